From an optimization exercise on the open Yosys and OpenROAD flow, aimed at a short achievable clock period and few clock cycles; shortcuts taken in it are not production practice. Function was checked by simulation only, so behaviour that the tests miss may differ from the original. Runs are listed by start time; runs that overlapped did not see each other's results, and the first one shown may already differ from the original design. The series may have gaps, and a smaller design here may also do less where the tests do not look. Power figures rest on the tool's default switching activity, not on a simulated workload.

[flow/design.v]
`default_nettype none
package cpuPkg;
  typedef struct packed {
    logic [3:0]                 opcode;
    logic [4-1:0] rd;
    logic [4-1:0] rs;
    logic [4-1:0] rt;
  } regFmt_t;
  typedef struct packed {
    logic [3:0]                 opcode;
    logic [4-1:0] rd;
    logic [7:0]                 imm8;
  } byteFmt_t;
  typedef struct packed {
    logic [3:0]               opcode;
    logic [2:0]               cond;
    logic [9-1:0] offset;
  } brFmt_t;
  typedef union packed {
    regFmt_t  r;
    byteFmt_t imm;
    brFmt_t   br;
  } instWord_t;
  function automatic logic writesReg(input logic [3:0] op);
    case (op)
      4'd0, 4'd1, 4'd2, 4'd4, 4'd5, 4'd6,
      4'd8, 4'd10, 4'd11, 4'd14:
        writesReg = 1'b1;
      default:
        writesReg = 1'b0;
    endcase
  endfunction
  function automatic logic setsFlags(input logic [3:0] op);
    case (op)
      4'd0, 4'd1, 4'd2, 4'd4, 4'd5, 4'd6:
        setsFlags = 1'b1;
      default:
        setsFlags = 1'b0;
    endcase
  endfunction
endpackage
`default_nettype wire
`timescale 1ns/10ps
`default_nettype none
module registerFile (
  input  logic                       clk,
  input  logic                       arstN,
  input  logic [4-1:0] rsAddr,
  input  logic [4-1:0] rtAddr,
  output logic [16-1:0]     rsData,
  output logic [16-1:0]     rtData,
  input  logic                       wrEn,
  input  logic [4-1:0] wrAddr,
  input  logic [16-1:0]     wrData
);
  localparam int Depth = 1 << 4;
  logic [16-1:0] regs [Depth];
  assign rsData = (rsAddr == '0) ? '0 :
                  (wrEn && wrAddr == rsAddr) ? wrData : regs[rsAddr];
  assign rtData = (rtAddr == '0) ? '0 :
                  (wrEn && wrAddr == rtAddr) ? wrData : regs[rtAddr];
  always_ff @(posedge clk or negedge arstN) begin
    if (!arstN) begin
      for (int i = 0; i < Depth; i++)
        regs[i] <= '0;
    end else if (wrEn && wrAddr != '0) begin
      regs[wrAddr] <= wrData;   
    end
  end
endmodule
`default_nettype wire
`timescale 1ns/10ps
`default_nettype none
module fetchStage (
  input  logic                   clk,
  input  logic                   arstN,
  input  logic [16-1:0] instData,
  input  logic                   stall,
  input  logic                   brTaken,
  input  logic [16-1:0] brTarget,
  output logic [16-1:0] pc,
  output cpuPkg::instWord_t      ifIdInst,
  output logic [16-1:0] ifIdPcInc,
  output logic                   ifIdValid
);
  cpuPkg::instWord_t              fetched;
  logic [16-1:0] pcInc;
  logic [16-1:0] pcNext;
  logic                   isHalt;
  assign fetched = instData;
  assign pcInc   = pc + 2;
  assign isHalt  = fetched.r.opcode == 4'd15;
  always_comb begin
    if (brTaken)
      pcNext = brTarget;
    else if (stall || isHalt)
      pcNext = pc;   
    else
      pcNext = pcInc;
  end
  always_ff @(posedge clk or negedge arstN) begin
    if (!arstN) begin
      pc        <= '0;
      ifIdValid <= 1'b0;
    end else begin
      pc <= pcNext;
      if (!stall)
        ifIdValid <= !brTaken;   
    end
  end
  always_ff @(posedge clk) begin
    if (!stall) begin
      ifIdInst  <= fetched;
      ifIdPcInc <= pcInc;
    end
  end
endmodule
`default_nettype wire
`timescale 1ns/10ps
`default_nettype none
module decodeStage (
  input  logic                       clk,
  input  logic                       arstN,
  input  cpuPkg::instWord_t          ifIdInst,
  input  logic [16-1:0]     ifIdPcInc,
  input  logic                       ifIdValid,
  input  logic                       zFlag,
  input  logic                       vFlag,
  input  logic                       nFlag,
  input  cpuPkg::instWord_t          exMemInst,
  input  logic                       exMemValid,
  input  logic                       wbWrite,
  input  logic [4-1:0] wbReg,
  input  logic [16-1:0]     wbData,
  output logic                       stall,
  output logic                       brTaken,
  output logic [16-1:0]     brTarget,
  output cpuPkg::instWord_t          idExInst,
  output logic [16-1:0]     idExRsData,
  output logic [16-1:0]     idExRtData,
  output logic [16-1:0]     idExPcInc,
  output logic                       idExValid
);
  logic [3:0]                 op;
  logic [3:0]                 exOp;
  logic [4-1:0] exRd;
  logic [4-1:0] rtSel;
  logic [16-1:0]     rsData;
  logic [16-1:0]     rtData;
  logic [16-1:0]     brOffset;
  logic                       readsRs;
  logic                       readsRt;
  logic                       useRd;
  logic                       isB;
  logic                       isBr;
  logic                       condMet;
  logic                       loadUse;
  logic                       flagHazard;
  logic                       brRegHazard;
  assign op   = ifIdInst.r.opcode;
  assign exOp = idExInst.r.opcode;
  assign exRd = idExInst.r.rd;
  assign isB  = op == 4'd12;
  assign isBr = op == 4'd13;
  always_comb begin
    readsRs = 1'b0;
    readsRt = 1'b0;
    useRd   = 1'b0;
    case (op)
      4'd0, 4'd1, 4'd2: begin
        readsRs = 1'b1;
        readsRt = 1'b1;
      end
      4'd4, 4'd5, 4'd6, 4'd8, 4'd13:
        readsRs = 1'b1;
      4'd9: begin
        readsRs = 1'b1;
        useRd   = 1'b1;
      end
      4'd10, 4'd11:
        useRd = 1'b1;   
      default: ;
    endcase
  end
  assign rtSel = useRd ? ifIdInst.r.rd : ifIdInst.r.rt;
  registerFile regFile (
    .clk    (clk),
    .arstN  (arstN),
    .rsAddr (ifIdInst.r.rs),
    .rtAddr (rtSel),
    .rsData (rsData),
    .rtData (rtData),
    .wrEn   (wbWrite),
    .wrAddr (wbReg),
    .wrData (wbData)
  );
  always_comb begin
    case (ifIdInst.br.cond)
      3'd0: condMet = !zFlag;
      3'd1: condMet = zFlag;
      3'd2: condMet = !zFlag && !nFlag;
      3'd3: condMet = nFlag;
      3'd4: condMet = zFlag || !nFlag;
      3'd5: condMet = zFlag || nFlag;
      3'd6: condMet = vFlag;
      default:    condMet = 1'b1;
    endcase
  end
  assign brOffset = {{(16 - 9 - 1){ifIdInst.br.offset[9-1]}},
                     ifIdInst.br.offset, 1'b0};
  assign brTarget = isBr ? rsData : ifIdPcInc + brOffset;
  assign loadUse = idExValid && exOp == 4'd8 &&
                   ((readsRs && ifIdInst.r.rs == exRd) ||
                    (readsRt && ifIdInst.r.rt == exRd) ||
                    (useRd && op != 4'd9 && ifIdInst.r.rd == exRd));
  assign flagHazard = (isB || isBr) && idExValid && ((exOp) <= 4'd6 && (exOp) != 4'd3);
  assign brRegHazard = isBr &&
                       ((idExValid && ((exOp) != 4'd3 && (exOp) != 4'd7 && (exOp) != 4'd9 && 
                            (exOp) != 4'd12 && (exOp) != 4'd13 && (exOp) != 4'd15) && exRd == ifIdInst.r.rs) ||
                        (exMemValid && ((exMemInst.r.opcode) != 4'd3 && (exMemInst.r.opcode) != 4'd7 && (exMemInst.r.opcode) != 4'd9 && 
                            (exMemInst.r.opcode) != 4'd12 && (exMemInst.r.opcode) != 4'd13 && (exMemInst.r.opcode) != 4'd15) &&
                         exMemInst.r.rd == ifIdInst.r.rs));
  assign stall   = ifIdValid && (loadUse || flagHazard || brRegHazard);
  assign brTaken = ifIdValid && (isB || isBr) && condMet && !stall;
  always_ff @(posedge clk or negedge arstN) begin
    if (!arstN)
      idExValid <= 1'b0;
    else
      idExValid <= ifIdValid && !stall;   
  end
  always_ff @(posedge clk) begin
    idExInst   <= ifIdInst;
    idExRsData <= rsData;
    idExRtData <= rtData;
    idExPcInc  <= ifIdPcInc;
  end
endmodule
`default_nettype wire
`timescale 1ns/10ps
`default_nettype none
module executeStage (
  input  logic                       clk,
  input  logic                       arstN,
  input  cpuPkg::instWord_t          idExInst,
  input  logic [16-1:0]     idExRsData,
  input  logic [16-1:0]     idExRtData,
  input  logic [16-1:0]     idExPcInc,
  input  logic                       idExValid,
  input  logic                       wbWrite,
  input  logic [4-1:0] wbReg,
  input  logic [16-1:0]     wbData,
  output logic                       zFlag,
  output logic                       vFlag,
  output logic                       nFlag,
  output cpuPkg::instWord_t          exMemInst,
  output logic                       exMemValid,
  output logic [16-1:0]     exMemResult,
  output logic [16-1:0]     exMemStoreData
);
  localparam int W = 16;
  logic [3:0]                 op;
  logic [4-1:0] srcB;
  logic [4-1:0]  offset;
  logic                       exFwd;
  logic                       wbFwd;
  logic [W-1:0]               a;
  logic [W-1:0]               b;
  logic [W-1:0]               sum;
  logic [W-1:0]               diff;
  logic [W-1:0]               satVal;
  logic [W-1:0]               memOff;
  logic [2*W-1:0]             rotPair;
  logic                       addOvf;
  logic                       subOvf;
  logic                       ovf;
  logic [W-1:0]               result;
  assign op     = idExInst.r.opcode;
  assign offset = idExInst.r.rt[4-1:0];
  assign srcB   = (op == 4'd9 || op == 4'd10 || op == 4'd11) ?
                  idExInst.r.rd : idExInst.r.rt;
  assign exFwd = exMemValid && ((exMemInst.r.opcode) != 4'd3 && (exMemInst.r.opcode) != 4'd7 && (exMemInst.r.opcode) != 4'd9 && 
                            (exMemInst.r.opcode) != 4'd12 && (exMemInst.r.opcode) != 4'd13 && (exMemInst.r.opcode) != 4'd15) &&
                 exMemInst.r.opcode != 4'd8 && exMemInst.r.rd != '0;
  assign wbFwd = wbWrite && wbReg != '0;
  assign a = (exFwd && exMemInst.r.rd == idExInst.r.rs) ? exMemResult :
             (wbFwd && wbReg == idExInst.r.rs) ? wbData : idExRsData;
  assign b = (exFwd && exMemInst.r.rd == srcB) ? exMemResult :
             (wbFwd && wbReg == srcB) ? wbData : idExRtData;
  assign sum    = a + b;
  assign diff   = a - b;
  assign addOvf = (a[W-1] == b[W-1]) && (sum[W-1] != a[W-1]);
  assign subOvf = (a[W-1] != b[W-1]) && (diff[W-1] != a[W-1]);
  assign satVal = a[W-1] ? {1'b1, {(W-1){1'b0}}} : {1'b0, {(W-1){1'b1}}};
  assign rotPair = {a, a} >> idExInst.r.rt;
  assign memOff = {{(W - 4 - 1){offset[4-1]}}, offset, 1'b0};
  always_comb begin
    ovf = 1'b0;
    case (op)
      4'd0: begin
        ovf    = addOvf;
        result = addOvf ? satVal : sum;
      end
      4'd1: begin
        ovf    = subOvf;
        result = subOvf ? satVal : diff;
      end
      4'd2: result = a ^ b;
      4'd4: result = a << idExInst.r.rt;
      4'd5: result = $signed(a) >>> idExInst.r.rt;
      4'd6: result = rotPair[W-1:0];
      4'd8, 4'd9:
        result = {a[W-1:1], 1'b0} + memOff;   
      4'd10: result = {b[W-1:8], idExInst.imm.imm8};
      4'd11: result = {idExInst.imm.imm8, b[7:0]};
      4'd14: result = idExPcInc;   
      default:     result = '0;
    endcase
  end
  always_ff @(posedge clk or negedge arstN) begin
    if (!arstN) begin
      zFlag      <= 1'b0;
      vFlag      <= 1'b0;
      nFlag      <= 1'b0;
      exMemValid <= 1'b0;
    end else begin
      exMemValid <= idExValid;
      if (idExValid && ((op) <= 4'd6 && (op) != 4'd3)) begin
        zFlag <= result == '0;
        if (op == 4'd0 || op == 4'd1) begin
          vFlag <= ovf;
          nFlag <= result[W-1];
        end
      end
    end
  end
  always_ff @(posedge clk) begin
    exMemInst      <= idExInst;
    exMemResult    <= result;
    exMemStoreData <= b;
  end
endmodule
`default_nettype wire
`timescale 1ns/10ps
`default_nettype none
module memWriteback (
  input  logic                       clk,
  input  logic                       arstN,
  input  cpuPkg::instWord_t          exMemInst,
  input  logic                       exMemValid,
  input  logic [16-1:0]     exMemResult,
  input  logic [16-1:0]     exMemStoreData,
  input  logic [16-1:0]     memRdData,
  output logic [16-1:0]     memAddr,
  output logic [16-1:0]     memWrData,
  output logic                       memEn,
  output logic                       memWr,
  output logic                       wbWrite,
  output logic [4-1:0] wbReg,
  output logic [16-1:0]     wbData,
  output logic                       hlt
);
  logic [3:0]             op;
  logic [3:0]             wbOp;
  logic                   wbValid;
  cpuPkg::instWord_t              wbInst;
  logic [16-1:0] wbResult;
  logic [16-1:0] wbLoad;
  logic                   storeFwd;
  assign op      = exMemInst.r.opcode;
  assign memAddr = exMemResult;
  assign memEn   = exMemValid && (op == 4'd8 || op == 4'd9);
  assign memWr   = exMemValid && op == 4'd9;
  assign storeFwd  = wbWrite && wbOp == 4'd8 && wbReg != '0 &&
                     wbReg == exMemInst.r.rd;
  assign memWrData = storeFwd ? wbData : exMemStoreData;
  always_ff @(posedge clk or negedge arstN) begin
    if (!arstN) begin
      wbValid <= 1'b0;
      hlt     <= 1'b0;
    end else begin
      wbValid <= exMemValid;
      if (exMemValid && op == 4'd15)
        hlt <= 1'b1;   
    end
  end
  always_ff @(posedge clk) begin
    wbInst   <= exMemInst;
    wbResult <= exMemResult;
    wbLoad   <= memRdData;
  end
  assign wbOp    = wbInst.r.opcode;
  assign wbReg   = wbInst.r.rd;
  assign wbWrite = wbValid && ((wbOp) != 4'd3 && (wbOp) != 4'd7 && (wbOp) != 4'd9 && 
                            (wbOp) != 4'd12 && (wbOp) != 4'd13 && (wbOp) != 4'd15);
  assign wbData  = (wbOp == 4'd8) ? wbLoad : wbResult;
endmodule
`default_nettype wire
`timescale 1ns/10ps
`default_nettype none
module cpu (
  input  logic                   clk,
  input  logic                   arstN,
  output logic [16-1:0] pc,
  input  logic [16-1:0] instData,
  output logic [16-1:0] memAddr,
  output logic [16-1:0] memWrData,
  output logic                   memEn,
  output logic                   memWr,
  input  logic [16-1:0] memRdData,
  output logic                   hlt
);
  cpuPkg::instWord_t              ifIdInst;
  logic [16-1:0] ifIdPcInc;
  logic                   ifIdValid;
  logic                   stall;
  logic                   brTaken;
  logic [16-1:0] brTarget;
  cpuPkg::instWord_t              idExInst;
  logic [16-1:0] idExRsData;
  logic [16-1:0] idExRtData;
  logic [16-1:0] idExPcInc;
  logic                   idExValid;
  logic                   zFlag;
  logic                   vFlag;
  logic                   nFlag;
  cpuPkg::instWord_t                  exMemInst;
  logic                       exMemValid;
  logic [16-1:0]     exMemResult;
  logic [16-1:0]     exMemStoreData;
  logic                       wbWrite;
  logic [4-1:0] wbReg;
  logic [16-1:0]     wbData;
  fetchStage fetch (.*);
  decodeStage decode (.*);
  executeStage execute (.*);
  memWriteback memWb (.*);
endmodule
`default_nettype wire
[flow/run.sh]
#!/bin/bash
# synth_recipe.tcl (not shown) runs the flow's synth.tcl, then flattens the netlist and writes it again
# the make line also repeats each setting of config.mk as NAME=value (left out here)
make -C /OpenROAD-flow-scripts/flow DESIGN_CONFIG=/design/flow/config.mk WORK_HOME=/design/flow/orfs CLKGATE_MAP_FILE= SYNTH_SCRIPT=/design/flow/synth_recipe.tcl finish
[flow/config.mk]
export PLATFORM = sky130hd
export DESIGN_NAME = cpu
export DESIGN_NICKNAME = cpu
export VERILOG_FILES = /design/flow/design.v
export SDC_FILE = /design/flow/constraint.sdc
export NUM_CORES = 4
export LEC_CHECK = 0
export CAP_MARGIN = 20
export CORE_MARGIN = 2
export CORE_UTILIZATION = 40
export SLEW_MARGIN = 20
[flow/constraint.sdc]
create_clock -name core_clock -period 8.0 [get_ports {clk}]
set_input_delay 1.6000 -clock core_clock [delete_from_list [all_inputs] [get_ports {clk}]]
set_output_delay 1.6000 -clock core_clock [all_outputs]
set_load 0.01 [all_outputs]
==> results of run 1 <==
-- synth_stat cells, types with 11 or more instances --
master and count:
nor2_1 278, dfrtp_1 264, o21ai_0 261, nand2_1 259
a21oi_1 208, clkbuf_1 184, a22oi_1 178, dfxtp_1 147
nand3_1 126, nor3_1 62, inv_1 61, a221oi_1 59
ha_1 59, xnor2_1 58, xor2_1 54, a22o_1 32
edfxtp_1 32, o22ai_1 31, a31oi_1 30, mux2i_1 29
nand2b_1 27, nand4_1 27, nor4_1 25, and3_1 24
a222oi_1 22, buf_2 22, o211ai_1 21, a21o_1 19
nor2b_1 19, o221ai_1 17, and2_1 15, or3_1 14
a211oi_1 12, a32oi_1 11, mux4_2 11
-- worst register-to-register path: cells and delay by family, from the launching register on --
family | cells | cell delay, ns
DFF | 1 | 0.61
xor gates and xnor gates | 1 | 0.49
buffers and inverters | 1 | 0.11
adders and majority gates | 2 | 0.82
AOI/OAI and AO/OA | 11 | 3.09
and+or+nand+nor | 10 | 2.18
-- how the worst max path moves through the flow --
| stage | end |
|---|---|
| after floorplan | execute.zFlag |
| after global placement | execute.zFlag |
| after detailed placement | execute.zFlag |
| after CTS | execute.zFlag |
| after global routing | execute.zFlag |
| final | execute.zFlag |
-- where the power goes --
group | leakage (nW) | total [W] | internal [W] | switching, W
registers | 4.85 | 0.00416 | 0.00319 | 0.000974
logic | 5.93 | 0.00512 | 0.00182 | 0.00330
clock network | 0.783 | 0.00229 | 0.00130 | 0.000983
total | 11.6 | 0.0116 | 0.00632 | 0.00525
-- through the flow --
stage / std cells / cell area [um2] / util / hold slack, ns
global placement: 3706 / 27270 / 0.4338 / 0.3556
finish: 3800 / 28900 / 0.4598 / 0.3663
detailed placement: 3706 / 27270 / 0.4338 / 0.3537
CTS: 3797 / 28860 / 0.4592 / 0.3671
floorplan: 2898 / 25340 / - / 0.3258
global route: 3799 / 28900 / 0.4598 / 0.3850
-- metal layers --
metal,vias up,global-route usage
met5,-,0.003655
met4,0,0.1767
met3,407,0.08774
met2,1769,0.5114
met1,12070,0.4771
li1,10810,-
-- layout make-up --
type | count | share of cell area
clock buffers | 74 | 0.04957
clock inverters | 17 | 0.005715
inverters | 67 | 0.008875
diodes | 1 | 0.00008658
repair buffers | 188 | 0.05697
flip-flops and latches | 443 | 0.3637
well taps | 846 | 0.03663
multi-input cells | 2164 | 0.4785
-- kinds of logic after synthesis --
family          after synthesis  synth area share
simple gates                921            0.1696
xor+xnor                    112           0.03870
fa+ha+maj                    64           0.03308
mux                          43           0.02256
flops                       443            0.4147
compound gates             1023            0.2738
buf+inv                     292           0.04754
==> qor.yml, run 1 <==
run_status:
  outcome: "finished clean"
place:
  pre_cts_slack_ns: 0.6528
  dp_hpwl_um: 83340
  portBuffers: 84
  gp_congestion: 1.057
power:
  p_leak_nw: 11.56
  ir_worst_vdd_mv: 0.2123
  power.density_nw_per_um2: 400.3
  finalPower_w: 0.01157
cells_and_area:
  final_common_cell: "dfrtp_1"
  top_register: "decode.regFile.regs"
  fillCellCount: 6118
  nNetsFinal: 3011
  largest_register_ffs: 240
  layout-drive-gt1-share: 0.1023
  most-common-layout-cells: "dfrtp_1 (264), nor2_1 (260), o21ai_0 (260)"
  multiInputGateArea_um2: 13830
  ff_latch_area_um2: 10510
  area_growth_pct: 14.04
worst_setup_path:
  critPathTopFamily: "compound AO/OA/AOI/OAI gates"
  crit_buf_inv: 1
  cp.required_ns: 8.52
  critPathSlowestCell: "o21ai_0"
  startpoint_type: "flip-flop"
  cp-end-kind: "flip-flop"
  r2r-end: "execute.zFlag"
  regToRegSetupSlack_ns: 0.62
  cp_data_arrival_time_ns: 7.90
  cpPeakStageDelay_ns: 0.74
  r2r_cells: 25
  critPathLaunch: "decode.idExInst[15]"
  cp.depth: 25
  path_class: "flip-flop to flip-flop"
  reg2reg_from: "decode.idExInst[15]"
  cp_max_fo: 13
sta:
  hold_viol: 0
  fin_ws_ns: 0.6175
  min_period_over_period: 0.9228
  finalCriticalPeriod_ns: 7.383
  worstMarginPinSlew_ns: 1.339
  skew_ns: 0.02599
  maxSlewHeadroom: 0.1073
  final_max_slew_viol_count: 0
  setup_tns_ns: 0
  setup_viol: 0
  rsz0062_at_grt: "no"
  fmax_ghz: 0.1355
die:
  initial_utilization: 0.4032
  io_pins: 85
  rows: 92
  die-width_um: 255.7
  core_um2: 62850
  chipHeight_um: 255.7
  die_area_um2: 65390
routing:
  wl_met2_um: 49230
  top_layer: "met4"
  wire_per_inst_um: 30.80
  drt-met1-wl_um: 46640
  vias_per_cell: 6.593
  wl_met3_um: 14250
  post-route-drc-count: 0
  drt-initial-drc-count: 4023
  antenna_left: 0
  vias: 25050
  dr.pass1.iters: 8
  routed_wirelength_um: 117000
synth:
  async_reset_ff_frac: 0.5959
  synthesis.area_um2: 25340
  synth_area_leader_cell: "dfrtp_1"
  netlist_instances: 2898
  ys_ff_latch: 443
  synth_edf_count: 32
  synth_top_area_frac: 0.2607
  ys.flop_type: "dfrtp_1"
  synth_area_leaders: "dfrtp_1 (26%), dfxtp_1 (12%), a22oi_1 (5.3%), o21ai_0 (5.2%), nor2_1 (4.1%)"
  synth_cell_type_count: 107
  yosysWarnings: 6
  seq_area_frac_synth: 0.4147
  syn_avg_cell_area_um2: 8.745
min_path:
  min_from: "fetch.ifIdPcInc[0]"
  hold_path_depth: 0
  holdPathEnd: "decode.idExPcInc[0]"
  hold_path_class: "flip-flop to flip-flop"
run:
  drv_cap: 0
cts:
  clk_pin_slew_worst_paths_ns: 0.07
  clock_path_buffers: 3
  clock-sinks: 443
  root_buffer: "clkbuf_16"
  cts_hold_buf: 0
  ctsResizeCount: 0
  insertion_delay_ns: 0.62
  htreeDepth: 2
  cts-buffers-inserted: 49
  post_cts.repair.setup_buffers: 0
  cts_tree: "done"
grt:
  grt_start_max_net_pins: 144
  globalRoute.totalOverflow: 0
  antenna_found_initial: 2
  grt_pass1_vias: 23880
  grt_usage: 0.3492
  grt_pass1_wl_um: 168900
Testbench counts, summed over its fixed seeds: cycles 21,404.
==> run 2, diff against run 1 <==
==> flow/design.v (replaced) <==
`default_nettype none
package cpuPkg;
  typedef struct packed {
    logic [3:0]                 opcode;
    logic [4-1:0] rd;
    logic [4-1:0] rs;
    logic [4-1:0] rt;
  } regFmt_t;
  typedef struct packed {
    logic [3:0]                 opcode;
    logic [4-1:0] rd;
    logic [7:0]                 imm8;
  } byteFmt_t;
  typedef struct packed {
    logic [3:0]               opcode;
    logic [2:0]               cond;
    logic [9-1:0] offset;
  } brFmt_t;
  typedef union packed {
    regFmt_t  r;
    byteFmt_t imm;
    brFmt_t   br;
  } instWord_t;
  function automatic logic writesReg(input logic [3:0] op);
    case (op)
      4'd0, 4'd1, 4'd2, 4'd4, 4'd5, 4'd6,
      4'd8, 4'd10, 4'd11, 4'd14:
        writesReg = 1'b1;
      default:
        writesReg = 1'b0;
    endcase
  endfunction
  function automatic logic setsFlags(input logic [3:0] op);
    case (op)
      4'd0, 4'd1, 4'd2, 4'd4, 4'd5, 4'd6:
        setsFlags = 1'b1;
      default:
        setsFlags = 1'b0;
    endcase
  endfunction
endpackage
`default_nettype wire
`timescale 1ns/10ps
`default_nettype none
module registerFile (
  input  logic                       clk,
  input  logic                       arstN,
  input  logic [4-1:0] rsAddr,
  input  logic [4-1:0] rtAddr,
  input  logic [4-1:0] rdAddr,
  output logic [16-1:0]     rsData,
  output logic [16-1:0]     rtData,
  output logic [16-1:0]     rdData,
  input  logic                       wrEn,
  input  logic [4-1:0] wrAddr,
  input  logic [16-1:0]     wrData
);
  localparam int Depth = 1 << 4;
  logic [16-1:0] regs [Depth];
  assign regs[0] = '0;
  assign rsData  = regs[rsAddr];
  assign rtData  = regs[rtAddr];
  assign rdData  = regs[rdAddr];
  for (genvar i = 1; i < Depth; i++) begin : gReg
    always_ff @(posedge clk or negedge arstN) begin
      if (!arstN)
        regs[i] <= '0;
      else if (wrEn && wrAddr == i)
        regs[i] <= wrData;
    end
  end
endmodule
`default_nettype wire
`timescale 1ns/10ps
`default_nettype none
module ksAdd #(
  parameter int W = 16
) (
  input  logic [W-1:0] a,
  input  logic [W-1:0] b,
  input  logic         cin,
  output logic [W-1:0] s,
  output logic [W:0]   c
);
  localparam int L = (W <= 2) ? 1 : (W <= 4) ? 2 : (W <= 8) ? 3 : (W <= 16) ? 4 : 5;
  logic [W-1:0] g [L+1];
  logic [W-1:0] p [L+1];
  logic [W-1:0] x;
  assign x    = a ^ b;
  assign g[0] = (a & b) | {{(W-1){1'b0}}, x[0] & cin};
  assign p[0] = x;
  for (genvar l = 1; l <= L; l++) begin : gLvl
    localparam int D = 1 << (l - 1);
    for (genvar i = 0; i < W; i++) begin : gBit
      if (i >= D) begin : gMerge
        assign g[l][i] = g[l-1][i] | (p[l-1][i] & g[l-1][i-D]);
        assign p[l][i] = p[l-1][i] & p[l-1][i-D];
      end else begin : gPass
        assign g[l][i] = g[l-1][i];
        assign p[l][i] = p[l-1][i];
      end
    end
  end
  assign c = {g[L], cin};
  assign s = x ^ c[W-1:0];
endmodule
module incDec #(
  parameter int W = 11
) (
  input  logic [W-1:0] a,
  output logic [W-1:0] inc,
  output logic [W-1:0] dec
);
  for (genvar i = 0; i < W; i++) begin : gBit
    if (i == 0) begin : gLsb
      assign inc[i] = !a[i];
      assign dec[i] = !a[i];
    end else begin : gUp
      assign inc[i] = a[i] ^ (&a[i-1:0]);
      assign dec[i] = a[i] ^ !(|a[i-1:0]);
    end
  end
endmodule
module addSext #(
  parameter int W = 16,
  parameter int K = 4
) (
  input  logic [W-1:0] a,
  input  logic [K-1:0] b,
  output logic [W-1:0] s
);
  logic [K-1:0] lo;
  logic [K:0]   c;
  logic [W-K-1:0] hi, hiInc, hiDec;
  ksAdd #(.W(K)) loAdd (.a(a[K-1:0]), .b(b), .cin(1'b0), .s(lo), .c(c));
  incDec #(.W(W-K)) hiAdj (.a(a[W-1:K]), .inc(hiInc), .dec(hiDec));
  always_comb begin
    if (c[K] && !b[K-1])
      hi = hiInc;
    else if (!c[K] && b[K-1])
      hi = hiDec;
    else
      hi = a[W-1:K];
  end
  assign s = {hi, lo};
endmodule
`default_nettype wire
`timescale 1ns/10ps
`default_nettype none
module cpu (
  input  logic                   clk,
  input  logic                   arstN,
  output logic [16-1:0] pc,
  input  logic [16-1:0] instData,
  output logic [16-1:0] memAddr,
  output logic [16-1:0] memWrData,
  output logic                   memEn,
  output logic                   memWr,
  input  logic [16-1:0] memRdData,
  output logic                   hlt
);
  localparam int W = 16;
  logic         xWr;      
  logic         xAdd, xSub, xXor, xSll, xSra, xRor;
  logic         xLw, xSw, xLlb, xLhb, xPcs, xBr, xHlt;
  logic [3:0]   xRd;
  logic [3:0]   xImm4;
  logic [7:0]   xImm8;
  logic [2:0]   xCond;
  logic [W-1:0] xA;
  logic [W-1:0] xB;
  logic [W-1:0] xPcInc;
  logic [W-1:0] xZMask;   
  logic         zFlag, vFlag, nFlag;
  logic         mWr;      
  logic         mLoad;    
  logic [3:0]   mRd;
  logic [W-1:0] mRes;     
  logic [W-1:0] mVal;
  logic [W-1:0]   sum, diff, sat, shl, sra, ror, xRes;
  logic [W:0]     sumC, diffC;
  logic [2*W-1:0] rotPair;
  logic           addOvf, subOvf, ovf, arith;
  logic           zAdd, zEq, zShift, zNew, nZ, nV, nN;
  logic           xRedirect;
  logic [W-1:1]   xAddr;
  ksAdd #(.W(W)) addU (.a(xA), .b(xB), .cin(1'b0), .s(sum), .c(sumC));
  ksAdd #(.W(W)) subU (.a(xA), .b(~xB), .cin(1'b1), .s(diff), .c(diffC));
  assign addOvf  = sumC[W] ^ sumC[W-1];
  assign subOvf  = diffC[W] ^ diffC[W-1];
  assign sat     = {xA[W-1], {(W-1){!xA[W-1]}}};
  assign shl     = xA << xImm4;
  assign sra     = $signed(xA) >>> xImm4;
  assign rotPair = {xA, xA} >> xImm4;
  assign ror     = rotPair[W-1:0];
  assign xRes = ({W{xAdd}} & (addOvf ? sat : sum)) |
                ({W{xSub}} & (subOvf ? sat : diff)) |
                ({W{xXor}} & (xA ^ xB)) |
                ({W{xSll}} & shl) |
                ({W{xSra}} & sra) |
                ({W{xRor}} & ror) |
                ({W{xLlb}} & {xB[W-1:8], xImm8}) |
                ({W{xLhb}} & {xImm8, xB[7:0]}) |
                ({W{xPcs}} & xPcInc);
  assign zAdd   = ((xA ^ xB) == {xA[W-2:0] | xB[W-2:0], 1'b0}) &&
                  !(xA == 16'h8000 && xB == 16'h8000);
  assign zEq    = xA == xB;
  assign zShift = (xA & xZMask) == '0;
  assign zNew   = xAdd ? zAdd : (xSub || xXor) ? zEq : zShift;
  assign arith  = xAdd || xSub;
  assign ovf    = xAdd ? addOvf : subOvf;
  assign nZ     = (arith || xXor || xSll || xSra || xRor) ? zNew : zFlag;
  assign nV     = arith ? ovf : vFlag;
  assign nN     = arith ? (ovf ? xA[W-1] : (xAdd ? sum[W-1] : diff[W-1])) : nFlag;
  assign xRedirect = xBr && 
  (((xCond) == 3'd0) ? !(zFlag) : 
   ((xCond) == 3'd1) ? (zFlag) : 
   ((xCond) == 3'd2) ? (!(zFlag) && !(nFlag)) : 
   ((xCond) == 3'd3) ? (nFlag) : 
   ((xCond) == 3'd4) ? ((zFlag) || !(nFlag)) : 
   ((xCond) == 3'd5) ? ((zFlag) || (nFlag)) : 
   ((xCond) == 3'd6) ? (vFlag) : 1'b1);
  addSext #(.W(W-1), .K(4)) memAdd (
    .a (xA[W-1:1]),
    .b (xImm4),
    .s (xAddr)
  );
  logic [3:0]   fOp, fRd, fRs, fRt;
  logic [W-1:0] rfRs, rfRt, rfRd;
  logic [W-1:0] aNext, bNext, bRaw, zMask;
  logic         fUseRd, fUseRs, fUseRt, fTake, fValid, stall;
  logic         aX, aM, bX, bM;
  logic [W-1:0] pcInc, target, pcNext;
  logic [W-1:1] pcUp, pcDec;
  assign fOp = instData[15:12];
  assign fRd = instData[11:8];
  assign fRs = instData[7:4];
  assign fRt = instData[3:0];
  registerFile regFile (
    .clk     (clk),
    .arstN   (arstN),
    .rsAddr  (fRs),
    .rtAddr  (fRt),
    .rdAddr  (fRd),
    .rsData  (rfRs),
    .rtData  (rfRt),
    .rdData  (rfRd),
    .wrEn    (mWr),
    .wrAddr  (mRd),
    .wrData  (mVal)
  );
  always_comb begin
    fUseRs = 1'b0;
    fUseRt = 1'b0;
    fUseRd = 1'b0;
    case (fOp)
      4'd0, 4'd1, 4'd2: begin
        fUseRs = 1'b1;
        fUseRt = 1'b1;
      end
      4'd4, 4'd5, 4'd6, 4'd8, 4'd13:
        fUseRs = 1'b1;
      4'd9: begin
        fUseRs = 1'b1;
        fUseRd = 1'b1;
      end
      4'd10, 4'd11:
        fUseRd = 1'b1;
      default: ;
    endcase
  end
  assign mVal  = mLoad ? memRdData : mRes;
  assign aX    = xWr && xRd == fRs;
  assign aM    = mWr && mRd == fRs;
  assign bX    = fUseRd ? xWr && xRd == fRd : xWr && xRd == fRt;
  assign bM    = fUseRd ? mWr && mRd == fRd : mWr && mRd == fRt;
  assign aNext = aX ? xRes : aM ? mVal : rfRs;
  assign bRaw  = fUseRd ? rfRd : rfRt;
  assign bNext = bX ? xRes : bM ? mVal : bRaw;
  assign stall = xLw && xRd != '0 &&
                 ((fUseRs && xRd == fRs) || (fUseRt && xRd == fRt) ||
                  (fUseRd && fOp != 4'd9 && xRd == fRd));
  assign fValid = !xRedirect && !stall;
  always_comb begin
    case (fOp)
      4'd4: zMask = 16'hffff >> fRt;
      4'd5: zMask = 16'hffff << fRt;
      default:     zMask = 16'hffff;
    endcase
  end
  assign fTake = fOp == 4'd12 && 
  (((instData[11:9]) == 3'd0) ? !(nZ) : 
   ((instData[11:9]) == 3'd1) ? (nZ) : 
   ((instData[11:9]) == 3'd2) ? (!(nZ) && !(nN)) : 
   ((instData[11:9]) == 3'd3) ? (nN) : 
   ((instData[11:9]) == 3'd4) ? ((nZ) || !(nN)) : 
   ((instData[11:9]) == 3'd5) ? ((nZ) || (nN)) : 
   ((instData[11:9]) == 3'd6) ? (nV) : 1'b1);
  incDec #(.W(W-1)) pcStep (.a(pc[W-1:1]), .inc(pcUp), .dec(pcDec));
  assign pcInc = {pcUp, pc[0]};
  addSext #(.W(W-1), .K(9)) brAdd (
    .a (pcUp),
    .b (instData[9-1:0]),
    .s (target[W-1:1])
  );
  assign target[0] = pc[0];
  always_comb begin
    if (xRedirect)
      pcNext = xA;
    else if (fOp == 4'd15 || stall)
      pcNext = pc;   
    else if (fTake)
      pcNext = target;
    else
      pcNext = pcInc;
  end
  always_ff @(posedge clk or negedge arstN) begin
    if (!arstN) begin
      pc     <= '0;
      xWr    <= 1'b0;
      xAdd   <= 1'b0;
      xSub   <= 1'b0;
      xXor   <= 1'b0;
      xSll   <= 1'b0;
      xSra   <= 1'b0;
      xRor   <= 1'b0;
      xLw    <= 1'b0;
      xSw    <= 1'b0;
      xLlb   <= 1'b0;
      xLhb   <= 1'b0;
      xPcs   <= 1'b0;
      xBr    <= 1'b0;
      xHlt   <= 1'b0;
      zFlag  <= 1'b0;
      vFlag  <= 1'b0;
      nFlag  <= 1'b0;
      mWr    <= 1'b0;
      mLoad  <= 1'b0;
      memEn  <= 1'b0;
      memWr  <= 1'b0;
      hlt    <= 1'b0;
    end else begin
      pc     <= pcNext;
      xWr    <= fValid && ((fOp) != 4'd3 && (fOp) != 4'd7 && (fOp) != 4'd9 && 
                            (fOp) != 4'd12 && (fOp) != 4'd13 && (fOp) != 4'd15) && fOp != 4'd8 && fRd != '0;
      xAdd   <= fValid && fOp == 4'd0;
      xSub   <= fValid && fOp == 4'd1;
      xXor   <= fValid && fOp == 4'd2;
      xSll   <= fValid && fOp == 4'd4;
      xSra   <= fValid && fOp == 4'd5;
      xRor   <= fValid && fOp == 4'd6;
      xLw    <= fValid && fOp == 4'd8;
      xSw    <= fValid && fOp == 4'd9;
      xLlb   <= fValid && fOp == 4'd10;
      xLhb   <= fValid && fOp == 4'd11;
      xPcs   <= fValid && fOp == 4'd14;
      xBr    <= fValid && fOp == 4'd13;
      xHlt   <= fValid && fOp == 4'd15;
      zFlag  <= nZ;
      vFlag  <= nV;
      nFlag  <= nN;
      mWr    <= xWr || (xLw && xRd != '0);
      mLoad  <= xLw;
      memEn  <= xLw || xSw;
      memWr  <= xSw;
      if ((fValid && fOp == 4'd15 && !xSw) || xHlt)
        hlt <= 1'b1;   
    end
  end
  always_ff @(posedge clk) begin
    xRd       <= fRd;
    xImm4     <= fRt;
    xImm8     <= instData[7:0];
    xCond     <= instData[11:9];
    xA        <= aNext;
    xB        <= bNext;
    xPcInc    <= pcInc;
    xZMask    <= zMask;
    mRd       <= xRd;
    mRes      <= xRes;
    memAddr   <= {xAddr, 1'b0};
    memWrData <= (xSw && mWr && mLoad && mRd == xRd) ? memRdData : xB;
  end
endmodule
`default_nettype wire
--- a/flow/config.mk
+++ b/flow/config.mk
@@ -5,7 +5,9 @@
 export SDC_FILE = /design/flow/constraint.sdc
 export NUM_CORES = 4
 export LEC_CHECK = 0
+export ABC_CLOCK_PERIOD_IN_PS = 2500
 export CAP_MARGIN = 20
 export CORE_MARGIN = 2
 export CORE_UTILIZATION = 40
+export SETUP_SLACK_MARGIN = 5
 export SLEW_MARGIN = 20
==> run 2 against run 1 <==
  * Hold slack improved by 0.066 ns
  * Setup slack improved by 3.3 ns
  * Register-to-register slack improved by 3.3 ns
  * Sequential cell count decreased by 38
  * Largest cell class unchanged
  * Design area increased by 14%
  * Synthesized cell count increased by 2.8%
  * Sequential power decreased by 13%
  * Non-clock buffer count increased by 231
  * Critical path type unchanged
  * Still clean on timing, DRC and antenna
  * Fmax increased by 82%
  * Highest routed layer is now met5
==> qor.yml, run 2 <==
die:
  io_pins: 85
  core_um2: 61710
  die-width_um: 254.0
  chipHeight_um: 254.0
  initial_utilization: 0.4052
  rows: 91
  die_area_um2: 64540
cts:
  root_buffer: "clkbuf_16"
  htreeDepth: 2
  cts-buffers-inserted: 48
  insertion_delay_ns: 0.63
  cts_tree: "done"
  clock_path_buffers: 3
  clock-sinks: 405
  clk_pin_slew_worst_paths_ns: 0.06
  cts_hold_buf: 0
synth:
  synth_cell_type_count: 93
  syn_avg_cell_area_um2: 8.392
  synthesis.area_um2: 25010
  ys_ff_latch: 405
  seq_area_frac_synth: 0.3798
  netlist_instances: 2980
  yosysWarnings: 14
  synth_edf_count: 0
  yosysMostFrequentCell: "nor2_1"
  synth_xor_area_frac: 0.03117
  ys.flop_type: "dfrtp_1"
  async_reset_ff_frac: 0.6864
  yosys-top-cells-count: "nor2_1 (391), a21oi_1 (296), dfrtp_1 (278)"
  synth_compound_area_frac: 0.2808
  synth_comb_area_leader: "compound AO/OA/AOI/OAI gates"
  synth_area_leader_cell: "dfrtp_1"
  synth_simple_gate_area_share: 0.1640
  synth_area_leaders: "dfrtp_1 (28%), dfxtp_1 (10%), a21oi_1 (5.9%), nor2_1 (5.9%), a22oi_1 (5.4%)"
  synthAdderAreaFrac: 0.04223
  synth_top_area_frac: 0.2782
  synthMuxAreaShare: 0.05028
grt:
  globalRoute.totalOverflow: 0
  grt_start_max_net_pins: 147
  grt_pass1_vias: 26450
  grt_pass1_wl_um: 191500
  antenna_found_initial: 5
  grt_usage: 0.4125
worst_setup_path:
  cp-end-kind: "flip-flop"
  cp_data_arrival_time_ns: 4.52
  startpoint_type: "flip-flop"
  cp.required_ns: 8.47
  cp_max_fo: 8
  path_class: "flip-flop to flip-flop"
sta:
  maxSlewHeadroom: 0.2394
  hold_viol: 0
  worstMarginPinSlew_ns: 1.129
  rsz0062_at_grt: "yes"
  finalCriticalPeriod_ns: 4.052
  setup_viol: 0
  min_period_over_period: 0.5065
  fmax_ghz: 0.2468
  final_max_slew_viol_count: 0
  skew_ns: 0.02408
  setup_tns_ns: 0
power:
  finalPower_w: 0.01141
  ir_worst_vdd_mv: 0.2250
  p_leak_nw: 13.41
  power.density_nw_per_um2: 346.4
cells_and_area:
  largest_register_ffs: 240
  most-common-layout-cells: "nor2_1 (345), dfrtp_1 (267), a21oi_1 (261)"
  final_common_cell: "nor2_1"
  area_growth_pct: 31.75
  ff_latch_area_um2: 9604
  layout-drive-gt1-share: 0.2587
  multiInputGateArea_um2: 16170
  top_register: "regFile.regs"
  fin_cells: 4096
  final_util: 0.5339
  nNetsFinal: 3332
  fillCellCount: 5669
  final_cell_area_um2: 32950
routing:
  wire_per_inst_um: 33.17
  dr.pass1.iters: 10
  post-route-drc-count: 0
  routed_wirelength_um: 135900
  vias: 27760
  antenna_left: 0
  drt-initial-drc-count: 3980
  vias_per_cell: 6.776
place:
  dp.cells: 3763
  gp_congestion: 1.065
  post_dp_cell_area_um2: 27340
  dp_hpwl_um: 86440
  portBuffers: 83
run:
  drv_cap: 0
min_path:
  hold_path_class: "flip-flop to flip-flop"
run_status:
  outcome: "finished clean"
==> run 2: worst paths after layout <==
kind / slack, ns / start / depth (start not counted) / end
setup / recovery: 3.95 / xB[14] / 14 / pc[10]
hold / removal: 0.43 / xLw / 0 / mLoad
setup reg to reg: 3.95 / xB[14] / 14 / pc[10]
hold reg to reg: 0.43 / xLw / 0 / mLoad
max in group asynchronous: 5.62 / arstN / 2 / pc[15]
min in group asynchronous: 0.97 / arstN / 1 / regFile.regs[9][3]
==> run 2: stage by stage <==
step                hold slack [ns]  worst slack (ns)
floorplan                    0.3290             4.412
global placement             0.4128             2.305
detailed placement           0.4103             2.257
CTS                          0.4228             4.075
global route                 0.4428             3.924
finish                       0.4320             3.948
==> run 2: logic make-up (layout without fill, tap and decap cells) <==
logic type / after synthesis / in the layout
muxes: 116 / 116
DFF: 405 / 405
AOI/OAI and AO/OA: 1050 / 1050
and+or+nand+nor: 911 / 912
xor gates and xnor gates: 89 / 89
other: 1 / 5
adders and majority gates: 82 / 82
buffers and inverters: 326 / 600
==> run 2: cell type report <==
cell class | instances | area share
Sequential cell | 405 | 0.2915
Inverter | 92 | 0.01230
Tap cell | 837 | 0.03179
Clock inverter | 21 | 0.008582
Timing Repair Buffer | 419 | 0.1221
Multi-Input combinational cell | 2250 | 0.4908
Clock buffer | 68 | 0.04268
Antenna cell | 4 | 0.0003038
==> run 2: critical path: stages, from the launching register on <==
cell      delay (ns)
dfxtp_1         0.39
inv_1           0.14
ha_4            0.36
nor2_1          0.08
a221o_1         0.36
a21o_1          0.20
a31o_4          0.23
mux2i_2         0.14
buf_4           0.17
a311oi_4        0.50
o21a_2          0.27
mux2i_4         0.42
nor3_2          0.12
a211oi_4        0.36
o211ai_1        0.13
==> run 2: per-layer routing <==
layer	up-vias	GRT usage	part of all wire
met3	771	0.1100	0.11
met1	13250	0.4869	0.35
li1	11510	-	-
met2	2222	0.6407	0.44
met5	-	0.005405	0.000096
met4	2	0.3129	0.10
==> run 2: power breakdown <==
group,internal [W],switching (W)
clock network,0.00139,0.000985
registers,0.00272,0.000884
logic,0.00228,0.00316
total,0.00639,0.00503
==> run 2: repair_timing <==
action                     4_1_cts  5_1_grt
setup endpoints to repair      152       77
gates resized for setup        422      124
pin swaps                       97       68
gates cloned                     9        0
setup buffers                  147       84
Testbench counts for the RTL of run 2, summed over its fixed seeds: cycles 16,950.
==> run 3, diff against run 2 <==
--- a/flow/design.v
+++ b/flow/design.v
@@ -161,58 +161,60 @@
 );
   localparam int W = 16;
   logic         xWr;      
+  logic         xLate;    
   logic         xAdd, xSub, xXor, xSll, xSra, xRor;
-  logic         xLw, xSw, xLlb, xLhb, xPcs, xBr, xHlt;
+  logic         xLw, xSw, xLlb, xLhb, xPcs, xBr, xBu, xHlt;
   logic [3:0]   xRd;
   logic [3:0]   xImm4;
   logic [7:0]   xImm8;
   logic [2:0]   xCond;
   logic [W-1:0] xA;
-  logic [W-1:0] xB;
+  logic [W-1:0] xB;       
+  logic [W-1:0] xD;       
   logic [W-1:0] xPcInc;
+  logic [W-1:0] xTarget;  
   logic [W-1:0] xZMask;   
   logic         zFlag, vFlag, nFlag;
   logic         mWr;      
   logic         mLoad;    
+  logic         mArith;   
   logic [3:0]   mRd;
   logic [W-1:0] mRes;     
+  logic         mOvf;
+  logic         mSign;    
   logic [W-1:0] mVal;
-  logic [W-1:0]   sum, diff, sat, shl, sra, ror, xRes;
+  logic [W-1:0]   sum, diff, shl, sra, ror, xRes;
   logic [W:0]     sumC, diffC;
   logic [2*W-1:0] rotPair;
   logic           addOvf, subOvf, ovf, arith;
-  logic           zAdd, zEq, zShift, zNew, nZ, nV, nN;
+  logic           zAdd, zEq, zShift, nZ;
   logic           xRedirect;
   logic [W-1:1]   xAddr;
   ksAdd #(.W(W)) addU (.a(xA), .b(xB), .cin(1'b0), .s(sum), .c(sumC));
   ksAdd #(.W(W)) subU (.a(xA), .b(~xB), .cin(1'b1), .s(diff), .c(diffC));
   assign addOvf  = sumC[W] ^ sumC[W-1];
   assign subOvf  = diffC[W] ^ diffC[W-1];
-  assign sat     = {xA[W-1], {(W-1){!xA[W-1]}}};
+  assign arith   = xAdd || xSub;
+  assign ovf     = xAdd ? addOvf : subOvf;
   assign shl     = xA << xImm4;
   assign sra     = $signed(xA) >>> xImm4;
   assign rotPair = {xA, xA} >> xImm4;
   assign ror     = rotPair[W-1:0];
-  assign xRes = ({W{xAdd}} & (addOvf ? sat : sum)) |
-                ({W{xSub}} & (subOvf ? sat : diff)) |
-                ({W{xXor}} & (xA ^ xB)) |
+  assign xRes = ({W{xXor}} & (xA ^ xB)) |
                 ({W{xSll}} & shl) |
                 ({W{xSra}} & sra) |
                 ({W{xRor}} & ror) |
-                ({W{xLlb}} & {xB[W-1:8], xImm8}) |
-                ({W{xLhb}} & {xImm8, xB[7:0]}) |
+                ({W{xLlb}} & {xD[W-1:8], xImm8}) |
+                ({W{xLhb}} & {xImm8, xD[7:0]}) |
                 ({W{xPcs}} & xPcInc);
   assign zAdd   = ((xA ^ xB) == {xA[W-2:0] | xB[W-2:0], 1'b0}) &&
                   !(xA == 16'h8000 && xB == 16'h8000);
   assign zEq    = xA == xB;
   assign zShift = (xA & xZMask) == '0;
-  assign zNew   = xAdd ? zAdd : (xSub || xXor) ? zEq : zShift;
-  assign arith  = xAdd || xSub;
-  assign ovf    = xAdd ? addOvf : subOvf;
-  assign nZ     = (arith || xXor || xSll || xSra || xRor) ? zNew : zFlag;
-  assign nV     = arith ? ovf : vFlag;
-  assign nN     = arith ? (ovf ? xA[W-1] : (xAdd ? sum[W-1] : diff[W-1])) : nFlag;
-  assign xRedirect = xBr && 
+  assign nZ     = xAdd ? zAdd :
+                  (xSub || xXor) ? zEq :
+                  (xSll || xSra || xRor) ? zShift : zFlag;
+  assign xRedirect = (xBr || xBu) && 
   (((xCond) == 3'd0) ? !(zFlag) : 
    ((xCond) == 3'd1) ? (zFlag) : 
    ((xCond) == 3'd2) ? (!(zFlag) && !(nFlag)) : 
@@ -225,11 +227,13 @@
     .b (xImm4),
     .s (xAddr)
   );
+  assign mVal = mLoad ? memRdData :
+                (mArith && mOvf) ? {mSign, {(W-1){!mSign}}} : mRes;
   logic [3:0]   fOp, fRd, fRs, fRt;
   logic [W-1:0] rfRs, rfRt, rfRd;
-  logic [W-1:0] aNext, bNext, bRaw, zMask;
-  logic         fUseRd, fUseRs, fUseRt, fTake, fValid, stall;
-  logic         aX, aM, bX, bM;
+  logic [W-1:0] aNext, bNext, dNext, zMask;
+  logic         fUseRd, fUseRs, fUseRt, fIsB, fHold, fTake, fValid, stall;
+  logic         aX, aM, bX, bM, dX, dM;
   logic [W-1:0] pcInc, target, pcNext;
   logic [W-1:1] pcUp, pcDec;
   assign fOp = instData[15:12];
@@ -269,15 +273,16 @@
       default: ;
     endcase
   end
-  assign mVal  = mLoad ? memRdData : mRes;
   assign aX    = xWr && xRd == fRs;
   assign aM    = mWr && mRd == fRs;
-  assign bX    = fUseRd ? xWr && xRd == fRd : xWr && xRd == fRt;
-  assign bM    = fUseRd ? mWr && mRd == fRd : mWr && mRd == fRt;
+  assign bX    = xWr && xRd == fRt;
+  assign bM    = mWr && mRd == fRt;
+  assign dX    = xWr && xRd == fRd;
+  assign dM    = mWr && mRd == fRd;
   assign aNext = aX ? xRes : aM ? mVal : rfRs;
-  assign bRaw  = fUseRd ? rfRd : rfRt;
-  assign bNext = bX ? xRes : bM ? mVal : bRaw;
-  assign stall = xLw && xRd != '0 &&
+  assign bNext = bX ? xRes : bM ? mVal : rfRt;
+  assign dNext = dX ? xRes : dM ? mVal : rfRd;
+  assign stall = xLate &&
                  ((fUseRs && xRd == fRs) || (fUseRt && xRd == fRt) ||
                   (fUseRd && fOp != 4'd9 && xRd == fRd));
   assign fValid = !xRedirect && !stall;
@@ -288,14 +293,16 @@
       default:     zMask = 16'hffff;
     endcase
   end
-  assign fTake = fOp == 4'd12 && 
+  assign fIsB  = fOp == 4'd12;
+  assign fHold = arith && ((instData[11:9]) != 3'd0 && (instData[11:9]) != 3'd1 && (instData[11:9]) != 3'd7);
+  assign fTake = fIsB && !fHold && 
   (((instData[11:9]) == 3'd0) ? !(nZ) : 
    ((instData[11:9]) == 3'd1) ? (nZ) : 
-   ((instData[11:9]) == 3'd2) ? (!(nZ) && !(nN)) : 
-   ((instData[11:9]) == 3'd3) ? (nN) : 
-   ((instData[11:9]) == 3'd4) ? ((nZ) || !(nN)) : 
-   ((instData[11:9]) == 3'd5) ? ((nZ) || (nN)) : 
-   ((instData[11:9]) == 3'd6) ? (nV) : 1'b1);
+   ((instData[11:9]) == 3'd2) ? (!(nZ) && !(nFlag)) : 
+   ((instData[11:9]) == 3'd3) ? (nFlag) : 
+   ((instData[11:9]) == 3'd4) ? ((nZ) || !(nFlag)) : 
+   ((instData[11:9]) == 3'd5) ? ((nZ) || (nFlag)) : 
+   ((instData[11:9]) == 3'd6) ? (vFlag) : 1'b1);
   incDec #(.W(W-1)) pcStep (.a(pc[W-1:1]), .inc(pcUp), .dec(pcDec));
   assign pcInc = {pcUp, pc[0]};
   addSext #(.W(W-1), .K(9)) brAdd (
@@ -306,7 +313,7 @@
   assign target[0] = pc[0];
   always_comb begin
     if (xRedirect)
-      pcNext = xA;
+      pcNext = xBr ? xA : xTarget;
     else if (fOp == 4'd15 || stall)
       pcNext = pc;   
     else if (fTake)
@@ -318,6 +325,7 @@
     if (!arstN) begin
       pc     <= '0;
       xWr    <= 1'b0;
+      xLate  <= 1'b0;
       xAdd   <= 1'b0;
       xSub   <= 1'b0;
       xXor   <= 1'b0;
@@ -330,19 +338,25 @@
       xLhb   <= 1'b0;
       xPcs   <= 1'b0;
       xBr    <= 1'b0;
+      xBu    <= 1'b0;
       xHlt   <= 1'b0;
       zFlag  <= 1'b0;
       vFlag  <= 1'b0;
       nFlag  <= 1'b0;
       mWr    <= 1'b0;
       mLoad  <= 1'b0;
+      mArith <= 1'b0;
       memEn  <= 1'b0;
       memWr  <= 1'b0;
       hlt    <= 1'b0;
     end else begin
       pc     <= pcNext;
-      xWr    <= fValid && ((fOp) != 4'd3 && (fOp) != 4'd7 && (fOp) != 4'd9 && 
-                            (fOp) != 4'd12 && (fOp) != 4'd13 && (fOp) != 4'd15) && fOp != 4'd8 && fRd != '0;
+      xWr    <= fValid && fRd != '0 &&
+                (fOp == 4'd2 || fOp == 4'd4 || fOp == 4'd5 ||
+                 fOp == 4'd6 || fOp == 4'd10 || fOp == 4'd11 ||
+                 fOp == 4'd14);
+      xLate  <= fValid && fRd != '0 &&
+                (fOp == 4'd8 || fOp == 4'd0 || fOp == 4'd1);
       xAdd   <= fValid && fOp == 4'd0;
       xSub   <= fValid && fOp == 4'd1;
       xXor   <= fValid && fOp == 4'd2;
@@ -355,12 +369,16 @@
       xLhb   <= fValid && fOp == 4'd11;
       xPcs   <= fValid && fOp == 4'd14;
       xBr    <= fValid && fOp == 4'd13;
+      xBu    <= fValid && fIsB && fHold;
       xHlt   <= fValid && fOp == 4'd15;
       zFlag  <= nZ;
-      vFlag  <= nV;
-      nFlag  <= nN;
-      mWr    <= xWr || (xLw && xRd != '0);
+      if (arith) begin
+        vFlag <= ovf;
+        nFlag <= ovf ? xA[W-1] : (xAdd ? sum[W-1] : diff[W-1]);
+      end
+      mWr    <= xWr || xLate;
       mLoad  <= xLw;
+      mArith <= arith;
       memEn  <= xLw || xSw;
       memWr  <= xSw;
       if ((fValid && fOp == 4'd15 && !xSw) || xHlt)
@@ -374,12 +392,16 @@
     xCond     <= instData[11:9];
     xA        <= aNext;
     xB        <= bNext;
+    xD        <= dNext;
     xPcInc    <= pcInc;
+    xTarget   <= target;
     xZMask    <= zMask;
     mRd       <= xRd;
-    mRes      <= xRes;
+    mRes      <= xAdd ? sum : xSub ? diff : xRes;
+    mOvf      <= ovf;
+    mSign     <= xA[W-1];
     memAddr   <= {xAddr, 1'b0};
-    memWrData <= (xSw && mWr && mLoad && mRd == xRd) ? memRdData : xB;
+    memWrData <= (xSw && mWr && mRd == xRd) ? mVal : xD;
   end
 endmodule
 `default_nettype wire
==> run 3 against run 2 <==
  * First-iteration DRC count up 4.9%
  * Via count is 1.4% lower
  * Hold slack worse by 0.045 ns
  * Largest cell class unchanged
  * Power fell by 6.2%
  * Design area is 2.6% higher
==> qor.yml, run 3 <==
grt:
  grt_start_max_net_pins: 129
  globalRoute.totalOverflow: 0
  grt_usage: 0.3604
  grt_pass1_wl_um: 178700
  antenna_found_initial: 1
  grt_pass1_vias: 26080
power:
  swShare: 0.4084
  pwr-share-seq: 0.359
  power.share.combinational: 0.412
  power.density_nw_per_um2: 316.6
  p_leak_nw: 14.20
  ir_worst_vdd_mv: 0.1644
  p_clk_frac: 0.228
  intPower_w: 0.006333
  finalPower_w: 0.01070
  p_sw_w: 0.004372
cts:
  clk_pin_slew_worst_paths_ns: 0.06
  htreeDepth: 2
  clock-sinks: 441
  root_buffer: "clkbuf_16"
  cts-buffers-inserted: 51
  clock_path_buffers: 3
  insertion_delay_ns: 0.63
  cts_tree: "done"
cells_and_area:
  nNetsFinal: 3308
  fin_cells: 4089
  area_growth_pct: 31.25
  final_util: 0.5273
  most-common-layout-cells: "nand2_1 (369), o21ai_0 (290), a22oi_1 (284)"
  largest_register_ffs: 240
  layout-drive-gt1-share: 0.2351
  final_common_cell: "nand2_1"
  top_register: "regFile.regs"
synth:
  synth_simple_gate_area_share: 0.1654
  yosysMostFrequentCell: "nand2_1"
  synth_edf_count: 0
  synth_cell_type_count: 82
  synth_area_leaders: "dfrtp_1 (27%), dfxtp_1 (12%), a22oi_1 (8.4%), o21ai_0 (6.0%), nand2_1 (5.6%)"
  yosys-top-cells-count: "nand2_1 (385), o21ai_0 (309), a22oi_1 (289)"
  syn_avg_cell_area_um2: 8.587
  synth_compound_area_frac: 0.2675
  yosysWarnings: 14
  netlist_instances: 3000
  synth_xor_area_frac: 0.03026
  ys.flop_type: "dfrtp_1"
  synthesis.area_um2: 25760
  synth_comb_area_leader: "compound AO/OA/AOI/OAI gates"
  synthAdderAreaFrac: 0.04099
  synth_area_leader_cell: "dfrtp_1"
  async_reset_ff_frac: 0.6372
  synth_top_area_frac: 0.2730
  ys_ff_latch: 441
  synthMuxAreaShare: 0.04886
  seq_area_frac_synth: 0.3973
worst_setup_path:
  cp_max_fo: 15
  crit_buf_inv: 3
  critPathTopFamily: "compound AO/OA/AOI/OAI gates"
  critPathSlowestCell: "nor4_4"
  path_class: "flip-flop to flip-flop"
  cp_data_arrival_time_ns: 3.85
  cp.required_ns: 8.50
  startpoint_type: "flip-flop"
  cpMostUsedCell: "buf_12"
  cpPeakStageDelay_ns: 0.41
  cp-end-kind: "flip-flop"
  worstPathCellList: "buf_12, clkinvlp_4, ha_4, xor2_1, nand4_1, nor4_4, a211oi_4, a211oi_2, o21ai_4, buf_12, mux2_4, a221o_1"
routing:
  antenna_left: 0
  wire_per_inst_um: 30.42
  post-route-drc-count: 0
  drt-initial-drc-count: 4176
  dr.pass1.iters: 11
  vias_per_cell: 6.694
  vias: 27370
  routed_wirelength_um: 124400
sta:
  setup_viol: 0
  worstMarginPinSlew_ns: 1.063
  whs_ns: 0.3865
  final_max_slew_viol_count: 0
  skew_ns: 0.03444
  maxSlewHeadroom: 0.2914
  hold_viol: 0
  min_period_over_period: 0.4194
  setup_tns_ns: 0
  fmax_ghz: 0.2981
  rsz0062_at_grt: "yes"
  finalCriticalPeriod_ns: 3.355
run:
  drv_cap: 0
die:
  rows: 93
  io_pins: 85
  chipHeight_um: 257.8
  die_area_um2: 66450
  die-width_um: 257.8
  initial_utilization: 0.4018
  core_um2: 64120
min_path:
  hold_path_class: "flip-flop to flip-flop"
place:
  portBuffers: 83
  gp_congestion: 1.011
  dp_hpwl_um: 74550
  dp.cells: 3773
run_status:
  outcome: "finished clean"
==> run 3: final cells by class <==
| type | instances | area [um2] |
|---|---|---|
| fillers | 5690 | 30310 |
| multi-input cells | 2233 | 16090 |
| flip-flops and latches | 441 | 10270 |
| repair buffers | 393 | 4323 |
| clock buffers | 69 | 1479 |
| well taps | 855 | 1070 |
| inverters | 70 | 302.8 |
| clock inverters | 25 | 261.5 |
| repair inverters | 2 | 12.51 |
| diodes | 1 | 2.502 |
==> run 3: power groups by stage <==
| stage | clock [W] | combinational [W] | sequential, W |
|---|---|---|---|
| finish | 0.00245 | 0.00441 | 0.00384 |
| global placement | 0 | 0.00336 | 0.00379 |
| detailed placement | 0 | 0.00343 | 0.00380 |
| floorplan | 0 | 0.00231 | 0.00350 |
| global route | 0.00256 | 0.00473 | 0.00388 |
| CTS | 0.00247 | 0.00399 | 0.00377 |
==> run 3: metal layers <==
| metal | GRT usage | vias to the layer above | routed length, um |
|---|---|---|---|
| li1 | - | 11480 | - |
| met1 | 0.4437 | 13080 | 45740 |
| met2 | 0.5564 | 2165 | 54510 |
| met3 | 0.1104 | 635 | 14670 |
| met4 | 0.2145 | 4 | 9379 |
| met5 | 0.004274 | - | 86 |
==> run 3: final timing paths <==
kind	startpoint	to	slack, ns	cells past startpoint
setup reg to reg	xA[8]	pc[14]	4.65	12
hold reg to reg	xLw	mLoad	0.39	0
hold / removal	xLw	mLoad	0.39	0
setup / recovery	xA[8]	pc[14]	4.65	12
max in group asynchronous	arstN	regFile.regs[14][15]	5.65	2
min in group asynchronous	arstN	regFile.regs[5][11]	0.97	1
==> run 3: kinds of logic (layout without fill, tap and decap cells) <==
family | after synthesis | after routing
compound gates | 1036 | 1036
xor+xnor | 89 | 89
fa+ha+maj | 82 | 82
buf+inv | 326 | 559
flops | 441 | 441
mux | 87 | 87
other cells | 1 | 2
simple gates | 938 | 938
==> run 3: repair_timing <==
| item | CTS | global route |
|---|---|---|
| gates cloned | 9 | 3 |
| pin swaps | 69 | 121 |
| hold buffers | 0 | 0 |
| setup buffers | 109 | 100 |
| resized for setup | 369 | 175 |
| setup endpoints to repair | 164 | 98 |
==> run 3: stage by stage <==
| stage | setup WS (ns) | instance area (um2) |
|---|---|---|
| 2_1_floorplan | 4.541 | 26710 |
| 5_1_grt | 4.636 | 33810 |
| 3_5_place_dp | 2.845 | 28170 |
| 3_3_place_gp | 2.908 | 28150 |
| 6_report | 4.645 | 33810 |
| 4_1_cts | 4.735 | 32170 |
Testbench counts for the RTL of run 3, summed over its fixed seeds: cycles 17,398.
==> run 4, diff against run 3 <==
--- a/flow/design.v
+++ b/flow/design.v
@@ -127,12 +127,13 @@
 ) (
   input  logic [W-1:0] a,
   input  logic [K-1:0] b,
+  input  logic         cin,
   output logic [W-1:0] s
 );
   logic [K-1:0] lo;
   logic [K:0]   c;
   logic [W-K-1:0] hi, hiInc, hiDec;
-  ksAdd #(.W(K)) loAdd (.a(a[K-1:0]), .b(b), .cin(1'b0), .s(lo), .c(c));
+  ksAdd #(.W(K)) loAdd (.a(a[K-1:0]), .b(b), .cin(cin), .s(lo), .c(c));
   incDec #(.W(W-K)) hiAdj (.a(a[W-1:K]), .inc(hiInc), .dec(hiDec));
   always_comb begin
     if (c[K] && !b[K-1])
@@ -160,10 +161,29 @@
   output logic                   hlt
 );
   localparam int W = 16;
+  logic         xV;
+  logic         xWrR, xLateR, xAddR, xSubR, xXorR, xSllR, xSraR, xRorR;
+  logic         xLwR, xSwR, xLlbR, xLhbR, xPcsR, xBrR, xBuR, xHltR;
   logic         xWr;      
   logic         xLate;    
   logic         xAdd, xSub, xXor, xSll, xSra, xRor;
   logic         xLw, xSw, xLlb, xLhb, xPcs, xBr, xBu, xHlt;
+  assign xWr = xV && xWrR;
+  assign xLate = xV && xLateR;
+  assign xAdd = xV && xAddR;
+  assign xSub = xV && xSubR;
+  assign xXor = xV && xXorR;
+  assign xSll = xV && xSllR;
+  assign xSra = xV && xSraR;
+  assign xRor = xV && xRorR;
+  assign xLw = xV && xLwR;
+  assign xSw = xV && xSwR;
+  assign xLlb = xV && xLlbR;
+  assign xLhb = xV && xLhbR;
+  assign xPcs = xV && xPcsR;
+  assign xBr = xV && xBrR;
+  assign xBu = xV && xBuR;
+  assign xHlt = xV && xHltR;
   logic [3:0]   xRd;
   logic [3:0]   xImm4;
   logic [7:0]   xImm8;
@@ -179,15 +199,21 @@
   logic         mLoad;    
   logic         mArith;   
   logic [3:0]   mRd;
+  logic         mAdd;     
   logic [W-1:0] mRes;     
-  logic         mOvf;
+  logic [W-1:0] mSum;     
+  logic [W-1:0] mDiff;
+  logic         mAddOvf;
+  logic         mSubOvf;
   logic         mSign;    
-  logic [W-1:0] mVal;
+  logic         mOvf, mN;
+  logic [W-1:0] mArithVal, mVal;
+  logic         effV, effN;
   logic [W-1:0]   sum, diff, shl, sra, ror, xRes;
   logic [W:0]     sumC, diffC;
   logic [2*W-1:0] rotPair;
-  logic           addOvf, subOvf, ovf, arith;
-  logic           zAdd, zEq, zShift, nZ;
+  logic           addOvf, subOvf, arith;
+  logic           zAdd, zEq, zShift, nZ, nZf;
   logic           xRedirect;
   logic [W-1:1]   xAddr;
   ksAdd #(.W(W)) addU (.a(xA), .b(xB), .cin(1'b0), .s(sum), .c(sumC));
@@ -195,7 +221,6 @@
   assign addOvf  = sumC[W] ^ sumC[W-1];
   assign subOvf  = diffC[W] ^ diffC[W-1];
   assign arith   = xAdd || xSub;
-  assign ovf     = xAdd ? addOvf : subOvf;
   assign shl     = xA << xImm4;
   assign sra     = $signed(xA) >>> xImm4;
   assign rotPair = {xA, xA} >> xImm4;
@@ -214,21 +239,28 @@
   assign nZ     = xAdd ? zAdd :
                   (xSub || xXor) ? zEq :
                   (xSll || xSra || xRor) ? zShift : zFlag;
+  assign nZf    = (xSub || xXor) ? zEq :
+                  (xSll || xSra || xRor) ? zShift : zFlag;
   assign xRedirect = (xBr || xBu) && 
   (((xCond) == 3'd0) ? !(zFlag) : 
    ((xCond) == 3'd1) ? (zFlag) : 
-   ((xCond) == 3'd2) ? (!(zFlag) && !(nFlag)) : 
-   ((xCond) == 3'd3) ? (nFlag) : 
-   ((xCond) == 3'd4) ? ((zFlag) || !(nFlag)) : 
-   ((xCond) == 3'd5) ? ((zFlag) || (nFlag)) : 
-   ((xCond) == 3'd6) ? (vFlag) : 1'b1);
+   ((xCond) == 3'd2) ? (!(zFlag) && !(effN)) : 
+   ((xCond) == 3'd3) ? (effN) : 
+   ((xCond) == 3'd4) ? ((zFlag) || !(effN)) : 
+   ((xCond) == 3'd5) ? ((zFlag) || (effN)) : 
+   ((xCond) == 3'd6) ? (effV) : 1'b1);
   addSext #(.W(W-1), .K(4)) memAdd (
-    .a (xA[W-1:1]),
-    .b (xImm4),
-    .s (xAddr)
+    .a   (xA[W-1:1]),
+    .b   (xImm4),
+    .cin (1'b0),
+    .s   (xAddr)
   );
-  assign mVal = mLoad ? memRdData :
-                (mArith && mOvf) ? {mSign, {(W-1){!mSign}}} : mRes;
+  assign mOvf      = mAdd ? mAddOvf : mSubOvf;
+  assign mArithVal = mOvf ? {mSign, {(W-1){!mSign}}} : mAdd ? mSum : mDiff;
+  assign mN        = mArithVal[W-1];
+  assign effV      = mArith ? mOvf : vFlag;
+  assign effN      = mArith ? mN : nFlag;
+  assign mVal      = mLoad ? memRdData : mArith ? mArithVal : mRes;
   logic [3:0]   fOp, fRd, fRs, fRt;
   logic [W-1:0] rfRs, rfRt, rfRd;
   logic [W-1:0] aNext, bNext, dNext, zMask;
@@ -294,52 +326,55 @@
     endcase
   end
   assign fIsB  = fOp == 4'd12;
-  assign fHold = arith && ((instData[11:9]) != 3'd0 && (instData[11:9]) != 3'd1 && (instData[11:9]) != 3'd7);
-  assign fTake = fIsB && !fHold && 
-  (((instData[11:9]) == 3'd0) ? !(nZ) : 
-   ((instData[11:9]) == 3'd1) ? (nZ) : 
-   ((instData[11:9]) == 3'd2) ? (!(nZ) && !(nFlag)) : 
-   ((instData[11:9]) == 3'd3) ? (nFlag) : 
-   ((instData[11:9]) == 3'd4) ? ((nZ) || !(nFlag)) : 
-   ((instData[11:9]) == 3'd5) ? ((nZ) || (nFlag)) : 
-   ((instData[11:9]) == 3'd6) ? (vFlag) : 1'b1);
+  assign fHold = (xAdd && instData[11:9] != 3'd7) ||
+                 (xSub && ((instData[11:9]) != 3'd0 && (instData[11:9]) != 3'd1 && (instData[11:9]) != 3'd7));
+  assign fTake = fIsB && !fHold && !xRedirect &&
+  (((instData[11:9]) == 3'd0) ? !(nZf) : 
+   ((instData[11:9]) == 3'd1) ? (nZf) : 
+   ((instData[11:9]) == 3'd2) ? (!(nZf) && !(effN)) : 
+   ((instData[11:9]) == 3'd3) ? (effN) : 
+   ((instData[11:9]) == 3'd4) ? ((nZf) || !(effN)) : 
+   ((instData[11:9]) == 3'd5) ? ((nZf) || (effN)) : 
+   ((instData[11:9]) == 3'd6) ? (effV) : 1'b1);
   incDec #(.W(W-1)) pcStep (.a(pc[W-1:1]), .inc(pcUp), .dec(pcDec));
   assign pcInc = {pcUp, pc[0]};
   addSext #(.W(W-1), .K(9)) brAdd (
-    .a (pcUp),
-    .b (instData[9-1:0]),
-    .s (target[W-1:1])
+    .a   (pc[W-1:1]),
+    .b   (instData[9-1:0]),
+    .cin (1'b1),
+    .s   (target[W-1:1])
   );
   assign target[0] = pc[0];
   always_comb begin
-    if (xRedirect)
+    if (fTake)
+      pcNext = target;
+    else if (xRedirect)
       pcNext = xBr ? xA : xTarget;
     else if (fOp == 4'd15 || stall)
       pcNext = pc;   
-    else if (fTake)
-      pcNext = target;
     else
       pcNext = pcInc;
   end
   always_ff @(posedge clk or negedge arstN) begin
     if (!arstN) begin
       pc     <= '0;
-      xWr    <= 1'b0;
-      xLate  <= 1'b0;
-      xAdd   <= 1'b0;
-      xSub   <= 1'b0;
-      xXor   <= 1'b0;
-      xSll   <= 1'b0;
-      xSra   <= 1'b0;
-      xRor   <= 1'b0;
-      xLw    <= 1'b0;
-      xSw    <= 1'b0;
-      xLlb   <= 1'b0;
-      xLhb   <= 1'b0;
-      xPcs   <= 1'b0;
-      xBr    <= 1'b0;
-      xBu    <= 1'b0;
-      xHlt   <= 1'b0;
+      xV     <= 1'b0;
+      xWrR    <= 1'b0;
+      xLateR  <= 1'b0;
+      xAddR   <= 1'b0;
+      xSubR   <= 1'b0;
+      xXorR   <= 1'b0;
+      xSllR   <= 1'b0;
+      xSraR   <= 1'b0;
+      xRorR   <= 1'b0;
+      xLwR    <= 1'b0;
+      xSwR    <= 1'b0;
+      xLlbR   <= 1'b0;
+      xLhbR   <= 1'b0;
+      xPcsR   <= 1'b0;
+      xBrR    <= 1'b0;
+      xBuR    <= 1'b0;
+      xHltR   <= 1'b0;
       zFlag  <= 1'b0;
       vFlag  <= 1'b0;
       nFlag  <= 1'b0;
@@ -351,30 +386,31 @@
       hlt    <= 1'b0;
     end else begin
       pc     <= pcNext;
-      xWr    <= fValid && fRd != '0 &&
+      xV     <= fValid;
+      xWrR    <= fRd != '0 &&
                 (fOp == 4'd2 || fOp == 4'd4 || fOp == 4'd5 ||
                  fOp == 4'd6 || fOp == 4'd10 || fOp == 4'd11 ||
                  fOp == 4'd14);
-      xLate  <= fValid && fRd != '0 &&
+      xLateR  <= fRd != '0 &&
                 (fOp == 4'd8 || fOp == 4'd0 || fOp == 4'd1);
-      xAdd   <= fValid && fOp == 4'd0;
-      xSub   <= fValid && fOp == 4'd1;
-      xXor   <= fValid && fOp == 4'd2;
-      xSll   <= fValid && fOp == 4'd4;
-      xSra   <= fValid && fOp == 4'd5;
-      xRor   <= fValid && fOp == 4'd6;
-      xLw    <= fValid && fOp == 4'd8;
-      xSw    <= fValid && fOp == 4'd9;
-      xLlb   <= fValid && fOp == 4'd10;
-      xLhb   <= fValid && fOp == 4'd11;
-      xPcs   <= fValid && fOp == 4'd14;
-      xBr    <= fValid && fOp == 4'd13;
-      xBu    <= fValid && fIsB && fHold;
-      xHlt   <= fValid && fOp == 4'd15;
+      xAddR   <= fOp == 4'd0;
+      xSubR   <= fOp == 4'd1;
+      xXorR   <= fOp == 4'd2;
+      xSllR   <= fOp == 4'd4;
+      xSraR   <= fOp == 4'd5;
+      xRorR   <= fOp == 4'd6;
+      xLwR    <= fOp == 4'd8;
+      xSwR    <= fOp == 4'd9;
+      xLlbR   <= fOp == 4'd10;
+      xLhbR   <= fOp == 4'd11;
+      xPcsR   <= fOp == 4'd14;
+      xBrR    <= fOp == 4'd13;
+      xBuR    <= fIsB && fHold;
+      xHltR   <= fOp == 4'd15;
       zFlag  <= nZ;
-      if (arith) begin
-        vFlag <= ovf;
-        nFlag <= ovf ? xA[W-1] : (xAdd ? sum[W-1] : diff[W-1]);
+      if (mArith) begin
+        vFlag <= mOvf;
+        nFlag <= mN;
       end
       mWr    <= xWr || xLate;
       mLoad  <= xLw;
@@ -397,8 +433,12 @@
     xTarget   <= target;
     xZMask    <= zMask;
     mRd       <= xRd;
-    mRes      <= xAdd ? sum : xSub ? diff : xRes;
-    mOvf      <= ovf;
+    mAdd      <= xAdd;
+    mRes      <= xRes;
+    mSum      <= sum;
+    mDiff     <= diff;
+    mAddOvf   <= addOvf;
+    mSubOvf   <= subOvf;
     mSign     <= xA[W-1];
     memAddr   <= {xAddr, 1'b0};
     memWrData <= (xSw && mWr && mRd == xRd) ? mVal : xD;
--- a/flow/config.mk
+++ b/flow/config.mk
@@ -5,9 +5,10 @@
 export SDC_FILE = /design/flow/constraint.sdc
 export NUM_CORES = 4
 export LEC_CHECK = 0
-export ABC_CLOCK_PERIOD_IN_PS = 2500
 export CAP_MARGIN = 20
 export CORE_MARGIN = 2
 export CORE_UTILIZATION = 40
 export SETUP_SLACK_MARGIN = 5
 export SLEW_MARGIN = 20
+export SYNTH_HIERARCHICAL = 1
+export SYNTH_MINIMUM_KEEP_SIZE = 0
==> run 4 against run 3 <==
  * Still clean on timing, DRC and antenna
  * Combinational power up 15%
  * Sequential cell count up 35
  * Via count up 5.1%
  * Setup slack better by 0.15 ns
  * First-iteration DRC count up 2.0%
  * Die area up 17%
  * Critical path depth down 4
  * Global-route usage down 0.089 points
  * Clock skew down 0.0066 ns
  * Clock-buffer cell count up 9
==> qor.yml, run 4 <==
run_status:
  outcome: "finished clean"
sta:
  hold_viol: 0
  setup_tns_ns: 0
  fmax_ghz: 0.3122
  setup_viol: 0
  fin_ws_ns: 4.797
  rsz0062_at_grt: "yes"
  final_max_slew_viol_count: 0
  whs_ns: 0.4542
  maxSlewHeadroom: 0.2732
  worstMarginPinSlew_ns: 1.088
  finalCriticalPeriod_ns: 3.203
  skew_ns: 0.02785
  min_period_over_period: 0.4004
cts:
  clock-sinks: 476
  cts_tree: "done"
  root_buffer: "clkbuf_16"
  htreeDepth: 2
  cts-buffers-inserted: 55
  clk_pin_slew_worst_paths_ns: 0.06
  insertion_delay_ns: 0.65
  cts_hold_buf: 0
  clock_path_buffers: 3
cells_and_area:
  layout-drive-gt1-share: 0.3114
  nNetsFinal: 3347
  most-common-layout-cells: "mux2_2 (316), dfrtp_1 (267), mux2i_1 (201)"
  area_growth_pct: 25.27
  final_common_cell: "mux2_2"
  top_register: "regFile.regs"
  final_cell_area_um2: 37900
  fillCellCount: 6757
  fin_cells: 4247
  largest_register_ffs: 240
worst_setup_path:
  r2r_cells: 7
  reg2reg_from: "xV"
  cp-end-kind: "flip-flop"
  path_class: "input port to flip-flop"
  startpoint_type: "input port"
  cp_max_fo: 32
  regToRegSetupSlack_ns: 5.02
  cp.required_ns: 8.49
  cp_data_arrival_time_ns: 3.70
  r2r-end: "xB[10]"
routing:
  routed_wirelength_um: 148400
  vias: 28750
  dr.pass1.iters: 7
  antenna_left: 0
  wire_per_inst_um: 34.94
  post-route-drc-count: 0
  drt-initial-drc-count: 4260
  vias_per_cell: 6.770
grt:
  grt_usage: 0.3595
  grt_pass1_vias: 27810
  antenna_found_initial: 2
  grt_pass1_wl_um: 203100
  globalRoute.totalOverflow: 0
  grt_start_max_net_pins: 118
die:
  chipHeight_um: 279.0
  rows: 100
  core_um2: 74700
  die_area_um2: 77850
  initial_utilization: 0.4050
  die-width_um: 279.0
  io_pins: 85
place:
  pre_cts_slack_ns: 3.279
  gp_congestion: 0.9823
  post_dp_cell_area_um2: 32200
  dp.cells: 3935
  dp_hpwl_um: 91450
  portBuffers: 83
synth:
  synthesis.area_um2: 30250
  yosysWarnings: 20
  syn_avg_cell_area_um2: 9.913
  netlist_instances: 3052
power:
  ir_worst_vdd_mv: 0.1714
  power.density_nw_per_um2: 318.1
  p_leak_nw: 16.03
run:
  drv_cap: 0
min_path:
  min_from: "pc[0]"
  hold_path_class: "flip-flop to flip-flop"
  holdPathEnd: "xTarget[0]"
  hold_path_depth: 0
==> run 4: layer usage <==
layer / up-vias / track usage / part of all wire
li1: 11800 / - / -
met1: 14240 / 0.4528 / 0.38
met2: 2030 / 0.5583 / 0.43
met3: 678 / 0.08711 / 0.11
met4: 4 / 0.2170 / 0.084
met5: - / 0 / 0.00094
==> run 4: area by class of cell <==
type	count	area, um2	share of cell area
Timing Repair Buffer	372	4469	0.1179
Clock buffer	78	1553	0.04097
Clock inverter	25	336.6	0.008881
Multi-Input combinational cell	2221	18920	0.4993
Tap cell	969	1212	0.03199
Antenna cell	2	5.005	0.0001321
Sequential cell	476	10990	0.2899
Inverter	104	412.9	0.01089
==> run 4: worst max-delay path by stage <==
stage	from	end
2_1_floorplan	instData[11]	pc[10]
3_3_place_gp	instData[8]	xD[15]
3_5_place_dp	instData[8]	xD[5]
4_1_cts	instData[9]	xD[5]
5_1_grt	instData[0]	pc[9]
6_report	instData[0]	xB[3]
==> run 4: power by group <==
| part | switching, W | internal (W) | total, W |
|---|---|---|---|
| Sequential | 0.00105 | 0.00326 | 0.00431 |
| Combinational | 0.00274 | 0.00230 | 0.00505 |
| Clock | 0.00112 | 0.00158 | 0.00270 |
| Total | 0.00491 | 0.00714 | 0.0121 |
==> run 4: timing repair <==
action,4_1_cts,5_1_grt
gates resized for setup,262,158
setup endpoints to repair,382,70
pin swaps,23,49
setup buffers,90,78
gates cloned,20,18
==> run 4: worst max-delay path, stage by stage <==
cell     delay, ns
buf_16        0.12
buf_12        0.24
mux4_2        0.53
a221o_1       0.30
o21ai_1       0.10
nand4_1       0.36
mux2i_1       0.33
o21ai_1       0.09
==> run 4: per-stage QoR <==
step                      utilization  power (W)
after floorplan                     -   0.006841
after global placement         0.4308   0.008600
after detailed placement       0.4311   0.008660
after CTS                      0.4837    0.01165
after global routing           0.5073    0.01255
final                          0.5074    0.01206
Testbench counts for the RTL of run 4, summed over its fixed seeds: cycles 17,417.
==> run 5, diff against run 4 <==
--- a/flow/design.v
+++ b/flow/design.v
@@ -74,14 +74,16 @@
 `timescale 1ns/10ps
 `default_nettype none
 module ksAdd #(
-  parameter int W = 16
+  parameter int W   = 16,
+  parameter bit CIN = 1'b0
 ) (
   input  logic [W-1:0] a,
   input  logic [W-1:0] b,
-  input  logic         cin,
   output logic [W-1:0] s,
   output logic [W:0]   c
 );
+  logic cin;
+  assign cin = CIN;
   localparam int L = (W <= 2) ? 1 : (W <= 4) ? 2 : (W <= 8) ? 3 : (W <= 16) ? 4 : 5;
   logic [W-1:0] g [L+1];
   logic [W-1:0] p [L+1];
@@ -122,18 +124,18 @@
   end
 endmodule
 module addSext #(
-  parameter int W = 16,
-  parameter int K = 4
+  parameter int W   = 16,
+  parameter int K   = 4,
+  parameter bit CIN = 1'b0
 ) (
   input  logic [W-1:0] a,
   input  logic [K-1:0] b,
-  input  logic         cin,
   output logic [W-1:0] s
 );
   logic [K-1:0] lo;
   logic [K:0]   c;
   logic [W-K-1:0] hi, hiInc, hiDec;
-  ksAdd #(.W(K)) loAdd (.a(a[K-1:0]), .b(b), .cin(cin), .s(lo), .c(c));
+  ksAdd #(.W(K), .CIN(CIN)) loAdd (.a(a[K-1:0]), .b(b), .s(lo), .c(c));
   incDec #(.W(W-K)) hiAdj (.a(a[W-1:K]), .inc(hiInc), .dec(hiDec));
   always_comb begin
     if (c[K] && !b[K-1])
@@ -216,8 +218,8 @@
   logic           zAdd, zEq, zShift, nZ, nZf;
   logic           xRedirect;
   logic [W-1:1]   xAddr;
-  ksAdd #(.W(W)) addU (.a(xA), .b(xB), .cin(1'b0), .s(sum), .c(sumC));
-  ksAdd #(.W(W)) subU (.a(xA), .b(~xB), .cin(1'b1), .s(diff), .c(diffC));
+  ksAdd #(.W(W), .CIN(1'b0)) addU (.a(xA), .b(xB), .s(sum), .c(sumC));
+  ksAdd #(.W(W), .CIN(1'b1)) subU (.a(xA), .b(~xB), .s(diff), .c(diffC));
   assign addOvf  = sumC[W] ^ sumC[W-1];
   assign subOvf  = diffC[W] ^ diffC[W-1];
   assign arith   = xAdd || xSub;
@@ -249,11 +251,10 @@
    ((xCond) == 3'd4) ? ((zFlag) || !(effN)) : 
    ((xCond) == 3'd5) ? ((zFlag) || (effN)) : 
    ((xCond) == 3'd6) ? (effV) : 1'b1);
-  addSext #(.W(W-1), .K(4)) memAdd (
-    .a   (xA[W-1:1]),
-    .b   (xImm4),
-    .cin (1'b0),
-    .s   (xAddr)
+  addSext #(.W(W-1), .K(4), .CIN(1'b0)) memAdd (
+    .a (xA[W-1:1]),
+    .b (xImm4),
+    .s (xAddr)
   );
   assign mOvf      = mAdd ? mAddOvf : mSubOvf;
   assign mArithVal = mOvf ? {mSign, {(W-1){!mSign}}} : mAdd ? mSum : mDiff;
@@ -338,11 +339,10 @@
    ((instData[11:9]) == 3'd6) ? (effV) : 1'b1);
   incDec #(.W(W-1)) pcStep (.a(pc[W-1:1]), .inc(pcUp), .dec(pcDec));
   assign pcInc = {pcUp, pc[0]};
-  addSext #(.W(W-1), .K(9)) brAdd (
-    .a   (pc[W-1:1]),
-    .b   (instData[9-1:0]),
-    .cin (1'b1),
-    .s   (target[W-1:1])
+  addSext #(.W(W-1), .K(9), .CIN(1'b1)) brAdd (
+    .a (pc[W-1:1]),
+    .b (instData[9-1:0]),
+    .s (target[W-1:1])
   );
   assign target[0] = pc[0];
   always_comb begin
==> run 5 against run 4 <==
  * Still clean on timing, DRC and antenna
  * Setup slack better by 0.053 ns
  * Sequential cell count stayed put
  * Clock-buffer cell count fell by 11
  * Via count is 0.71% higher
  * Synthesized area is 0.57% higher
  * Critical path type unchanged
==> qor.yml, run 5 <==
sta:
  worstMarginPinSlew_ns: 1.082
  skew_ns: 0.04109
  maxSlewHeadroom: 0.2767
  hold_viol: 0
  fmax_ghz: 0.3174
  finalCriticalPeriod_ns: 3.150
  setup_viol: 0
  min_period_over_period: 0.3938
  rsz0062_at_grt: "yes"
  setup_tns_ns: 0
  final_max_slew_viol_count: 0
routing:
  vias: 28960
  post-route-drc-count: 0
  vias_per_cell: 6.805
  wl_met3_um: 15160
  dr.pass1.iters: 8
  wl_met2_um: 61050
  routed_wirelength_um: 141300
  top_layer: "met5"
  antenna_left: 0
  drt-initial-drc-count: 4468
  wire_per_inst_um: 33.20
  drt-met1-wl_um: 52720
cells_and_area:
  largest_register_ffs: 240
  nNetsFinal: 3344
  top_register: "regFile.regs"
  layout-drive-gt1-share: 0.3304
  final_common_cell: "mux2_2"
  fin_cells: 4255
  area_growth_pct: 26.25
  most-common-layout-cells: "mux2_2 (300), dfrtp_1 (271), dfxtp_1 (186)"
worst_setup_path:
  critPathSlowestCell: "mux4_2"
  path_class: "input port to flip-flop"
  cp_max_fo: 5
  startpoint_type: "input port"
  worstPathCellList: "buf_16, buf_8, buf_16, buf_6, mux4_2, a221o_1, o21ai_1, nand4_1, mux2i_1, o21ai_1"
  cp-end-kind: "flip-flop"
  reg2reg_from: "xImm8[1]"
  cp.required_ns: 8.49
  critPathLaunch: "instData[0]"
  crit_buf_inv: 4
  cp_data_arrival_time_ns: 3.64
  cpPeakStageDelay_ns: 0.49
  critPathTopFamily: "multiplexers"
place:
  gp_congestion: 1.005
  dp_hpwl_um: 85600
  dp.cells: 3935
  portBuffers: 83
synth:
  syn_avg_cell_area_um2: 9.960
  yosysWarnings: 23
  netlist_instances: 3055
  synthesis.area_um2: 30430
grt:
  grt_pass1_vias: 28120
  grt_pass1_wl_um: 199000
  globalRoute.totalOverflow: 0
  grt_start_max_net_pins: 155
  antenna_found_initial: 7
  grt_usage: 0.3474
die:
  die_area_um2: 78290
  io_pins: 85
  initial_utilization: 0.4026
  core_um2: 75570
  chipHeight_um: 279.8
  die-width_um: 279.8
  rows: 101
cts:
  cts-buffers-inserted: 55
  insertion_delay_ns: 0.64
  clk_pin_slew_worst_paths_ns: 0.06
  root_buffer: "clkbuf_16"
  clock_path_buffers: 3
  htreeDepth: 2
  clock-sinks: 476
  cts_tree: "done"
run:
  drv_cap: 0
power:
  power.share.combinational: 0.420
  power.density_nw_per_um2: 308.3
  p_sw_w: 0.004774
  intPower_w: 0.007070
  p_leak_nw: 16.33
  swShare: 0.4031
  pwr-share-seq: 0.356
  p_clk_frac: 0.225
  ir_worst_vdd_mv: 0.2136
run_status:
  outcome: "finished clean"
min_path:
  hold_path_class: "flip-flop to flip-flop"
  min_from: "xRd[0]"
==> run 5: cell count changes in the layout (fill, tap and decap cells not counted), sizes merged, moves of 17 or more <==
cell and change:
a21oi -51, nor2b -30, nor3 +37, mux2i -21, o21ai -19, mux2 -17
clkbuf -22
==> run 5: routing by layer <==
| layer | global-route usage | vias to the layer above |
|---|---|---|
| li1 | - | 11900 |
| met1 | 0.4229 | 14170 |
| met2 | 0.5335 | 2098 |
| met3 | 0.1008 | 788 |
| met4 | 0.2312 | 8 |
| met5 | 0.004378 | - |
==> run 5: worst paths after layout <==
path | to | slack (ns) | depth (start not counted)
worst max register to register | xB[0] | 5.04 | 7
worst max-delay path | xB[3] | 4.85 | 10
worst min-delay path | mRd[0] | 0.46 | 0
worst min register to register | mRd[0] | 0.46 | 0
max in group asynchronous | pc[9] | 5.68 | 2
min in group asynchronous | regFile.regs[11][11] | 0.87 | 1
==> run 5: timing repair <==
item | in CTS | in global routing
hold buffers | 0 | 0
setup buffers | 120 | 54
pin swaps | 42 | 67
gates cloned | 31 | 7
gates resized for setup | 295 | 189
endpoints found under the hold margin | 0 | 0
setup endpoints to repair | 135 | 72
==> run 5: area by class of cell <==
type / count / area [um2]
inverter: 119 / 480.5
antenna: 5 / 12.51
multi-input combinational: 2203 / 19290
sequential: 476 / 10970
clock buffer: 67 / 1511
tap: 978 / 1224
clock inverter: 35 / 380.4
fill: 6708 / 37160
timing repair buffer: 372 / 4549
==> run 5: power by group through the flow <==
stage | Sequential [W] | Clock [W] | Combinational, W
global route | 0.00424 | 0.00279 | 0.00528
CTS | 0.00412 | 0.00269 | 0.00461
global placement | 0.00420 | 0 | 0.00424
detailed placement | 0.00421 | 0 | 0.00430
finish | 0.00421 | 0.00266 | 0.00497
floorplan | 0.00386 | 0 | 0.00301
==> run 5: through the flow <==
step           hold WS [ns]  power [W]  setup WS [ns]  cell area, um2    util
2_1_floorplan        0.3258   0.006862          4.774           31190       -
3_3_place_gp         0.4359   0.008435          3.381           32220  0.4264
3_5_place_dp         0.4484   0.008508          3.314           32220  0.4264
4_1_cts              0.4563    0.01142          4.876           36900  0.4883
5_1_grt              0.4709    0.01232          4.873           38400  0.5082
6_report             0.4616    0.01184          4.850           38410  0.5083
==> run 5: worst reg2reg max path, stage by stage, from the launching register on <==
cell and delay (ns):
dfxtp_2 0.31, buf_4 0.49, mux2_2 0.47, mux2i_1 0.28
a211oi_1 0.15, nand2b_1 0.18, a21oi_1 0.69, a21oi_1 0.22
Testbench counts for the RTL of run 5, summed over its fixed seeds: cycles 17,417.
==> run 6, diff against run 5 <==
--- a/flow/config.mk
+++ b/flow/config.mk
@@ -7,7 +7,7 @@
 export LEC_CHECK = 0
 export CAP_MARGIN = 20
 export CORE_MARGIN = 2
-export CORE_UTILIZATION = 40
+export CORE_UTILIZATION = 30
 export SETUP_SLACK_MARGIN = 5
 export SLEW_MARGIN = 20
 export SYNTH_HIERARCHICAL = 1
==> run 6 against run 5 <==
  * Clock power is essentially flat
  * Sequential cell count stayed put
  * Still clean
  * Cell count grew 7.8%
==> qor.yml, run 6 <==
sta:
  hold_viol: 0
  skew_ns: 0.03280
  min_period_over_period: 0.3888
  rsz0062_at_grt: "yes"
  whs_ns: 0.4064
  setup_viol: 0
  fmax_ghz: 0.3215
  worstMarginPinSlew_ns: 1.015
  setup_tns_ns: 0
  finalCriticalPeriod_ns: 3.111
  final_max_slew_viol_count: 0
  maxSlewHeadroom: 0.3231
worst_setup_path:
  regToRegSetupSlack_ns: 4.99
  reg2reg_from: "xV"
  r2r-end: "hlt"
  startpoint_type: "input port"
  critPathSlowestCell: "nor2b_1"
  cp.required_ns: 8.57
  cpMostUsedCell: "nor2b_1"
  cp-end-kind: "flip-flop"
  path_class: "input port to flip-flop"
  cp_data_arrival_time_ns: 3.68
  r2r_cells: 8
  cp_max_fo: 22
  worstPathCellList: "buf_12, buf_16, nor2b_1, a22oi_1, o221ai_1, a211o_1, nor2b_1, a211oi_1, a21oi_1"
  cpPeakStageDelay_ns: 0.59
grt:
  grt_pass1_vias: 27060
  grt_start_max_net_pins: 115
  grt_pass1_wl_um: 192100
  globalRoute.totalOverflow: 0
  grt_usage: 0.2521
  antenna_found_initial: 3
cts:
  clock-sinks: 476
  clk_pin_slew_worst_paths_ns: 0.06
  cts_hold_buf: 0
  insertion_delay_ns: 0.66
  clock_path_buffers: 3
  htreeDepth: 2
  cts_tree: "done"
  cts-buffers-inserted: 55
  root_buffer: "clkbuf_16"
die:
  io_pins: 85
  initial_utilization: 0.3034
  core_um2: 100300
  rows: 116
  die_area_um2: 104000
  chipHeight_um: 322.5
  die-width_um: 322.5
synth:
  yosysWarnings: 23
  syn_avg_cell_area_um2: 9.960
  synthesis.area_um2: 30430
  netlist_instances: 3055
run_status:
  outcome: "finished clean"
cells_and_area:
  final_util: 0.3778
  nNetsFinal: 3299
  fillCellCount: 9802
  area_growth_pct: 24.51
  layout-drive-gt1-share: 0.3031
  final_common_cell: "mux2_2"
  largest_register_ffs: 240
  most-common-layout-cells: "mux2_2 (301), dfrtp_1 (268), dfxtp_1 (188)"
  top_register: "regFile.regs"
place:
  gp_congestion: 0.9637
  dp_hpwl_um: 84290
  portBuffers: 83
routing:
  post-route-drc-count: 0
  drt-initial-drc-count: 4224
  dr.pass1.iters: 8
  wire_per_inst_um: 29.62
  vias_per_cell: 6.149
  vias: 28200
  routed_wirelength_um: 135800
  antenna_left: 0
power:
  p_leak_nw: 15.84
  power.density_nw_per_um2: 306.7
  ir_worst_vdd_mv: 0.1810
  finalPower_w: 0.01162
min_path:
  hold_path_class: "flip-flop to flip-flop"
  holdPathEnd: "xTarget[0]"
  min_from: "pc[0]"
  hold_path_depth: 0
run:
  drv_cap: 0
run 6: timing repair:
| action | in CTS | in global routing |
|---|---|---|
| pin swaps | 20 | 39 |
| setup endpoints to repair | 132 | 75 |
| setup buffers | 92 | 39 |
| gates resized for setup | 271 | 122 |
| cloned | 24 | 6 |
run 6: cell type report:
class | count | area, um2 | area share
tap | 1357 | 1698 | 0.04482
clock buffer | 83 | 1613 | 0.04257
antenna | 2 | 5.005 | 0.0001321
sequential | 476 | 10970 | 0.2895
multi-input combinational | 2202 | 18930 | 0.4996
timing repair buffer | 327 | 3959 | 0.1045
timing repair inverter | 1 | 5.005 | 0.0001321
inverter | 119 | 475.5 | 0.01255
clock inverter | 19 | 235.2 | 0.006209
run 6: report_power, final:
group / internal [W] / leakage, nW / switching [W]
clock: 0.00150 / 0.890 / 0.00114
sequential: 0.00325 / 5.16 / 0.000937
combinational: 0.00219 / 9.79 / 0.00261
run 6: worst max-delay path by stage:
stage | startpoint | end | slack, ns | depth (start not counted)
6_report | instData[1] | xB[6] | 4.89 | 9
5_1_grt | instData[0] | xB[7] | 4.87 | 9
4_1_cts | instData[4] | pc[14] | 4.88 | 11
3_5_place_dp | instData[7] | xA[11] | 3.37 | 9
3_3_place_gp | instData[8] | xD[6] | 3.42 | 10
2_1_floorplan | instData[11] | pc[10] | 4.77 | 10
run 6: worst max-delay path: cells and delay by family:
family / cells / cell delay (ns)
AOI/OAI and AO/OA: 5 / 0.88
buffers and inverters: 2 / 0.37
and+or+nand+nor: 2 / 0.79
run 6: stage by stage:
stage,worst slack [ns],cells,cell area [um2]
2_1_floorplan,4.774,3055,31190
3_3_place_gp,3.420,4320,32710
3_5_place_dp,3.371,4320,32710
4_1_cts,4.880,4538,36860
5_1_grt,4.870,4585,37880
6_report,4.889,4586,37890
run 6: per-layer routing:
layer / up-vias / wire (um) / GRT usage
li1: 11790 / - / -
met1: 13820 / 52900 / 0.3227
met2: 1986 / 57120 / 0.3778
met3: 606 / 15860 / 0.07183
met4: 2 / 9936 / 0.1469
met5: - / 36 / 0
==> run 7, diff against run 6 <==
--- a/flow/config.mk
+++ b/flow/config.mk
@@ -7,7 +7,8 @@
 export LEC_CHECK = 0
 export CAP_MARGIN = 20
 export CORE_MARGIN = 2
-export CORE_UTILIZATION = 30
+export CORE_UTILIZATION = 40
+export GPL_ROUTABILITY_DRIVEN = 0
 export SETUP_SLACK_MARGIN = 5
 export SLEW_MARGIN = 20
 export SYNTH_HIERARCHICAL = 1
==> run 7 against run 6 <==
  * Still clean on timing, DRC and antenna
  * Power barely moved
  * Sequential cell count did not move
  * Fmax up 0.46%
  * Non-clock buffer count fell by 2
  * Global-route usage grew 6.8 points
  * First-iteration DRC count grew 7.7%
  * Via count rose by 2.1%
  * Design area down 1.9%
  * Register-to-register slack better by 0.05 ns
  * Wire length shrank 3.9%
  * Synthesized cell count stayed put
  * Sequential share of layout area is 0.63 points higher
  * Highest routed layer unchanged
==> qor.yml, run 7 <==
cts:
  clk_pin_slew_worst_paths_ns: 0.06
  root_buffer: "clkbuf_16"
  clock_path_buffers: 3
  clock-sinks: 476
  cts_hold_buf: 0
  insertion_delay_ns: 0.68
  htreeDepth: 2
  cts-buffers-inserted: 54
  cts_tree: "done"
run:
  drv_cap: 0
power:
  ir_worst_vdd_mv: 0.1796
  pwr-share-seq: 0.366
  p_sw_w: 0.004695
  swShare: 0.4036
  p_clk_frac: 0.224
  intPower_w: 0.006937
  p_leak_nw: 15.77
  power.density_nw_per_um2: 313.1
  power.share.combinational: 0.410
sta:
  rsz0062_at_grt: "yes"
  fmax_ghz: 0.3229
  worstMarginPinSlew_ns: 1.073
  setup_tns_ns: 0
  setup_viol: 0
  maxSlewHeadroom: 0.2830
  min_period_over_period: 0.3871
  finalCriticalPeriod_ns: 3.097
  fin_ws_ns: 4.903
  skew_ns: 0.05166
  hold_viol: 0
  final_max_slew_viol_count: 0
routing:
  vias_per_cell: 6.859
  antenna_left: 0
  vias: 28790
  routed_wirelength_um: 130500
  post-route-drc-count: 0
  drt-initial-drc-count: 4548
  dr.pass1.iters: 12
  wire_per_inst_um: 31.08
grt:
  grt_pass1_wl_um: 186300
  antenna_found_initial: 4
  grt_usage: 0.3196
  globalRoute.totalOverflow: 0
  grt_start_max_net_pins: 146
  grt_pass1_vias: 27690
cells_and_area:
  final_common_cell: "mux2_2"
  top_register: "regFile.regs"
  fin_cells: 4198
  area_growth_pct: 22.10
  fillCellCount: 6797
  final_cell_area_um2: 37150
  largest_register_ffs: 240
  nNetsFinal: 3291
  layout-drive-gt1-share: 0.3038
  most-common-layout-cells: "mux2_2 (300), dfrtp_1 (267), dfxtp_1 (182)"
worst_setup_path:
  r2r-end: "pc[13]"
  cp.required_ns: 8.51
  reg2reg_from: "xA[8]"
  critPathLaunch: "instData[9]"
  path_class: "input port to flip-flop"
  r2r_cells: 11
  regToRegSetupSlack_ns: 5.04
  startpoint_type: "input port"
  cp_max_fo: 24
  cp-end-kind: "flip-flop"
  endpoint: "xD[3]"
  cp_data_arrival_time_ns: 3.61
synth:
  syn_avg_cell_area_um2: 9.960
  netlist_instances: 3055
  yosysWarnings: 23
  synthesis.area_um2: 30430
die:
  die-width_um: 279.8
  core_um2: 75570
  chipHeight_um: 279.8
  die_area_um2: 78290
  rows: 101
  initial_utilization: 0.4026
  io_pins: 85
min_path:
  hold_path_class: "flip-flop to flip-flop"
place:
  post_dp_cell_area_um2: 32150
  pre_cts_slack_ns: 3.237
  dp.cells: 3933
  portBuffers: 83
  dp_hpwl_um: 82170
run_status:
  outcome: "finished clean"
-- run 7: metrics by stage --
stage,total power (W),hold slack (ns),utilization
6_report,0.01163,0.4431,0.4916
5_1_grt,0.01206,0.4568,0.4916
4_1_cts,0.01119,0.4507,0.4748
3_5_place_dp,0.008453,0.4451,0.4254
3_3_place_gp,0.008330,0.4449,0.4254
2_1_floorplan,0.006862,0.3258,-
-- run 7: final cells by class --
cell class,count,area [um2],share of cell area
clock inverters,26,267.8,0.007207
multi-input cells,2198,18820,0.5066
flip-flops and latches,476,10990,0.2958
clock buffers,75,1563,0.04206
well taps,978,1224,0.03294
repair buffers,325,3817,0.1028
inverters,119,467.9,0.01260
diodes,1,2.502,0.00006736
-- run 7: critical path, stage by stage --
cell and delay [ns]:
buf_12 0.19, buf_16 0.21, or3b_4 0.31, buf_4 0.21
o22ai_1 0.09, a221oi_1 0.21, o2111ai_1 0.38, mux2i_1 0.30
o21ai_1 0.08
-- run 7: metal layers --
metal | vias up | global-route usage | wire length [um]
li1 | 11760 | - | -
met1 | 13970 | 0.3900 | 47680
met2 | 2309 | 0.4906 | 55970
met3 | 746 | 0.09425 | 15870
met4 | 12 | 0.2092 | 10850
met5 | - | 0 | 111
-- run 7: worst min-delay path by stage --
stage | start | to | slack (ns) | cells after the start
after floorplan | xCond[0] | mRd[1] | 0.33 | 0
after global placement | pc[0] | xTarget[0] | 0.44 | 0
after detailed placement | xRd[0] | mRd[0] | 0.45 | 0
after CTS | xRd[0] | mRd[0] | 0.45 | 0
after global routing | pc[0] | xTarget[0] | 0.46 | 0
final | pc[0] | xTarget[0] | 0.44 | 0
-- run 7: power by group through the flow --
| stage | Clock, W | Combinational (W) | Sequential, W |
|---|---|---|---|
| after global placement | 0 | 0.00409 | 0.00424 |
| after floorplan | 0 | 0.00301 | 0.00386 |
| after global routing | 0.00272 | 0.00506 | 0.00428 |
| final | 0.00261 | 0.00476 | 0.00426 |
| after detailed placement | 0 | 0.00420 | 0.00425 |
| after CTS | 0.00261 | 0.00441 | 0.00417 |
-- run 7: repair_timing --
item | in CTS | in global routing
pin swaps | 12 | 60
setup buffers | 77 | 58
gates resized for setup | 242 | 140
cloned | 21 | 7
setup endpoints to repair | 373 | 64
==> run 8, diff against run 7 <==
--- a/flow/design.v
+++ b/flow/design.v
@@ -45,9 +45,9 @@
 module registerFile (
   input  logic                       clk,
   input  logic                       arstN,
-  input  logic [4-1:0] rsAddr,
-  input  logic [4-1:0] rtAddr,
-  input  logic [4-1:0] rdAddr,
+  input  logic [(1<<4)-1:0] rsSel,   
+  input  logic [(1<<4)-1:0] rtSel,
+  input  logic [(1<<4)-1:0] rdSel,
   output logic [16-1:0]     rsData,
   output logic [16-1:0]     rtData,
   output logic [16-1:0]     rdData,
@@ -58,9 +58,16 @@
   localparam int Depth = 1 << 4;
   logic [16-1:0] regs [Depth];
   assign regs[0] = '0;
-  assign rsData  = regs[rsAddr];
-  assign rtData  = regs[rtAddr];
-  assign rdData  = regs[rdAddr];
+  always_comb begin
+    rsData = '0;
+    rtData = '0;
+    rdData = '0;
+    for (int i = 1; i < Depth; i++) begin
+      rsData = rsData | ({16{rsSel[i]}} & regs[i]);
+      rtData = rtData | ({16{rtSel[i]}} & regs[i]);
+      rdData = rdData | ({16{rdSel[i]}} & regs[i]);
+    end
+  end
   for (genvar i = 1; i < Depth; i++) begin : gReg
     always_ff @(posedge clk or negedge arstN) begin
       if (!arstN)
@@ -276,9 +283,9 @@
   registerFile regFile (
     .clk     (clk),
     .arstN   (arstN),
-    .rsAddr  (fRs),
-    .rtAddr  (fRt),
-    .rdAddr  (fRd),
+    .rsSel   (16'd1 << fRs),
+    .rtSel   (16'd1 << fRt),
+    .rdSel   (16'd1 << fRd),
     .rsData  (rfRs),
     .rtData  (rfRt),
     .rdData  (rfRd),
--- a/flow/config.mk
+++ b/flow/config.mk
@@ -8,7 +8,6 @@
 export CAP_MARGIN = 20
 export CORE_MARGIN = 2
 export CORE_UTILIZATION = 40
-export GPL_ROUTABILITY_DRIVEN = 0
 export SETUP_SLACK_MARGIN = 5
 export SLEW_MARGIN = 20
 export SYNTH_HIERARCHICAL = 1
==> run 8 against run 7 <==
  * Die area fell by 8.4%
  * Critical path depth rose by 1
  * Largest power group unchanged
  * Register-to-register slack improved by 0.02 ns
  * Utilization fell by 0.47 points
  * Largest cell class unchanged
  * Combinational power fell by 11%
  * Sequential share of layout area rose by 3.2 points
==> qor.yml, run 8 <==
cells_and_area:
  nNetsFinal: 2948
  largest_register_ffs: 240
  final_common_cell: "mux2_2"
  top_register: "regFile.regs"
  most-common-layout-cells: "mux2_2 (277), dfrtp_1 (268), a22oi_1 (229)"
  final_cell_area_um2: 33460
  multiInputGateArea_um2: 16490
  fin_cells: 3808
  area_growth_pct: 20.20
  fillCellCount: 6296
  ff_latch_area_um2: 10970
  layout-drive-gt1-share: 0.2736
cts:
  clock-sinks: 476
  root_buffer: "clkbuf_16"
  cts_tree: "done"
  htreeDepth: 2
  cts_hold_buf: 0
  clk_pin_slew_worst_paths_ns: 0.06
  clock_path_buffers: 3
  insertion_delay_ns: 0.63
  cts-buffers-inserted: 54
synth:
  yosysWarnings: 23
  netlist_instances: 2779
  synthesis.area_um2: 27830
  syn_avg_cell_area_um2: 10.02
place:
  gp_congestion: 0.9632
  dp.cells: 3623
  post_dp_cell_area_um2: 29920
  portBuffers: 83
  dp_hpwl_um: 71030
run:
  drv_cap: 0
worst_setup_path:
  reg2reg_from: "xImm8[0]"
  regToRegSetupSlack_ns: 5.06
  cp-end-kind: "flip-flop"
  r2r-end: "xB[10]"
  cp.required_ns: 8.48
  r2r_cells: 8
  cp_max_fo: 18
  startpoint_type: "input port"
  path_class: "input port to flip-flop"
  cp_data_arrival_time_ns: 3.49
sta:
  setup_viol: 0
  fmax_ghz: 0.3317
  rsz0062_at_grt: "yes"
  hold_viol: 0
  finalCriticalPeriod_ns: 3.015
  min_period_over_period: 0.3769
  worstMarginPinSlew_ns: 1.193
  skew_ns: 0.01473
  final_max_slew_viol_count: 0
  maxSlewHeadroom: 0.2046
  setup_tns_ns: 0
power:
  power.density_nw_per_um2: 327.1
  finalPower_w: 0.01095
  ir_worst_vdd_mv: 0.1847
  p_leak_nw: 14.12
routing:
  post-route-drc-count: 0
  routed_wirelength_um: 106300
  wire_per_inst_um: 27.92
  vias: 24500
  vias_per_cell: 6.434
  drt-initial-drc-count: 2968
  dr.pass1.iters: 7
  antenna_left: 0
die:
  die_area_um2: 71710
  chipHeight_um: 267.8
  io_pins: 85
  initial_utilization: 0.4051
  rows: 96
  core_um2: 68710
  die-width_um: 267.8
min_path:
  hold_path_class: "flip-flop to flip-flop"
  min_from: "pc[0]"
  hold_path_depth: 0
  holdPathEnd: "xTarget[0]"
grt:
  antenna_found_initial: 1
  globalRoute.totalOverflow: 0
  grt_pass1_vias: 24070
  grt_pass1_wl_um: 155000
  grt_start_max_net_pins: 154
  grt_usage: 0.2881
run_status:
  outcome: "finished clean"
-- run 8: through the flow --
stage	hold slack (ns)	util	worst slack [ns]
6_report	0.3946	0.4870	4.985
5_1_grt	0.4198	0.4869	4.960
4_1_cts	0.4029	0.4759	4.981
3_5_place_dp	0.3946	0.4355	2.683
3_3_place_gp	0.3852	0.4355	2.770
2_1_floorplan	0.3290	-	4.713
-- run 8: layer usage --
metal,global-route usage,vias to the layer above,part of all wire
met5,0,-,0.00012
met4,0.1407,2,0.053
met3,0.05122,327,0.083
met2,0.4749,1362,0.47
met1,0.3652,12180,0.40
li1,-,10630,-
-- run 8: power breakdown --
part | internal, W | leakage, nW | switching, W
Clock | 0.00152 | 0.910 | 0.00108
Combinational | 0.00191 | 8.03 | 0.00235
Sequential | 0.00327 | 5.19 | 0.000813
-- run 8: cell type report --
| cell class | count | area share |
|---|---|---|
| Multi-Input combinational cell | 1947 | 0.4927 |
| Clock inverter | 30 | 0.01047 |
| Inverter | 107 | 0.01223 |
| Antenna cell | 1 | 0.00007479 |
| Clock buffer | 71 | 0.04566 |
| Sequential cell | 476 | 0.3279 |
| Tap cell | 931 | 0.03482 |
| Timing Repair Buffer | 245 | 0.07607 |
-- run 8: worst max-delay path by stage --
| stage | end | start | depth (start not counted) | slack [ns] |
|---|---|---|---|---|
| after detailed placement | pc[10] | instData[0] | 9 | 2.68 |
| after global placement | pc[11] | instData[0] | 9 | 2.77 |
| final | xB[6] | instData[1] | 10 | 4.98 |
| after floorplan | xD[9] | instData[11] | 12 | 4.71 |
| after global routing | pc[13] | xA[11] | 11 | 4.96 |
| after CTS | pc[13] | instData[8] | 11 | 4.98 |
-- run 8: critical path: stages --
cell and delay [ns]:
buf_6 0.19, nand2b_4 0.20, buf_4 0.17, nor2_4 0.10, a222oi_1 0.32, and3_1 0.29, nand4_1 0.20, nor2b_4 0.18
a211oi_2 0.16, a21oi_1 0.06
-- run 8: timing repair --
action / 4_1_cts / 5_1_grt
gates resized for setup: 236 / 99
pin swaps: 29 / 49
gates cloned: 4 / 6
setup endpoints to repair: 144 / 51
setup buffers: 44 / 29
Testbench counts for the RTL of run 8, summed over its fixed seeds: cycles 17,417.
==> run 9, diff against run 8 <==
--- a/flow/config.mk
+++ b/flow/config.mk
@@ -7,7 +7,7 @@
 export LEC_CHECK = 0
 export CAP_MARGIN = 20
 export CORE_MARGIN = 2
-export CORE_UTILIZATION = 40
+export CORE_UTILIZATION = 30
 export SETUP_SLACK_MARGIN = 5
 export SLEW_MARGIN = 20
 export SYNTH_HIERARCHICAL = 1
==> run 9 against run 8 <==
  * Non-clock buffer count increased by 33
  * Register-to-register slack got worse by 0.06 ns
  * Sequential share of layout area is 1.2 points lower
  * Critical path type unchanged
  * Largest cell class unchanged
==> qor.yml, run 9 <==
run_status:
  outcome: "finished clean"
sta:
  setup_tns_ns: 0
  worstMarginPinSlew_ns: 1.154
  rsz0062_at_grt: "yes"
  skew_ns: 0.02246
  whs_ns: 0.4111
  final_max_slew_viol_count: 0
  setup_viol: 0
  fmax_ghz: 0.3248
  min_period_over_period: 0.3848
  finalCriticalPeriod_ns: 3.079
  hold_viol: 0
  maxSlewHeadroom: 0.2308
power:
  p_sw_w: 0.004237
  ir_worst_vdd_mv: 0.2382
  pwr-share-seq: 0.370
  swShare: 0.3878
  intPower_w: 0.006689
  finalPower_w: 0.01093
  p_leak_nw: 14.43
  power.share.combinational: 0.396
  power.density_nw_per_um2: 314.5
  p_clk_frac: 0.234
die:
  chipHeight_um: 308.6
  io_pins: 85
  die_area_um2: 95230
  core_um2: 91800
  die-width_um: 308.6
  rows: 111
  initial_utilization: 0.3032
cells_and_area:
  ff_latch_area_um2: 10970
  top_register: "regFile.regs"
  fillCellCount: 8846
  area_growth_pct: 24.81
  fin_cells: 4153
  layout-drive-gt1-share: 0.2939
  final_common_cell: "mux2_2"
  multiInputGateArea_um2: 16890
  most-common-layout-cells: "mux2_2 (277), dfrtp_1 (267), a22oi_1 (228)"
  nNetsFinal: 2982
  largest_register_ffs: 240
routing:
  routed_wirelength_um: 107000
  wire_per_inst_um: 25.76
  drt-met1-wl_um: 42130
  wl_met3_um: 10110
  vias: 24510
  drt-initial-drc-count: 2645
  antenna_left: 0
  dr.pass1.iters: 11
  top_layer: "met5"
  wl_met2_um: 49300
  vias_per_cell: 5.903
  post-route-drc-count: 0
cts:
  htreeDepth: 2
  cts_tree: "done"
  clk_pin_slew_worst_paths_ns: 0.06
  cts-buffers-inserted: 53
  clock_path_buffers: 3
  cts_hold_buf: 0
  root_buffer: "clkbuf_16"
  clock-sinks: 476
  insertion_delay_ns: 0.64
worst_setup_path:
  critPathLaunch: "instData[3]"
  regToRegSetupSlack_ns: 5.00
  reg2reg_from: "xV"
  r2r_cells: 10
  cp_max_fo: 16
  endpoint: "xB[12]"
  r2r-end: "pc[9]"
  cp_data_arrival_time_ns: 3.64
  path_class: "input port to flip-flop"
  startpoint_type: "input port"
  cp.required_ns: 8.56
  cp-end-kind: "flip-flop"
place:
  dp.cells: 3926
  portBuffers: 83
  gp_congestion: 0.9711
  dp_hpwl_um: 67710
synth:
  netlist_instances: 2779
  synthesis.area_um2: 27830
  yosysWarnings: 23
  syn_avg_cell_area_um2: 10.02
grt:
  grt_usage: 0.2158
  antenna_found_initial: 2
  grt_pass1_wl_um: 155200
  globalRoute.totalOverflow: 0
  grt_start_max_net_pins: 112
  grt_pass1_vias: 23410
min_path:
  hold_path_class: "flip-flop to flip-flop"
run:
  drv_cap: 0
run 9: how the worst min path moves through the flow:
| stage | start | to | slack, ns | cells past startpoint |
|---|---|---|---|---|
| CTS | pc[0] | xTarget[0] | 0.41 | 0 |
| floorplan | xCond[0] | mRd[1] | 0.33 | 0 |
| detailed placement | pc[0] | xTarget[0] | 0.40 | 0 |
| global placement | pc[0] | xTarget[0] | 0.39 | 0 |
| finish | pc[0] | xTarget[0] | 0.41 | 0 |
| global route | pc[0] | xTarget[0] | 0.44 | 0 |
run 9: timing repair:
item | 4_1_cts | 5_1_grt
endpoints found under the setup margin | 141 | 64
pin swaps | 40 | 64
gates resized for setup | 255 | 152
gates cloned | 14 | 5
setup buffers | 75 | 33
run 9: layer usage:
| layer | GRT usage | vias up |
|---|---|---|
| met3 | 0.04659 | 347 |
| met2 | 0.3462 | 1451 |
| li1 | - | 10710 |
| met4 | 0.09983 | 4 |
| met5 | 0 | - |
| met1 | 0.2771 | 12000 |
run 9: area by class of cell:
| type | count | share of cell area |
|---|---|---|
| flip-flops and latches | 476 | 0.3157 |
| clock inverters | 24 | 0.008031 |
| inverters | 107 | 0.01163 |
| diodes | 1 | 0.00007203 |
| repair buffers | 278 | 0.08953 |
| well taps | 1243 | 0.04477 |
| clock buffers | 75 | 0.04401 |
| multi-input cells | 1949 | 0.4863 |
run 9: stage by stage:
| stage | cell area [um2] | util | worst slack, ns |
|---|---|---|---|
| floorplan | 28640 | - | 4.713 |
| global placement | 30260 | 0.3297 | 2.711 |
| detailed placement | 30270 | 0.3297 | 2.967 |
| CTS | 33550 | 0.3655 | 5.002 |
| global route | 34740 | 0.3784 | 4.907 |
| finish | 34740 | 0.3784 | 4.921 |
run 9: power groups by stage:
stage / sequential [W] / combinational [W] / clock (W)
floorplan: 0.00391 / 0.00267 / 0
global placement: 0.00407 / 0.00384 / 0
detailed placement: 0.00410 / 0.00388 / 0
CTS: 0.00401 / 0.00406 / 0.00259
global route: 0.00414 / 0.00467 / 0.00270
finish: 0.00404 / 0.00433 / 0.00256
run 9: worst max-delay path, stage by stage:
cell	delay (ns)
buf_8	0.09
buf_12	0.11
buf_4	0.11
nand2b_4	0.12
buf_4	0.17
nor2_4	0.46
a22oi_1	0.14
and3_1	0.27
nand4_1	0.19
nor2b_2	0.19
a211oi_2	0.04
a21oi_1	0.12

==> re-timing with driven ports <==
The results above use ideal ports. As a check the final layouts listed here were re-extracted and re-timed, cells and wires unchanged.
Step 1 sets driving cells, clkbuf_16 on the clock port and buf_2 on the other inputs (assumed; they add their load-dependent delay and slew).
Step 2 also shifts input and output timing later by t, the mid clock arrival at the registers, as if the neighbouring blocks saw the same clock.
a / b / c = ideal ports / drivers / drivers and shift; a / b = the first two.
run	t (ns)	slack for setup (ns)	worst setup path at the end	worst register clock-pin slew, ns	cell pins on the clock port's net
run 1	0.665	0.617 / 0.617 / 0.617	register to register	0.07 / 0.07	1
run 2	0.686	3.948 / 3.948 / 3.559	input to register	0.07 / 0.07	1
run 3	0.680	4.645 / 4.645 / 4.114	input to register	0.07 / 0.07	1
run 4	0.701	4.797 / 4.573 / 3.873	input to register	0.07 / 0.07	1
run 5	0.699	4.850 / 4.750 / 4.051	input to register	0.07 / 0.07	1
run 6	0.710	4.889 / 4.742 / 4.032	input to register	0.07 / 0.07	1
run 7	0.724	4.903 / 4.852 / 4.129	input to register	0.07 / 0.07	1
run 8	0.677	4.985 / 4.976 / 4.328	input to register	0.07 / 0.07	1
run 9	0.702	4.921 / 4.944 / 4.243	input to register	0.07 / 0.07	1
After both steps every run listed still meets setup and hold. The setup slack of run 4, which loses most, moves by -0.224 ns with the drivers and by -0.924 ns with both steps.
